Source: an optimization exercise on an open RTL-to-GDS flow (aim: small area). Production flows keep margins and buffers that such runs may drop.
In this exercise RTL edits were held to simulation tests only and were not proved equivalent to the original.
Order is by start time. A run may have started before the one above it ended, and the first run may already hold edits.
Not every run is shown, and edits may drop behaviour that the tests do not exercise.
No activity file was given, so power comes from the tool's default toggle rates.

**flow/design.v**
```verilog
package rv_isa_pkg;
	localparam int XLEN       = 64;
	localparam int REG_ADDR_W = 5;
	localparam int NUM_REGS   = 32;
	localparam logic [63:0] PC_STEP = 64'd4;
	localparam logic [6:0] OP_LUI    = 7'b0110111;
	localparam logic [6:0] OP_JAL    = 7'b1101111;
	localparam logic [6:0] OP_JALR   = 7'b1100111;
	localparam logic [6:0] OP_BRANCH = 7'b1100011;
	localparam logic [6:0] OP_LOAD   = 7'b0000011;
	localparam logic [6:0] OP_STORE  = 7'b0100011;
	localparam logic [6:0] OP_IMM    = 7'b0010011;
	localparam logic [6:0] OP_REG    = 7'b0110011;
	localparam logic [4:0] UOP_NOP  = 5'd0;
	localparam logic [4:0] UOP_ADD  = 5'd1;
	localparam logic [4:0] UOP_SUB  = 5'd2;
	localparam logic [4:0] UOP_AND  = 5'd3;
	localparam logic [4:0] UOP_OR   = 5'd4;
	localparam logic [4:0] UOP_XOR  = 5'd5;
	localparam logic [4:0] UOP_ADDI = 5'd6;
	localparam logic [4:0] UOP_LUI  = 5'd7;
	localparam logic [4:0] UOP_BEQ  = 5'd8;
	localparam logic [4:0] UOP_BNE  = 5'd9;
	localparam logic [4:0] UOP_BLT  = 5'd10;
	localparam logic [4:0] UOP_BGE  = 5'd11;
	localparam logic [4:0] UOP_BLTU = 5'd12;
	localparam logic [4:0] UOP_BGEU = 5'd13;
	localparam logic [4:0] UOP_JAL  = 5'd14;
	localparam logic [4:0] UOP_JALR = 5'd15;
	localparam logic [4:0] UOP_LD   = 5'd16;
	localparam logic [4:0] UOP_SD   = 5'd17;
	localparam logic [2:0] F3_ADD  = 3'b000;
	localparam logic [2:0] F3_XOR  = 3'b100;
	localparam logic [2:0] F3_OR   = 3'b110;
	localparam logic [2:0] F3_AND  = 3'b111;
	localparam logic [2:0] F3_DW   = 3'b011;
	localparam logic [2:0] F3_BEQ  = 3'b000;
	localparam logic [2:0] F3_BNE  = 3'b001;
	localparam logic [2:0] F3_BLT  = 3'b100;
	localparam logic [2:0] F3_BGE  = 3'b101;
	localparam logic [2:0] F3_BLTU = 3'b110;
	localparam logic [2:0] F3_BGEU = 3'b111;
	localparam logic [6:0] F7_BASE = 7'b0000000;
	localparam logic [6:0] F7_ALT  = 7'b0100000;
endpackage
`timescale 1ns/10ps
module id_decoder (
	input  logic [31:0] inst_i,
	output logic [4:0]  uop_o,
	output logic        rs1_en_o,
	output logic        rs2_en_o,
	output logic        rd_en_o,
	output logic [4:0]  rd_o,
	output logic        is_branch_o,
	output logic        is_load_o,
	output logic        is_store_o,
	output logic [63:0] imm_o
);
	logic [6:0] opc;
	logic [2:0] funct3;
	logic [6:0] funct7;
	logic [63:0] imm_i;
	logic [63:0] imm_s;
	logic [63:0] imm_b;
	logic [63:0] imm_u;
	logic [63:0] imm_j;
	assign opc    = inst_i[6:0];
	assign funct3 = inst_i[14:12];
	assign funct7 = inst_i[31:25];
	assign imm_i = {{52{inst_i[31]}}, inst_i[31:20]};
	assign imm_s = {{52{inst_i[31]}}, inst_i[31:25], inst_i[11:7]};
	assign imm_b = {{51{inst_i[31]}}, inst_i[31], inst_i[7],
		inst_i[30:25], inst_i[11:8], 1'b0};
	assign imm_u = {{32{inst_i[31]}}, inst_i[31:12], 12'b0};
	assign imm_j = {{43{inst_i[31]}}, inst_i[31], inst_i[19:12],
		inst_i[20], inst_i[30:21], 1'b0};
	always_comb begin
		uop_o       = rv_isa_pkg::UOP_NOP;
		rs1_en_o    = 1'b0;
		rs2_en_o    = 1'b0;
		rd_en_o     = 1'b0;
		is_branch_o = 1'b0;
		is_load_o   = 1'b0;
		is_store_o  = 1'b0;
		imm_o       = '0;
		rd_o        = inst_i[11:7];
		case (opc)
			rv_isa_pkg::OP_LUI: begin
				uop_o   = rv_isa_pkg::UOP_LUI;
				rd_en_o = 1'b1;
				imm_o   = imm_u;
			end
			rv_isa_pkg::OP_JAL: begin
				uop_o   = rv_isa_pkg::UOP_JAL;
				rd_en_o = 1'b1;
				imm_o   = imm_j;
			end
			rv_isa_pkg::OP_JALR: begin
				if (funct3 == rv_isa_pkg::F3_ADD) begin
					uop_o    = rv_isa_pkg::UOP_JALR;
					rs1_en_o = 1'b1;
					rd_en_o  = 1'b1;
					imm_o    = imm_i;
				end
			end
			rv_isa_pkg::OP_BRANCH: begin
				case (funct3)
					rv_isa_pkg::F3_BEQ:  uop_o = rv_isa_pkg::UOP_BEQ;
					rv_isa_pkg::F3_BNE:  uop_o = rv_isa_pkg::UOP_BNE;
					rv_isa_pkg::F3_BLT:  uop_o = rv_isa_pkg::UOP_BLT;
					rv_isa_pkg::F3_BGE:  uop_o = rv_isa_pkg::UOP_BGE;
					rv_isa_pkg::F3_BLTU: uop_o = rv_isa_pkg::UOP_BLTU;
					rv_isa_pkg::F3_BGEU: uop_o = rv_isa_pkg::UOP_BGEU;
					default:             uop_o = rv_isa_pkg::UOP_NOP;
				endcase
				if (uop_o != rv_isa_pkg::UOP_NOP) begin
					rs1_en_o    = 1'b1;
					rs2_en_o    = 1'b1;
					is_branch_o = 1'b1;
					imm_o       = imm_b;
				end
			end
			rv_isa_pkg::OP_LOAD: begin
				if (funct3 == rv_isa_pkg::F3_DW) begin
					uop_o     = rv_isa_pkg::UOP_LD;
					rs1_en_o  = 1'b1;
					rd_en_o   = 1'b1;
					is_load_o = 1'b1;
					imm_o     = imm_i;
				end
			end
			rv_isa_pkg::OP_STORE: begin
				if (funct3 == rv_isa_pkg::F3_DW) begin
					uop_o      = rv_isa_pkg::UOP_SD;
					rs1_en_o   = 1'b1;
					rs2_en_o   = 1'b1;
					is_store_o = 1'b1;
					imm_o      = imm_s;
				end
			end
			rv_isa_pkg::OP_IMM: begin
				if (funct3 == rv_isa_pkg::F3_ADD) begin
					uop_o    = rv_isa_pkg::UOP_ADDI;
					rs1_en_o = 1'b1;
					rd_en_o  = 1'b1;
					imm_o    = imm_i;
				end
			end
			rv_isa_pkg::OP_REG: begin
				case ({funct7, funct3})
					{rv_isa_pkg::F7_BASE, rv_isa_pkg::F3_ADD}: uop_o = rv_isa_pkg::UOP_ADD;
					{rv_isa_pkg::F7_ALT,  rv_isa_pkg::F3_ADD}: uop_o = rv_isa_pkg::UOP_SUB;
					{rv_isa_pkg::F7_BASE, rv_isa_pkg::F3_AND}: uop_o = rv_isa_pkg::UOP_AND;
					{rv_isa_pkg::F7_BASE, rv_isa_pkg::F3_OR}:  uop_o = rv_isa_pkg::UOP_OR;
					{rv_isa_pkg::F7_BASE, rv_isa_pkg::F3_XOR}: uop_o = rv_isa_pkg::UOP_XOR;
					default:                                   uop_o = rv_isa_pkg::UOP_NOP;
				endcase
				if (uop_o != rv_isa_pkg::UOP_NOP) begin
					rs1_en_o = 1'b1;
					rs2_en_o = 1'b1;
					rd_en_o  = 1'b1;
				end
			end
			default: begin
				uop_o = rv_isa_pkg::UOP_NOP;
			end
		endcase
		if (rd_o == '0 || is_branch_o || is_store_o) begin
			rd_en_o = 1'b0;
		end
	end
endmodule
`timescale 1ns/10ps
module id_regfile (
	input  logic        clk,
	input  logic        rst_i,
	input  logic [4:0]  rs1_addr_i,
	input  logic [4:0]  rs2_addr_i,
	output logic [63:0] rs1_data_o,
	output logic [63:0] rs2_data_o,
	input  logic        wr_valid_i,
	input  logic [4:0]  wr_addr_i,
	input  logic [63:0] wr_data_i
);
	logic [63:0] regs [0:31];
	always_ff @(posedge clk) begin
		if (rst_i) begin
			for (int i = 0; i < 32; i++) regs[i] <= '0;
		end else if (wr_valid_i && wr_addr_i != '0) begin
			regs[wr_addr_i] <= wr_data_i;
		end
	end
	assign rs1_data_o = (rs1_addr_i == '0) ? '0 : regs[rs1_addr_i];
	assign rs2_data_o = (rs2_addr_i == '0) ? '0 : regs[rs2_addr_i];
endmodule
`timescale 1ns/10ps
module id_operand_fwd (
	input  logic        rs1_en_i,
	input  logic        rs2_en_i,
	input  logic [4:0]  rs1_i,
	input  logic [4:0]  rs2_i,
	input  logic [63:0] rs1_data_i,
	input  logic [63:0] rs2_data_i,
	input  logic        ex_valid_i,
	input  logic [4:0]  ex_addr_i,
	input  logic [63:0] ex_data_i,
	input  logic        ls_valid_i,
	input  logic [4:0]  ls_addr_i,
	input  logic [63:0] ls_data_i,
	input  logic        wb_valid_i,
	input  logic [4:0]  wb_addr_i,
	input  logic [63:0] wb_data_i,
	input  logic        ex_is_load_i,
	output logic [63:0] op1_o,
	output logic [63:0] op2_o,
	output logic        load_use_o
);
	logic ex1_hit, ls1_hit, wb1_hit;
	logic ex2_hit, ls2_hit, wb2_hit;
	assign ex1_hit = ex_valid_i && rs1_en_i && (rs1_i != '0) && (ex_addr_i == rs1_i);
	assign ls1_hit = ls_valid_i && rs1_en_i && (rs1_i != '0) && (ls_addr_i == rs1_i);
	assign wb1_hit = wb_valid_i && rs1_en_i && (rs1_i != '0) && (wb_addr_i == rs1_i);
	assign ex2_hit = ex_valid_i && rs2_en_i && (rs2_i != '0) && (ex_addr_i == rs2_i);
	assign ls2_hit = ls_valid_i && rs2_en_i && (rs2_i != '0) && (ls_addr_i == rs2_i);
	assign wb2_hit = wb_valid_i && rs2_en_i && (rs2_i != '0) && (wb_addr_i == rs2_i);
	always_comb begin
		if (!rs1_en_i)                   op1_o = '0;
		else if (ex1_hit && !ex_is_load_i) op1_o = ex_data_i;
		else if (ls1_hit)                op1_o = ls_data_i;
		else if (wb1_hit)                op1_o = wb_data_i;
		else                             op1_o = rs1_data_i;
	end
	always_comb begin
		if (!rs2_en_i)                   op2_o = '0;
		else if (ex2_hit && !ex_is_load_i) op2_o = ex_data_i;
		else if (ls2_hit)                op2_o = ls_data_i;
		else if (wb2_hit)                op2_o = wb_data_i;
		else                             op2_o = rs2_data_i;
	end
	assign load_use_o = ex_is_load_i && (ex1_hit || ex2_hit);
endmodule
`timescale 1ns/10ps
module id_branch_resolve (
	input  logic [4:0]  uop_i,
	input  logic [63:0] imm_i,
	input  logic [63:0] pc_i,
	input  logic [63:0] op1_i,
	input  logic [63:0] op2_i,
	input  logic        bpu_taken_i,
	output logic        jump_o,
	output logic [63:0] jump_pc_o
);
	logic eq, lt_s, lt_u;
	logic is_cond;
	logic taken;
	logic [63:0] jalr_sum;
	assign eq   = (op1_i == op2_i);
	assign lt_s = ($signed(op1_i) < $signed(op2_i));
	assign lt_u = (op1_i < op2_i);
	assign is_cond = (uop_i == rv_isa_pkg::UOP_BEQ) || (uop_i == rv_isa_pkg::UOP_BNE)
		|| (uop_i == rv_isa_pkg::UOP_BLT) || (uop_i == rv_isa_pkg::UOP_BGE)
		|| (uop_i == rv_isa_pkg::UOP_BLTU) || (uop_i == rv_isa_pkg::UOP_BGEU);
	always_comb begin
		case (uop_i)
			rv_isa_pkg::UOP_BEQ:  taken = eq;
			rv_isa_pkg::UOP_BNE:  taken = !eq;
			rv_isa_pkg::UOP_BLT:  taken = lt_s;
			rv_isa_pkg::UOP_BGE:  taken = !lt_s;
			rv_isa_pkg::UOP_BLTU: taken = lt_u;
			rv_isa_pkg::UOP_BGEU: taken = !lt_u;
			default:              taken = 1'b0;
		endcase
	end
	assign jump_o = (uop_i == rv_isa_pkg::UOP_JALR)
		|| ((uop_i == rv_isa_pkg::UOP_JAL) && !bpu_taken_i)
		|| (is_cond && (taken != bpu_taken_i));
	assign jalr_sum = op1_i + imm_i;
	always_comb begin
		if (uop_i == rv_isa_pkg::UOP_JALR)
			jump_pc_o = {jalr_sum[63:1], 1'b0};
		else if (is_cond && bpu_taken_i && !taken)
			jump_pc_o = pc_i + rv_isa_pkg::PC_STEP;
		else
			jump_pc_o = pc_i + imm_i;
	end
endmodule
`timescale 1ns/10ps
module id_stage (
	input  logic        clk,
	input  logic        rst_i,
	input  logic [31:0] inst_i,
	input  logic [63:0] pc_i,
	input  logic        if_valid_i,
	input  logic        bpu_taken_i,
	input  logic        ex_fwd_valid_i,
	input  logic [4:0]  ex_fwd_addr_i,
	input  logic [63:0] ex_fwd_data_i,
	input  logic        ls_fwd_valid_i,
	input  logic [4:0]  ls_fwd_addr_i,
	input  logic [63:0] ls_fwd_data_i,
	input  logic        wb_fwd_valid_i,
	input  logic [4:0]  wb_fwd_addr_i,
	input  logic [63:0] wb_fwd_data_i,
	input  logic        ex_is_load_i,
	input  logic        ex_ready_i,
	output logic        id_ready_o,
	output logic        id_flush_o,
	output logic        jump_o,
	output logic [63:0] jump_pc_o,
	output logic        id_ex_valid_o,
	output logic [4:0]  id_ex_uop_o,
	output logic [63:0] id_ex_op1_o,
	output logic [63:0] id_ex_op2_o,
	output logic [63:0] id_ex_imm_o,
	output logic [4:0]  id_ex_rd_o,
	output logic        id_ex_rd_en_o,
	output logic        id_ex_is_load_o,
	output logic        id_ex_is_store_o,
	output logic [63:0] id_ex_pc_o
);
	logic [4:0]  uop;
	logic        rs1_en, rs2_en, rd_en;
	logic [4:0]  rd;
	logic        is_branch, is_load, is_store;
	logic [63:0] imm;
	logic [4:0]  rs1, rs2;
	logic [63:0] rs1_data, rs2_data;
	logic [63:0] op1, op2;
	logic load_use;
	logic br_jump;
	logic accept;
	assign rs1 = inst_i[19:15];
	assign rs2 = inst_i[24:20];
	id_decoder u_decoder (
		.inst_i      (inst_i),
		.uop_o       (uop),
		.rs1_en_o    (rs1_en),
		.rs2_en_o    (rs2_en),
		.rd_en_o     (rd_en),
		.rd_o        (rd),
		.is_branch_o (is_branch),
		.is_load_o   (is_load),
		.is_store_o  (is_store),
		.imm_o       (imm)
	);
	id_regfile u_regfile (
		.clk        (clk),
		.rst_i      (rst_i),
		.rs1_addr_i (rs1),
		.rs2_addr_i (rs2),
		.rs1_data_o (rs1_data),
		.rs2_data_o (rs2_data),
		.wr_valid_i (wb_fwd_valid_i),
		.wr_addr_i  (wb_fwd_addr_i),
		.wr_data_i  (wb_fwd_data_i)
	);
	id_operand_fwd u_fwd (
		.rs1_en_i     (rs1_en),
		.rs2_en_i     (rs2_en),
		.rs1_i        (rs1),
		.rs2_i        (rs2),
		.rs1_data_i   (rs1_data),
		.rs2_data_i   (rs2_data),
		.ex_valid_i   (ex_fwd_valid_i),
		.ex_addr_i    (ex_fwd_addr_i),
		.ex_data_i    (ex_fwd_data_i),
		.ls_valid_i   (ls_fwd_valid_i),
		.ls_addr_i    (ls_fwd_addr_i),
		.ls_data_i    (ls_fwd_data_i),
		.wb_valid_i   (wb_fwd_valid_i),
		.wb_addr_i    (wb_fwd_addr_i),
		.wb_data_i    (wb_fwd_data_i),
		.ex_is_load_i (ex_is_load_i),
		.op1_o        (op1),
		.op2_o        (op2),
		.load_use_o   (load_use)
	);
	id_branch_resolve u_branch (
		.uop_i       (uop),
		.imm_i       (imm),
		.pc_i        (pc_i),
		.op1_i       (op1),
		.op2_i       (op2),
		.bpu_taken_i (bpu_taken_i),
		.jump_o      (br_jump),
		.jump_pc_o   (jump_pc_o)
	);
	assign id_ready_o = ex_ready_i && !load_use;
	assign accept     = if_valid_i && id_ready_o;
	assign jump_o     = accept && br_jump;
	assign id_flush_o = jump_o;
	always_ff @(posedge clk) begin
		if (rst_i) begin
			id_ex_valid_o    <= 1'b0;
			id_ex_uop_o      <= '0;
			id_ex_op1_o      <= '0;
			id_ex_op2_o      <= '0;
			id_ex_imm_o      <= '0;
			id_ex_rd_o       <= '0;
			id_ex_rd_en_o    <= 1'b0;
			id_ex_is_load_o  <= 1'b0;
			id_ex_is_store_o <= 1'b0;
			id_ex_pc_o       <= '0;
		end else if (ex_ready_i) begin
			if (accept) begin
				id_ex_valid_o    <= 1'b1;
				id_ex_uop_o      <= uop;
				id_ex_op1_o      <= op1;
				id_ex_op2_o      <= op2;
				id_ex_imm_o      <= imm;
				id_ex_rd_o       <= rd;
				id_ex_rd_en_o    <= rd_en;
				id_ex_is_load_o  <= is_load;
				id_ex_is_store_o <= is_store;
				id_ex_pc_o       <= pc_i;
			end else begin
				id_ex_valid_o <= 1'b0;
			end
		end
	end
endmodule
```
**flow/config.mk**
```make
export PLATFORM = sky130hd
export DESIGN_NAME = id_stage
export DESIGN_NICKNAME = id_stage
export VERILOG_FILES = /design/flow/design.v
export SDC_FILE = /design/flow/constraint.sdc
export NUM_CORES = 4
export LEC_CHECK = 0
export CAP_MARGIN = 20
export CORE_MARGIN = 2
export CORE_UTILIZATION = 30
export SLEW_MARGIN = 20
```
**flow/constraint.sdc**
```tcl
create_clock -name core_clock -period 15.0 [get_ports {clk}]
set_input_delay 3.0000 -clock core_clock [delete_from_list [all_inputs] [get_ports {clk}]]
set_output_delay 3.0000 -clock core_clock [all_outputs]
set_load 0.01 [all_outputs]
```
**flow/run.sh**
```bash
#!/bin/bash
# synth_recipe.tcl (not shown) runs the flow's synth.tcl, then flattens the netlist and writes it again
# the make line also repeats each setting of config.mk as NAME=value (left out here)
make -C /OpenROAD-flow-scripts/flow DESIGN_CONFIG=/design/flow/config.mk WORK_HOME=/design/flow/orfs CLKGATE_MAP_FILE= SYNTH_SCRIPT=/design/flow/synth_recipe.tcl finish
```
==> impl_summary.log, run 1 <==
INFO  metric detail_routed_via_count_per_cell = 5.93
INFO  metric io_pins = 649
INFO  metric fin_crit_sh = 0.980
INFO  metric worstSkewPairLatency = 0.95 ns
INFO  metric routedWlPerCell = 36.3 µm
INFO  metric worst_path_largest_cell_delay = 0.78 ns
INFO  metric grt_busiest_layer = met2
INFO  metric die_area = 0.445 mm²
INFO  metric detail-route-antenna-nets = 0
INFO  metric cts_setup_buffers = 0
INFO  metric grt_util_met3 = 0.0697
INFO  metric worst-endpoint-required = 12.00 ns
INFO  metric design_power_total = 16.1 mW
INFO  metric final_net_count = 10900
INFO  metric timing.hold.worst.class = reg -> reg
INFO  metric maximum_number_of_pins_on_one_net_before_global_route_repair = 172
INFO  metric synthesis.area = 0.132 mm²
INFO  metric timing.critical_path.from = inst_i[3]
INFO  metric maxCapViolCount = 0
INFO  metric critical_path.endpoint = jump_pc_o[10]
INFO  metric grt_setup_unrepaired = false
INFO  metric worstReg2RegEnd = id_ex_op1_o[1]
INFO  metric synthFlopType = sky130_fd_sc_hd__edfxtp_1
INFO  metric critical-path-slowest-cell = sky130_fd_sc_hd__or3_2
INFO  metric share_of_synthesized_registers_carrying_an_async_set_or_reset = 0
INFO  metric ir_worst_vdd = 0.0877 mV
INFO  metric synthesis.area_per_instance = 13.1 µm²
INFO  metric grt_overflow = 0
INFO  metric cell_repeated_most_along_the_worst_path = sky130_fd_sc_hd__nor2_1
INFO  metric wire_length_of_the_first_global_routing_pass = 801 mm
INFO  metric synth_cells = 10100
INFO  metric outcome = timing/DRC/antenna clean
INFO  metric timing.final.setup_violations = 0
INFO  metric timing.final.crit_period = 14.70 ns
INFO  metric reg2reg_setup_slack = 11.13 ns
INFO  metric synth-seq-area-share = 0.502
INFO  metric coreArea = 0.438 mm²
INFO  metric placedCellCount = 15900
INFO  metric rows = 243
INFO  metric die_x = 667 µm
INFO  metric synth-edff-count = 2048
INFO  metric crit_type = in -> out
INFO  metric drc = 0
INFO  metric slew_viol_final = 0
INFO  metric 1st_pass_router_iterations = 6
INFO  metric clock_tree.root_cell = sky130_fd_sc_hd__clkbuf_16
INFO  metric max_freq = 68.0 MHz
INFO  metric gp_congestion = 0.971
INFO  metric finalHoldViolCount = 0
INFO  metric die_y = 667 µm
INFO  metric fillerInstances = 42200
INFO  metric place.port_buffers = 648
INFO  metric cts_tree = done
INFO  metric grt_pass1_vias = 92800
INFO  metric timing.rr.start = u_regfile.regs[14][1]
INFO  metric global_route.usage.met2 = 0.398
INFO  metric worst-path-max-fanout = 21
INFO  metric tightest_slew = 1.22 ns
INFO  metric arrival_time_of_the_worst_setup_path = 11.70 ns
INFO  metric wl = 598 mm
INFO  metric track_usage = 0.260
INFO  metric placedInstanceArea = 0.146 mm²
INFO  metric power.static_leakage = 53.0 nW
INFO  metric dp.final_hpwl = 383 mm
INFO  metric iteration_0_drc_markers = 16400
INFO  metric startpoint_type = input port
INFO  metric setup.worst_path.end_class = primary output
INFO  metric cts.reportedPaths.clkPinSlew = 0.05 ns
INFO  metric fin_tns_setup = 0 ns
INFO  metric floorplan.initialDensity = 0.301
INFO  metric finished_layout_cell_area = 0.154 mm²
INFO  metric layout_cell_share_with_drive_strength_beyond_1 = 0.201
INFO  metric cts_buffer_depth = 4
INFO  metric maximum_level_of_the_cts_h_tree = 5
INFO  metric syn_to_layout_area_delta = 17.1%
INFO  metric ys_warn_count = 5
INFO  metric initial_antenna_violation_count = 161
INFO  metric synthDistinctLibCells = 85
INFO  metric worstRegToRegCells = 13
INFO  metric global_route.usage.met1 = 0.328
INFO  metric detailroute.via_count = 97500
INFO  metric layoutNonFillerInstCount = 16500
INFO  metric ys_ff_latch = 2286
INFO  metric timing.clock.skew = 0.0705 ns
INFO  metric slew_headroom = 0.163
INFO  metric cts_buffers = 265
INFO  metric tritoncts_sink_count = 2286
INFO  metric power.density = 105 mW/mm²
-- Yosys cell counts (all sizes together), types with 20 or more instances --
cell type  number  area (µm²)
inv            51         191
a31oi          20         125
dfxtp         238        4760
a21oi         554        2770
clkbuf        830        3120
mux4         1269       28600
ha            188        2350
and3           34         213
a211oi         33         253
buf           152         738
nand4          45         282
or3            21         131
o311ai         63         552
o21ai         333        1680
xor2           95         832
o21bai         22         165
nor2b          30         188
edfxtp       2048       61500
xnor2         112         981
nor3           72         365
or2            41         257
nand2         809        3040
nor2          398        1490
a21o          112         841
o211ai         32         240
mux2i         146        1460
nand2b         87         544
nand3          64         320
and2         1975       12400
-- state kept, by name, indices dropped and copies added (netlist names) --
name,flops
id_ex_imm_o,32
id_ex_is_load_o,1
id_ex_is_store_o,1
id_ex_op1_o,64
id_ex_op2_o,64
id_ex_pc_o,64
id_ex_rd_en_o,1
id_ex_rd_o,5
id_ex_uop_o,5
id_ex_valid_o,1
u_regfile.regs,2048
-- worst min-delay path by stage --
stage | startpoint | end | slack [ns] | cells after the start
global placement | id_ex_pc_o[14] | id_ex_pc_o[14] | 0.44 | 2
CTS | id_ex_op1_o[33] | id_ex_op1_o[33] | 0.45 | 2
finish | id_ex_pc_o[48] | id_ex_pc_o[48] | 0.45 | 2
global route | id_ex_op1_o[12] | id_ex_op1_o[12] | 0.47 | 2
floorplan | id_ex_imm_o[0] | id_ex_imm_o[0] | 0.48 | 2
detailed placement | id_ex_op1_o[33] | id_ex_op1_o[33] | 0.45 | 2
-- worst max-delay path, delay by kind of cell --
family	cells	cell delay, ns
simple gates	14	4.24
compound gates	11	2.09
buf+inv	5	2.07
fa+ha+maj	1	0.24
-- placed cells by master, fill, tap and decap left out, drive strengths merged, types with 45 or more instances in the layout --
| cell | instances |
|---|---|
| diode | 84 |
| nor3 | 72 |
| nand2 | 809 |
| and2 | 1975 |
| inv | 63 |
| nand2b | 87 |
| xor2 | 95 |
| conb | 64 |
| mux2i | 146 |
| ha | 188 |
| xnor2 | 112 |
| edfxtp | 2048 |
| clkbuf | 335 |
| buf | 384 |
| clkinv | 99 |
| nor2 | 398 |
| o311ai | 63 |
| a21oi | 554 |
| a21o | 112 |
| clkdlybuf4s50 | 629 |
| mux4 | 1269 |
| nand3 | 64 |
| dfxtp | 238 |
| nand4 | 45 |
| o21ai | 333 |
-- stage by stage --
stage / hold WS [ns] / setup slack [ns] / util
3_3_place_gp: 0.440 / 0.340 / 0.333
3_5_place_dp: 0.446 / 0.385 / 0.333
4_1_cts: 0.454 / 0.355 / 0.352
2_1_floorplan: 0.476 / 0.196 / -
6_report: 0.454 / 0.297 / 0.353
5_1_grt: 0.466 / 0.0112 / 0.352
-- kinds of logic (layout without fill, tap and decap cells) --
group / count (synthesis) / count (layout) / synth area share
adders and majority gates: 191 / 191 / 0.0182
muxes: 1423 / 1423 / 0.228
AOI/OAI and AO/OA: 1279 / 1279 / 0.0574
buffers and inverters: 1033 / 1528 / 0.0307
DFF: 2286 / 2286 / 0.502
xor gates and xnor gates: 207 / 207 / 0.0137
and+or+nand+nor: 3635 / 3637 / 0.149
other: 1 / 148 / 0.0000284
-- per-layer routing --
metal | share of wire | vias up
met5 | 0.00032 | -
met3 | 0.13 | 1532
li1 | - | 38600
met1 | 0.36 | 49900
met2 | 0.45 | 7452
met4 | 0.069 | 28
-- power breakdown --
part / internal, mW / leakage [nW] / switching (mW) / total [mW]
Combinational: 0.948 / 27.5 / 1.36 / 2.31
Sequential: 7.26 / 21.4 / 0.159 / 7.42
Clock: 3.60 / 4.04 / 2.82 / 6.42
-- repair_timing --
action                                  4_1_cts  5_1_grt
endpoints found under the setup margin        0       10
resized for setup                             0        4
hold endpoints to repair                      0        0
hold buffers                                  0        0
-- final cells by class --
type | instances | area, µm² | area share
tap | 5757 | 7200 | 0.0467
multi-input combinational | 6801 | 62300 | 0.403
timing repair buffer | 1014 | 10000 | 0.0648
antenna | 84 | 210 | 0.00136
inverter | 51 | 196 | 0.00127
clock inverter | 129 | 1110 | 0.00722
sequential | 2286 | 66300 | 0.429
clock buffer | 334 | 7120 | 0.0461
==> run 2, diff against run 1 <==
==> flow/design.v (replaced) <==
package rv_isa_pkg;
	localparam int XLEN       = 64;
	localparam int REG_ADDR_W = 5;
	localparam int NUM_REGS   = 32;
	localparam logic [63:0] PC_STEP = 64'd4;
	localparam logic [6:0] OP_LUI    = 7'b0110111;
	localparam logic [6:0] OP_JAL    = 7'b1101111;
	localparam logic [6:0] OP_JALR   = 7'b1100111;
	localparam logic [6:0] OP_BRANCH = 7'b1100011;
	localparam logic [6:0] OP_LOAD   = 7'b0000011;
	localparam logic [6:0] OP_STORE  = 7'b0100011;
	localparam logic [6:0] OP_IMM    = 7'b0010011;
	localparam logic [6:0] OP_REG    = 7'b0110011;
	localparam logic [4:0] UOP_NOP  = 5'd0;
	localparam logic [4:0] UOP_ADD  = 5'd1;
	localparam logic [4:0] UOP_SUB  = 5'd2;
	localparam logic [4:0] UOP_AND  = 5'd3;
	localparam logic [4:0] UOP_OR   = 5'd4;
	localparam logic [4:0] UOP_XOR  = 5'd5;
	localparam logic [4:0] UOP_ADDI = 5'd6;
	localparam logic [4:0] UOP_LUI  = 5'd7;
	localparam logic [4:0] UOP_BEQ  = 5'd8;
	localparam logic [4:0] UOP_BNE  = 5'd9;
	localparam logic [4:0] UOP_BLT  = 5'd10;
	localparam logic [4:0] UOP_BGE  = 5'd11;
	localparam logic [4:0] UOP_BLTU = 5'd12;
	localparam logic [4:0] UOP_BGEU = 5'd13;
	localparam logic [4:0] UOP_JAL  = 5'd14;
	localparam logic [4:0] UOP_JALR = 5'd15;
	localparam logic [4:0] UOP_LD   = 5'd16;
	localparam logic [4:0] UOP_SD   = 5'd17;
	localparam logic [2:0] F3_ADD  = 3'b000;
	localparam logic [2:0] F3_XOR  = 3'b100;
	localparam logic [2:0] F3_OR   = 3'b110;
	localparam logic [2:0] F3_AND  = 3'b111;
	localparam logic [2:0] F3_DW   = 3'b011;
	localparam logic [2:0] F3_BEQ  = 3'b000;
	localparam logic [2:0] F3_BNE  = 3'b001;
	localparam logic [2:0] F3_BLT  = 3'b100;
	localparam logic [2:0] F3_BGE  = 3'b101;
	localparam logic [2:0] F3_BLTU = 3'b110;
	localparam logic [2:0] F3_BGEU = 3'b111;
	localparam logic [6:0] F7_BASE = 7'b0000000;
	localparam logic [6:0] F7_ALT  = 7'b0100000;
endpackage
`timescale 1ns/10ps
module id_decoder (
	input  logic [31:0] inst_i,
	output logic [4:0]  uop_o,
	output logic        rs1_en_o,
	output logic        rs2_en_o,
	output logic        is_jal_o,
	output logic        is_jalr_o,
	output logic        is_cond_o,
	output logic [63:0] imm_o
);
	logic [6:0] opc;
	logic [2:0] f3;
	logic [6:0] f7;
	logic is_lui, is_ld, is_sd, is_addi, is_reg;
	logic [4:0] reg_uop;
	assign opc = inst_i[6:0];
	assign f3  = inst_i[14:12];
	assign f7  = inst_i[31:25];
	assign is_lui    = (opc == rv_isa_pkg::OP_LUI);
	assign is_jal_o  = (opc == rv_isa_pkg::OP_JAL);
	assign is_jalr_o = (opc == rv_isa_pkg::OP_JALR) && (f3 == 3'b000);
	assign is_cond_o = (opc == rv_isa_pkg::OP_BRANCH) && (f3[2:1] != 2'b01);
	assign is_ld     = (opc == rv_isa_pkg::OP_LOAD) && (f3 == 3'b011);
	assign is_sd     = (opc == rv_isa_pkg::OP_STORE) && (f3 == 3'b011);
	assign is_addi   = (opc == rv_isa_pkg::OP_IMM) && (f3 == 3'b000);
	always_comb begin
		case ({f7, f3})
			{7'b0000000, 3'b000}: reg_uop = rv_isa_pkg::UOP_ADD;
			{7'b0100000, 3'b000}: reg_uop = rv_isa_pkg::UOP_SUB;
			{7'b0000000, 3'b111}: reg_uop = rv_isa_pkg::UOP_AND;
			{7'b0000000, 3'b110}: reg_uop = rv_isa_pkg::UOP_OR;
			{7'b0000000, 3'b100}: reg_uop = rv_isa_pkg::UOP_XOR;
			default:              reg_uop = rv_isa_pkg::UOP_NOP;
		endcase
	end
	assign is_reg = (opc == rv_isa_pkg::OP_REG) && (reg_uop != rv_isa_pkg::UOP_NOP);
	always_comb begin
		uop_o = rv_isa_pkg::UOP_NOP;
		if (is_lui)    uop_o = rv_isa_pkg::UOP_LUI;
		if (is_jal_o)  uop_o = rv_isa_pkg::UOP_JAL;
		if (is_jalr_o) uop_o = rv_isa_pkg::UOP_JALR;
		if (is_cond_o) uop_o = {2'b01, f3[1], f3[2] & !f3[1], f3[0]};
		if (is_ld)     uop_o = rv_isa_pkg::UOP_LD;
		if (is_sd)     uop_o = rv_isa_pkg::UOP_SD;
		if (is_addi)   uop_o = rv_isa_pkg::UOP_ADDI;
		if (opc == rv_isa_pkg::OP_REG) uop_o = reg_uop;
	end
	assign rs1_en_o = is_jalr_o | is_cond_o | is_ld | is_sd | is_addi | is_reg;
	assign rs2_en_o = is_cond_o | is_sd | is_reg;
	id_imm_gen u_imm (
		.fmt_u_i (is_lui),
		.fmt_j_i (is_jal_o),
		.fmt_i_i (is_jalr_o | is_ld | is_addi),
		.fmt_s_i (is_sd),
		.fmt_b_i (is_cond_o),
		.ib_i    (inst_i[31:7]),
		.imm_o   (imm_o)
	);
endmodule
module id_imm_gen (
	input  logic        fmt_u_i,
	input  logic        fmt_j_i,
	input  logic        fmt_i_i,
	input  logic        fmt_s_i,
	input  logic        fmt_b_i,
	input  logic [31:7] ib_i,
	output logic [63:0] imm_o
);
	logic [31:0] inst;
	assign inst = {ib_i, 7'b0};
	always_comb begin
		imm_o = '0;
		if (fmt_u_i) imm_o = {{32{inst[31]}}, inst[31:12], 12'b0};
		if (fmt_j_i) imm_o = {{43{inst[31]}}, inst[31], inst[19:12], inst[20], inst[30:21], 1'b0};
		if (fmt_i_i) imm_o = {{52{inst[31]}}, inst[31:20]};
		if (fmt_s_i) imm_o = {{52{inst[31]}}, inst[31:25], inst[11:7]};
		if (fmt_b_i) imm_o = {{51{inst[31]}}, inst[31], inst[7], inst[30:25], inst[11:8], 1'b0};
	end
endmodule
`timescale 1ns/10ps
module id_aoi3 (
	input  logic [2:0] s_i,
	input  logic [2:0] d_i,
	output logic       y_o
);
	assign y_o = ~|(s_i & d_i);
endmodule
module id_nand2 (
	input  logic a_i,
	input  logic b_i,
	output logic y_o
);
	assign y_o = ~(a_i & b_i);
endmodule
module id_nand4 (
	input  logic [3:0] a_i,
	output logic       y_o
);
	assign y_o = ~&a_i;
endmodule
module id_or3 (
	input  logic [2:0] a_i,
	output logic       y_o
);
	assign y_o = |a_i;
endmodule
module id_nand3 (
	input  logic [2:0] a_i,
	output logic       y_o
);
	assign y_o = ~&a_i;
endmodule
module id_o31ai (
	input  logic [2:0] a_i,
	input  logic       b_i,
	output logic       y_o
);
	assign y_o = ~(|a_i & b_i);
endmodule
module id_rd_bit (
	input  logic [30:0] s_i,
	input  logic [30:0] d_i,
	input  logic        rf_en_i,
	input  logic [2:0]  fs_i,
	input  logic [2:0]  fd_i,
	output logic        y_o
);
	logic [10:0] lo;
	logic [2:0]  hi;
	logic        rf_n, fw_n;
	for (genvar k = 0; k < 10; k++) begin : g_a
		id_aoi3 u_aoi (.s_i(s_i[3*k +: 3]), .d_i(d_i[3*k +: 3]), .y_o(lo[k]));
	end
	id_nand2 u_n2 (.a_i(s_i[30]), .b_i(d_i[30]), .y_o(lo[10]));
	id_nand4 u_n4a (.a_i(lo[3:0]), .y_o(hi[0]));
	id_nand4 u_n4b (.a_i(lo[7:4]), .y_o(hi[1]));
	id_nand3 u_n3  (.a_i(lo[10:8]), .y_o(hi[2]));
	id_o31ai u_rf (.a_i(hi), .b_i(rf_en_i), .y_o(rf_n));
	id_aoi3  u_fw (.s_i(fs_i), .d_i(fd_i), .y_o(fw_n));
	id_nand2 u_y  (.a_i(rf_n), .b_i(fw_n), .y_o(y_o));
endmodule
module id_regfile (
	input  logic        clk,
	input  logic        rst_i,
	input  logic [31:1] rd1_sel_i,
	input  logic [31:1] rd2_sel_i,
	input  logic        rd1_rf_en_i,
	input  logic        rd2_rf_en_i,
	input  logic [2:0]  rd1_fw_i,
	input  logic [2:0]  rd2_fw_i,
	input  logic [63:0] ex_data_i,
	input  logic [63:0] ls_data_i,
	output logic [63:0] rd1_data_o,
	output logic [63:0] rd2_data_o,
	input  logic        wr_valid_i,
	input  logic [4:0]  wr_addr_i,
	input  logic [63:0] wr_data_i
);
	logic [63:0] regs [1:31];
	logic [63:0] wdata;
	assign wdata = wr_data_i & {64{!rst_i}};
	for (genvar r = 1; r < 32; r++) begin : g_reg
		logic we;
		assign we = rst_i || (wr_valid_i && (wr_addr_i == r));
		always_ff @(posedge clk) begin
			if (we) regs[r] <= wdata;
		end
	end
	for (genvar b = 0; b < 64; b++) begin : g_bit
		logic [30:0] d;
		for (genvar r = 1; r < 32; r++) begin : g_d
			assign d[r - 1] = regs[r][b];
		end
		id_rd_bit u_rd1 (.s_i(rd1_sel_i), .d_i(d), .rf_en_i(rd1_rf_en_i), .fs_i(rd1_fw_i),
			.fd_i({wr_data_i[b], ls_data_i[b], ex_data_i[b]}), .y_o(rd1_data_o[b]));
		id_rd_bit u_rd2 (.s_i(rd2_sel_i), .d_i(d), .rf_en_i(rd2_rf_en_i), .fs_i(rd2_fw_i),
			.fd_i({wr_data_i[b], ls_data_i[b], ex_data_i[b]}), .y_o(rd2_data_o[b]));
	end
endmodule
`timescale 1ns/10ps
module id_operand_fwd (
	input  logic        en_i,
	input  logic [4:0]  rs_i,
	input  logic        ex_valid_i,
	input  logic [4:0]  ex_addr_i,
	input  logic        ls_valid_i,
	input  logic [4:0]  ls_addr_i,
	input  logic        wb_valid_i,
	input  logic [4:0]  wb_addr_i,
	input  logic        ex_is_load_i,
	output logic [31:1] rf_sel_o,
	output logic        rf_en_o,
	output logic [2:0]  fw_sel_o,
	output logic        ex_hit_o
);
	logic act, ex_hit, ls_hit, wb_hit, sel_ex;
	assign act    = en_i && (rs_i != '0);
	assign ex_hit = act && ex_valid_i && (ex_addr_i == rs_i);
	assign ls_hit = act && ls_valid_i && (ls_addr_i == rs_i);
	assign wb_hit = act && wb_valid_i && (wb_addr_i == rs_i);
	assign sel_ex   = ex_hit && !ex_is_load_i;
	assign fw_sel_o[0] = sel_ex;
	assign fw_sel_o[1] = ls_hit && !sel_ex;
	assign fw_sel_o[2] = wb_hit && !sel_ex && !ls_hit;
	assign rf_en_o     = act && !sel_ex && !ls_hit && !wb_hit;
	for (genvar r = 1; r < 32; r++) begin : g_sel
		assign rf_sel_o[r] = (rs_i == r);
	end
	assign ex_hit_o = ex_hit;
endmodule
`timescale 1ns/10ps
module id_branch_resolve (
	input  logic        is_jal_i,
	input  logic        is_jalr_i,
	input  logic        is_cond_i,
	input  logic [2:0]  f3_i,
	input  logic [63:0] imm_i,
	input  logic [63:0] pc_i,
	input  logic [63:0] op1_i,
	input  logic [63:0] op2_i,
	input  logic        bpu_taken_i,
	output logic        jump_o,
	output logic [63:0] jump_pc_o
);
	logic eq, lt_u, lt_s, cmp, taken, fall;
	logic [63:0] a, b, sum;
	logic [63:0] cl, ce;
	always_comb begin
		cl = ~op1_i & op2_i;
		ce = ~(op1_i ^ op2_i);
		for (int w = 1; w < 64; w = w * 2) begin
			for (int i = 0; i < 64; i = i + 2 * w) begin
				cl[i] = cl[i + w] | (ce[i + w] & cl[i]);
				ce[i] = ce[i + w] & ce[i];
			end
		end
	end
	assign eq   = ce[0];
	assign lt_u = cl[0];
	assign lt_s = (op1_i[63] != op2_i[63]) ? op1_i[63] : lt_u;
	always_comb begin
		case (f3_i[2:1])
			2'b10:   cmp = lt_s;
			2'b11:   cmp = lt_u;
			default: cmp = eq;
		endcase
	end
	assign taken = cmp ^ f3_i[0];
	assign jump_o = is_jalr_i || (is_jal_i && !bpu_taken_i)
		|| (is_cond_i && (taken != bpu_taken_i));
	assign fall = is_cond_i && bpu_taken_i && !taken;
	assign a = is_jalr_i ? op1_i : pc_i;
	assign b = imm_i;
	logic [30:0] g, p, gg, pp;
	logic        c31, bs;
	always_comb begin
		g  = a[30:0] & b[30:0];
		p  = a[30:0] ^ b[30:0];
		gg = g;
		pp = p;
		for (int d = 1; d < 31; d = d * 2) begin
			for (int i = 2 * d - 1; i < 31; i = i + 2 * d) begin
				gg[i] = gg[i] | (pp[i] & gg[i - d]);
				pp[i] = pp[i] & pp[i - d];
			end
		end
		for (int d = 8; d >= 1; d = d / 2) begin
			for (int i = 3 * d - 1; i < 31; i = i + 2 * d) begin
				gg[i] = gg[i] | (pp[i] & gg[i - d]);
				pp[i] = pp[i] & pp[i - d];
			end
		end
	end
	assign c31 = gg[30];
	assign sum[30:0] = p ^ {gg[29:0], 1'b0};
	logic [32:0] t, run;
	assign bs = b[31];
	assign t  = a[63:31] ^ {33{bs}};
	assign run[0] = 1'b1;
	id_and_prefix #(.N(32)) u_run (.x_i(t[31:0]), .y_o(run[32:1]));
	assign sum[63:31] = a[63:31] ^ (run & {33{c31 ^ bs}});
	logic [63:0] pc4;
	logic [63:2] inc;
	assign inc[2] = 1'b1;
	id_and_prefix #(.N(61)) u_inc (.x_i(pc_i[62:2]), .y_o(inc[63:3]));
	assign pc4 = {pc_i[63:2] ^ inc, pc_i[1:0]};
	assign jump_pc_o = fall ? pc4 : {sum[63:1], sum[0] && !is_jalr_i};
endmodule
module id_and_prefix #(
	parameter int N = 8
) (
	input  logic [N-1:0] x_i,
	output logic [N-1:0] y_o
);
	always_comb begin
		y_o = x_i;
		for (int d = 1; d < N; d = d * 2) begin
			for (int i = 2 * d - 1; i < N; i = i + 2 * d) begin
				y_o[i] = y_o[i] & y_o[i - d];
			end
		end
		for (int d = 32; d >= 1; d = d / 2) begin
			for (int i = 3 * d - 1; i < N; i = i + 2 * d) begin
				y_o[i] = y_o[i] & y_o[i - d];
			end
		end
	end
endmodule
`timescale 1ns/10ps
module id_stage (
	input  logic        clk,
	input  logic        rst_i,
	input  logic [31:0] inst_i,
	input  logic [63:0] pc_i,
	input  logic        if_valid_i,
	input  logic        bpu_taken_i,
	input  logic        ex_fwd_valid_i,
	input  logic [4:0]  ex_fwd_addr_i,
	input  logic [63:0] ex_fwd_data_i,
	input  logic        ls_fwd_valid_i,
	input  logic [4:0]  ls_fwd_addr_i,
	input  logic [63:0] ls_fwd_data_i,
	input  logic        wb_fwd_valid_i,
	input  logic [4:0]  wb_fwd_addr_i,
	input  logic [63:0] wb_fwd_data_i,
	input  logic        ex_is_load_i,
	input  logic        ex_ready_i,
	output logic        id_ready_o,
	output logic        id_flush_o,
	output logic        jump_o,
	output logic [63:0] jump_pc_o,
	output logic        id_ex_valid_o,
	output logic [4:0]  id_ex_uop_o,
	output logic [63:0] id_ex_op1_o,
	output logic [63:0] id_ex_op2_o,
	output logic [63:0] id_ex_imm_o,
	output logic [4:0]  id_ex_rd_o,
	output logic        id_ex_rd_en_o,
	output logic        id_ex_is_load_o,
	output logic        id_ex_is_store_o,
	output logic [63:0] id_ex_pc_o
);
	logic [4:0]  uop;
	logic        rs1_en, rs2_en;
	logic        is_jal, is_jalr, is_cond;
	logic [63:0] imm;
	logic [31:1] sel1, sel2;
	logic        rfen1, rfen2;
	logic [2:0]  fw1, fw2;
	logic [63:0] op1, op2;
	logic        ex1_hit, ex2_hit;
	logic        load_use;
	logic        br_jump;
	logic        accept;
	id_decoder u_decoder (
		.inst_i    (inst_i),
		.uop_o     (uop),
		.rs1_en_o  (rs1_en),
		.rs2_en_o  (rs2_en),
		.is_jal_o  (is_jal),
		.is_jalr_o (is_jalr),
		.is_cond_o (is_cond),
		.imm_o     (imm)
	);
	id_regfile u_regfile (
		.clk        (clk),
		.rst_i      (rst_i),
		.rd1_sel_i  (sel1),
		.rd2_sel_i  (sel2),
		.rd1_rf_en_i(rfen1),
		.rd2_rf_en_i(rfen2),
		.rd1_fw_i   (fw1),
		.rd2_fw_i   (fw2),
		.ex_data_i  (ex_fwd_data_i),
		.ls_data_i  (ls_fwd_data_i),
		.rd1_data_o (op1),
		.rd2_data_o (op2),
		.wr_valid_i (wb_fwd_valid_i),
		.wr_addr_i  (wb_fwd_addr_i),
		.wr_data_i  (wb_fwd_data_i)
	);
	id_operand_fwd u_fwd1 (
		.en_i         (rs1_en),
		.rs_i         (inst_i[19:15]),
		.ex_valid_i   (ex_fwd_valid_i),
		.ex_addr_i    (ex_fwd_addr_i),
		.ls_valid_i   (ls_fwd_valid_i),
		.ls_addr_i    (ls_fwd_addr_i),
		.wb_valid_i   (wb_fwd_valid_i),
		.wb_addr_i    (wb_fwd_addr_i),
		.ex_is_load_i (ex_is_load_i),
		.rf_sel_o     (sel1),
		.rf_en_o      (rfen1),
		.fw_sel_o     (fw1),
		.ex_hit_o     (ex1_hit)
	);
	id_operand_fwd u_fwd2 (
		.en_i         (rs2_en),
		.rs_i         (inst_i[24:20]),
		.ex_valid_i   (ex_fwd_valid_i),
		.ex_addr_i    (ex_fwd_addr_i),
		.ls_valid_i   (ls_fwd_valid_i),
		.ls_addr_i    (ls_fwd_addr_i),
		.wb_valid_i   (wb_fwd_valid_i),
		.wb_addr_i    (wb_fwd_addr_i),
		.ex_is_load_i (ex_is_load_i),
		.rf_sel_o     (sel2),
		.rf_en_o      (rfen2),
		.fw_sel_o     (fw2),
		.ex_hit_o     (ex2_hit)
	);
	assign load_use = ex_is_load_i && (ex1_hit || ex2_hit);
	id_branch_resolve u_branch (
		.is_jal_i    (is_jal),
		.is_jalr_i   (is_jalr),
		.is_cond_i   (is_cond),
		.f3_i        (inst_i[14:12]),
		.imm_i       (imm),
		.pc_i        (pc_i),
		.op1_i       (op1),
		.op2_i       (op2),
		.bpu_taken_i (bpu_taken_i),
		.jump_o      (br_jump),
		.jump_pc_o   (jump_pc_o)
	);
	assign id_ready_o = ex_ready_i && !load_use;
	assign accept     = if_valid_i && id_ready_o;
	assign jump_o     = accept && br_jump;
	assign id_flush_o = jump_o;
	logic [31:12] ib_q;
	always_ff @(posedge clk) begin
		if (rst_i) begin
			id_ex_valid_o <= 1'b0;
		end else if (ex_ready_i) begin
			id_ex_valid_o <= accept;
		end
	end
	logic slot_we, keep;
	assign slot_we = rst_i || accept;
	assign keep    = !rst_i;
	always_ff @(posedge clk) begin
		if (slot_we) begin
			id_ex_uop_o <= uop & {5{keep}};
			id_ex_op1_o <= op1 & {64{keep}};
			id_ex_op2_o <= op2 & {64{keep}};
			id_ex_rd_o  <= inst_i[11:7] & {5{keep}};
			id_ex_pc_o  <= pc_i & {64{keep}};
		end
	end
	always_ff @(posedge clk) begin
		if (accept) ib_q <= inst_i[31:12];
	end
	logic q_lui, q_jal, q_i, q_sd, q_br, q_ld, q_wr;
	assign q_lui = (id_ex_uop_o == rv_isa_pkg::UOP_LUI);
	assign q_jal = (id_ex_uop_o == rv_isa_pkg::UOP_JAL);
	assign q_ld  = (id_ex_uop_o == rv_isa_pkg::UOP_LD);
	assign q_sd  = (id_ex_uop_o == rv_isa_pkg::UOP_SD);
	assign q_i   = (id_ex_uop_o == rv_isa_pkg::UOP_JALR) || (id_ex_uop_o == rv_isa_pkg::UOP_ADDI) || q_ld;
	assign q_br  = (id_ex_uop_o >= rv_isa_pkg::UOP_BEQ) && (id_ex_uop_o <= rv_isa_pkg::UOP_BGEU);
	assign q_wr  = (id_ex_uop_o != rv_isa_pkg::UOP_NOP) && !q_br && !q_sd;
	id_imm_gen u_imm_q (
		.fmt_u_i (q_lui),
		.fmt_j_i (q_jal),
		.fmt_i_i (q_i),
		.fmt_s_i (q_sd),
		.fmt_b_i (q_br),
		.ib_i    ({ib_q, id_ex_rd_o}),
		.imm_o   (id_ex_imm_o)
	);
	assign id_ex_rd_en_o    = q_wr && (id_ex_rd_o != '0);
	assign id_ex_is_load_o  = q_ld;
	assign id_ex_is_store_o = q_sd;
endmodule
==> flow/flow/run.sh (new file) <==
#!/bin/bash
set -euo pipefail
HERE=$(pwd)
bash standard.sh \
  "PRE_FLOORPLAN_TCL=$HERE/flow/downsize.tcl" \
  "FASTROUTE_TCL=$HERE/flow/fastroute.tcl" \
  "BUFFER_PORTS_ARGS=-buffer_cell sky130_fd_sc_hd__buf_1" \
  "CTS_ARGS=-sink_clustering_enable -repair_clock_nets -dont_use_dummy_load -sink_clustering_size 24 -sink_clustering_max_diameter 100" \
  finish > standard.log 2>&1
==> flow/flow/downsize.tcl (new file) <==
# Area recovery before floorplan repair: every combinational cell that
# synthesis sized above the smallest drive strength of the same function
# is set back to that smallest variant; the flow's timing and design
# repairs then size up only what needs it. Registers are left as they are.
set db [ord::get_db]
set block [ord::get_db_block]
set n 0
set saved 0.0
foreach inst [$block getInsts] {
  set m [$inst getMaster]
  set name [$m getName]
  if {![regexp {^(sky130_fd_sc_hd__[a-z0-9]+)_([0-9]+)$} $name -> base drive]} { continue }
  if {[$m isSequential]} { continue }
  if {[regexp {__(df|edf|sdf|dl|sed|clk|conb|tap|fill|decap|diode|buf|dly|probe|lpflow)} $name]} { continue }
  set area [expr {[$m getWidth] * [$m getHeight]}]
  set best ""
  foreach d {0 1 2 4} {
    if {$d == $drive} { continue }
    set c [$db findMaster ${base}_$d]
    if {$c eq "NULL" || $c eq ""} { continue }
    set ca [expr {[$c getWidth] * [$c getHeight]}]
    if {$ca < $area} { set area $ca; set best $c }
  }
  if {$best ne ""} {
    set saved [expr {$saved + [$m getWidth] * [$m getHeight] - $area}]
    replace_cell [$inst getName] [$best getName]
    incr n
  }
}
puts "downsize: $n cells set to their smallest drive strength, [expr {$saved / 1e6}] um2 less"
==> flow/flow/fastroute.tcl (new file) <==
# Global routing layers as the platform sets them, with less of met1
# handed to global routing so that detailed routing keeps met1 free
# for pin access.
set_global_routing_layer_adjustment $::env(MIN_ROUTING_LAYER)-$::env(MAX_ROUTING_LAYER) 0.2
set_global_routing_layer_adjustment met1 0.7

set_routing_layers -clock $::env(MIN_CLK_ROUTING_LAYER)-$::env(MAX_ROUTING_LAYER)
set_routing_layers -signal $::env(MIN_ROUTING_LAYER)-$::env(MAX_ROUTING_LAYER)
==> flow/standard.sh (new file) <==
#!/bin/bash
# synth_recipe.tcl (not shown) runs the flow's synth.tcl, then flattens the netlist and writes it again
# the make line also repeats each setting of config.mk as NAME=value (left out here)
make -C /OpenROAD-flow-scripts/flow DESIGN_CONFIG=/design/flow/config.mk WORK_HOME=/design/flow/orfs CLKGATE_MAP_FILE= SYNTH_SCRIPT=/design/flow/synth_recipe.tcl "${@:-finish}"
--- a/flow/config.mk
+++ b/flow/config.mk
@@ -7,5 +7,7 @@
 export LEC_CHECK = 0
-export CAP_MARGIN = 20
+export CAP_MARGIN = 10
 export CORE_MARGIN = 2
-export CORE_UTILIZATION = 30
-export SLEW_MARGIN = 20
+export CORE_UTILIZATION = 35
+export PLACE_DENSITY = 0.45
+export SLEW_MARGIN = 10
+export SYNTH_HIERARCHICAL = 1
removed: flow/run.sh
==> run 2 against run 1 <==
Compared with the run above: area after synthesis down 27%; utilization up 4.8 points; worst hold slack better by 0.028 ns; still clean; largest power group unchanged; sequential share of layout area up 18 points; routed wire length down 17%; sequential power up 2%; via count down 24%.
==> impl_summary.log, run 2 <==
INFO  metric outcome = timing/DRC/antenna clean (unchanged)
INFO  metric grt_busiest_layer = met1 (was met2)
INFO  metric maximum_number_of_pins_on_one_net_before_global_route_repair = 140 (was 172)
INFO  metric cts.reportedPaths.clkPinSlew = 0.10 ns (was 0.05 ns)
INFO  metric layoutNonFillerInstCount = 10700 (was 16500)
INFO  metric crit_type = in -> out (unchanged)
INFO  metric cts_buffer_depth = 3 (was 4)
INFO  metric timing.final.setup_violations = 0 (unchanged)
INFO  metric timing.hold.worst.class = reg -> reg (unchanged)
INFO  metric routedWlPerCell = 46.3 µm (was 36.3 µm)
INFO  metric wl = 494 mm (was 598 mm)
INFO  metric coreArea = 0.273 mm² (was 0.438 mm²)
INFO  metric die_area = 0.278 mm² (was 0.445 mm²)
INFO  metric drc = 0 (unchanged)
INFO  metric syn_to_layout_area_delta = 14.2% (was 17.1%)
INFO  metric wire_length_of_the_first_global_routing_pass = 652 mm (was 801 mm)
INFO  metric post-route-worst-setup-slack = 0.688 ns (was 0.297 ns)
INFO  metric layout_cell_share_with_drive_strength_beyond_1 = 0.0970 (was 0.201)
INFO  metric place.port_buffers = 648 (unchanged)
INFO  metric rows = 192 (was 243)
INFO  metric tritoncts_sink_count = 2207 (was 2286)
INFO  metric 1st_pass_router_iterations = 14 (was 6)
INFO  metric layout.cells.most_common_list = sky130_fd_sc_hd__edfxtp_1 (2206), sky130_fd_sc_hd__a222oi_1 (1408), sky130_fd_sc_hd__buf_1 (640) (was sky130_fd_sc_hd__edfxtp_1 (2048), sky130_fd_sc_hd__and2_1 (1973), sky130_fd_sc_hd__mux4_2 (1269))
INFO  metric detail_routed_via_count_per_cell = 6.97 (was 5.93)
INFO  metric worst-path-max-fanout = 25 (was 21)
INFO  metric power.density = 110 mW/mm² (was 105 mW/mm²)
INFO  metric ir_worst_vdd = 0.0999 mV (was 0.0877 mV)
INFO  metric slew_headroom = 0.0617 (was 0.163)
INFO  metric startpoint_type = input port (unchanged)
INFO  metric grt_pass1_vias = 79300 (was 92800)
INFO  metric maxCapViolCount = 0 (unchanged)
INFO  metric largest_register_ffs = 1984 (was 2048)
INFO  metric io_pins = 649 (unchanged)
INFO  metric power.static_leakage = 35.6 nW (was 53.0 nW)
INFO  metric cts_buffers = 114 (was 265)
INFO  metric worst-endpoint-required = 12.00 ns (about the same)
INFO  metric crit_path_cell_trace = buf_1 -> nand3b_1 -> nor2_4 -> buf_4 -> a222oi_1 -> nand3_1 -> o31ai_1 -> nand2_1 -> ha_1 -> and4_1 -> a221oi_1 -> buf_4 -> o21ai_1 -> a2111oi_1 -> nor3_1 -> and4b_4 -> buf_12 -> mux2i_1 -> buf_1
INFO  metric timing.critical_path.buf_inv = 5 (unchanged)
INFO  metric dp_slack = 0.964 ns (was 0.385 ns)
INFO  metric cts_setup_buffers = 0 (unchanged)
INFO  metric iteration_0_drc_markers = 9202 (was 16400)
INFO  metric max_freq = 69.9 MHz (was 68.0 MHz)
INFO  metric die_y = 527 µm (was 667 µm)
INFO  metric fin_tns_setup = 0 ns (unchanged)
INFO  metric worst_path_largest_cell_delay = 1.10 ns (was 0.78 ns)
INFO  metric detailroute.via_count = 74300 (was 97500)
INFO  metric cts_tree = done (unchanged)
INFO  metric grt_util_met3 = 0.420 (was 0.0697)
INFO  metric floorplan.initialDensity = 0.351 (was 0.301)
INFO  metric synth_cells = 6011 (was 10100)
INFO  metric timing.critical_path.max_delay_family = simple AND/OR/NAND/NOR gates (unchanged)
INFO  metric arrival_time_of_the_worst_setup_path = 11.31 ns (was 11.70 ns)
INFO  metric placedCellCount = 10500 (was 15900)
INFO  metric final_net_count = 7446 (was 10900)
INFO  metric tightest_slew = 1.41 ns (was 1.22 ns)
INFO  metric global_route.usage.met1 = 0.649 (was 0.328)
INFO  metric setup.worst_path.end_class = primary output (unchanged)
INFO  metric synthesis.area = 0.0958 mm² (was 0.132 mm²)
INFO  metric max_flop_register = u_regfile.regs (unchanged)
INFO  metric slew_viol_final = 0 (unchanged)
INFO  metric synthesis.area_per_instance = 15.9 µm² (was 13.1 µm²)
INFO  metric grt_setup_unrepaired = false (unchanged)
INFO  metric post_cts_resized = 0 (unchanged)
INFO  metric ys_warn_count = 14 (was 5)
INFO  metric initial_antenna_violation_count = 83 (was 161)
INFO  metric hold_buffers = 0 (unchanged)
INFO  metric timing.final.crit_period = 14.31 ns (was 14.70 ns)
INFO  metric die_x = 527 µm (was 667 µm)
INFO  metric layout_commonest_cell = sky130_fd_sc_hd__edfxtp_1 (unchanged)
INFO  metric dp.final_hpwl = 334 mm (was 383 mm)
INFO  metric gp_congestion = 0.989 (was 0.971)
INFO  metric track_usage = 0.439 (was 0.260)
INFO  metric timing.clock.skew = 0.114 ns (was 0.0705 ns)
INFO  metric maximum_level_of_the_cts_h_tree = 3 (was 5)
INFO  metric worstSkewPairLatency = 0.82 ns (was 0.95 ns)
INFO  metric fin_crit_sh = 0.954 (was 0.980)
INFO  metric grt_overflow = 0 (unchanged)
INFO  metric critical-path-slowest-cell = sky130_fd_sc_hd__nor2_4 (was sky130_fd_sc_hd__or3_2)
INFO  metric global_route.usage.met2 = 0.518 (was 0.398)
INFO  metric finalHoldViolCount = 0 (unchanged)
INFO  metric clock_tree.root_cell = sky130_fd_sc_hd__clkbuf_16 (unchanged)
INFO  metric detail-route-antenna-nets = 0 (unchanged)
## run 2: cell count changes in the layout (fill, tap and decap cells not counted), moves of 448 or more
cell and change:
sky130_fd_sc_hd__and2_1 -1955, sky130_fd_sc_hd__a222oi_1 +1408, sky130_fd_sc_hd__mux4_2 -1269, sky130_fd_sc_hd__buf_1 +640, sky130_fd_sc_hd__clkdlybuf4s50_1 -629, sky130_fd_sc_hd__a21oi_1 -516
sky130_fd_sc_hd__nand2_1 -448
## run 2: worst min-delay path, cell delays in order, from the launching register on
cell,delay [ns]
sky130_fd_sc_hd__dfxtp_1,0.32
sky130_fd_sc_hd__nand2b_1,0.06
sky130_fd_sc_hd__a21oi_1,0.06
## run 2: stage by stage
stage          power (mW)  hold WS [ns]  utilization  cell area (µm²)
3_5_place_dp         8.86         0.472        0.389           106000
2_1_floorplan        8.19         0.493            -            95800
3_3_place_gp         8.83         0.462        0.389           106000
6_report             12.1         0.482        0.401           109000
4_1_cts              12.1         0.485        0.400           109000
5_1_grt              12.4         0.515        0.400           109000
## run 2: worst paths after layout
| path | start | slack, ns | to | depth (start not counted) |
|---|---|---|---|---|
| worst max-delay path | inst_i[21] | 0.69 | jump_pc_o[31] | 19 |
| worst min-delay path | id_ex_valid_o | 0.48 | id_ex_valid_o | 2 |
| worst max register to register | u_regfile.regs[10][24] | 11.70 | id_ex_op1_o[24] | 5 |
| worst min register to register | id_ex_valid_o | 0.48 | id_ex_valid_o | 2 |
## run 2: cell type report
class,count,area (µm²)
antenna,57,143
multi-input combinational,3556,29200
timing repair buffer,1023,5900
clock buffer,114,2850
inverter,123,462
fill,25300,164000
tap,3589,4490
sequential,2207,66300
## run 2: power breakdown
| group | internal, mW | switching (mW) |
|---|---|---|
| Sequential | 7.36 | 0.248 |
| Clock | 1.34 | 1.97 |
| Combinational | 0.273 | 0.885 |
| Total | 8.97 | 3.11 |
## run 2: metal layers
| layer | part of all wire | up-vias |
|---|---|---|
| met4 | 0.062 | 119 |
| met3 | 0.24 | 1284 |
| li1 | - | 29600 |
| met5 | 0.0065 | - |
| met2 | 0.43 | 7864 |
| met1 | 0.27 | 35500 |
==> run 3, diff against run 2 <==
--- a/flow/design.v
+++ b/flow/design.v
@@ -126,5 +126,5 @@
 `timescale 1ns/10ps
-module id_aoi3 (
-	input  logic [2:0] s_i,
-	input  logic [2:0] d_i,
+module id_aoi2 (
+	input  logic [1:0] s_i,
+	input  logic [1:0] d_i,
 	output logic       y_o
@@ -146,8 +146,2 @@
 endmodule
-module id_or3 (
-	input  logic [2:0] a_i,
-	output logic       y_o
-);
-	assign y_o = |a_i;
-endmodule
 module id_nand3 (
@@ -158,4 +152,4 @@
 endmodule
-module id_o31ai (
-	input  logic [2:0] a_i,
+module id_o41ai (
+	input  logic [3:0] a_i,
 	input  logic       b_i,
@@ -173,15 +167,16 @@
 );
-	logic [10:0] lo;
-	logic [2:0]  hi;
-	logic        rf_n, fw_n;
-	for (genvar k = 0; k < 10; k++) begin : g_a
-		id_aoi3 u_aoi (.s_i(s_i[3*k +: 3]), .d_i(d_i[3*k +: 3]), .y_o(lo[k]));
+	logic [15:0] lo;
+	logic [3:0]  hi;
+	logic        rf_n, fa_n, fb_n;
+	for (genvar k = 0; k < 15; k++) begin : g_a
+		id_aoi2 u_aoi (.s_i(s_i[2*k +: 2]), .d_i(d_i[2*k +: 2]), .y_o(lo[k]));
+	end
+	id_nand2 u_n2 (.a_i(s_i[30]), .b_i(d_i[30]), .y_o(lo[15]));
+	for (genvar k = 0; k < 4; k++) begin : g_n
+		id_nand4 u_n4 (.a_i(lo[4*k +: 4]), .y_o(hi[k]));
 	end
-	id_nand2 u_n2 (.a_i(s_i[30]), .b_i(d_i[30]), .y_o(lo[10]));
-	id_nand4 u_n4a (.a_i(lo[3:0]), .y_o(hi[0]));
-	id_nand4 u_n4b (.a_i(lo[7:4]), .y_o(hi[1]));
-	id_nand3 u_n3  (.a_i(lo[10:8]), .y_o(hi[2]));
-	id_o31ai u_rf (.a_i(hi), .b_i(rf_en_i), .y_o(rf_n));
-	id_aoi3  u_fw (.s_i(fs_i), .d_i(fd_i), .y_o(fw_n));
-	id_nand2 u_y  (.a_i(rf_n), .b_i(fw_n), .y_o(y_o));
+	id_o41ai u_rf (.a_i(hi), .b_i(rf_en_i), .y_o(rf_n));
+	id_aoi2  u_fa (.s_i(fs_i[1:0]), .d_i(fd_i[1:0]), .y_o(fa_n));
+	id_nand2 u_fb (.a_i(fs_i[2]), .b_i(fd_i[2]), .y_o(fb_n));
+	id_nand3 u_y  (.a_i({rf_n, fa_n, fb_n}), .y_o(y_o));
 endmodule
==> run 3 against run 2 <==
Compared with the run above: total power up 0.39%; design area up 3.2%; maximum frequency fell by 3.8%; clock power barely moved; non-clock buffer count rose by 57; area after synthesis up 3.2%; critical path depth up 8; clock-buffer cell count is the same; combinational power about the same; highest routed layer unchanged.
==> impl_summary.log, run 3 <==
INFO  metric routed-wl-met3 = 126 mm (was 118 mm)
INFO  metric maximum_level_of_the_cts_h_tree = 3 (unchanged)
INFO  metric wire_length_of_the_first_global_routing_pass = 703 mm (was 652 mm)
INFO  metric max_freq = 67.2 MHz (was 69.9 MHz)
INFO  metric cts_tree = done (unchanged)
INFO  metric grt_setup_unrepaired = false (unchanged)
INFO  metric cts.reportedPaths.clkPinSlew = 0.09 ns (was 0.10 ns)
INFO  metric rows = 195 (was 192)
INFO  metric layout.cells.most_common_list = sky130_fd_sc_hd__edfxtp_1 (2206), sky130_fd_sc_hd__a22oi_1 (2048), sky130_fd_sc_hd__buf_1 (633) (was sky130_fd_sc_hd__edfxtp_1 (2206), sky130_fd_sc_hd__a222oi_1 (1408), sky130_fd_sc_hd__buf_1 (640))
INFO  metric ys_warn_count = 14 (unchanged)
INFO  metric worst_path_largest_cell_delay = 1.10 ns (about the same)
INFO  metric timing.hold.worst.class = reg -> reg (unchanged)
INFO  metric critical-path-slowest-cell = sky130_fd_sc_hd__o41ai_1 (was sky130_fd_sc_hd__nor2_4)
INFO  metric outcome = timing/DRC/antenna clean (unchanged)
INFO  metric layout_cell_share_with_drive_strength_beyond_1 = 0.0924 (was 0.0970)
INFO  metric clock_tree.root_cell = sky130_fd_sc_hd__clkbuf_16 (unchanged)
INFO  metric track_usage = 0.462 (was 0.439)
INFO  metric timing.final.crit_period = 14.87 ns (was 14.31 ns)
INFO  metric post_cts_resized = 0 (unchanged)
INFO  metric gp_congestion = 1.01 (was 0.989)
INFO  metric floorplan.initialDensity = 0.351 (about the same)
INFO  metric timing.clock.skew = 0.0925 ns (was 0.114 ns)
INFO  metric final_net_count = 8399 (was 7446)
INFO  metric slew_viol_final = 0 (unchanged)
INFO  metric die_y = 535 µm (was 527 µm)
INFO  metric 1st_pass_router_iterations = 6 (was 14)
INFO  metric drc = 0 (unchanged)
INFO  metric cts_buffer_depth = 3 (unchanged)
INFO  metric die_x = 535 µm (was 527 µm)
INFO  metric power.density = 107 mW/mm² (was 110 mW/mm²)
INFO  metric dp.final_hpwl = 349 mm (was 334 mm)
INFO  metric final_util = 0.401 (about the same)
INFO  metric cell_repeated_most_along_the_worst_path = sky130_fd_sc_hd__buf_4
INFO  metric layout_commonest_cell = sky130_fd_sc_hd__edfxtp_1 (unchanged)
INFO  metric place.port_buffers = 648 (unchanged)
INFO  metric worst-path-max-fanout = 33 (was 25)
INFO  metric die_area = 0.287 mm² (was 0.278 mm²)
INFO  metric met2_wirelength = 228 mm (was 211 mm)
INFO  metric largest_register_ffs = 1984 (unchanged)
INFO  metric ir_worst_vdd = 0.0994 mV (was 0.0999 mV)
INFO  metric maxCapViolCount = 0 (unchanged)
INFO  metric finalHoldViolCount = 0 (unchanged)
INFO  metric design_power_total = 12.1 mW (about the same)
INFO  metric met1_wirelength = 136 mm (was 131 mm)
INFO  metric coreArea = 0.282 mm² (was 0.273 mm²)
INFO  metric cts_setup_buffers = 0 (unchanged)
INFO  metric syn_to_layout_area_delta = 14.3% (was 14.2%)
INFO  metric grt_overflow = 0 (unchanged)
INFO  metric tritoncts_sink_count = 2207 (unchanged)
INFO  metric power.static_leakage = 35.4 nW (was 35.6 nW)
INFO  metric detail-route-antenna-nets = 0 (unchanged)
INFO  metric grt_pass1_vias = 85000 (was 79300)
INFO  metric highest_layer = met5 (unchanged)
INFO  metric routedWlPerCell = 45.3 µm (was 46.3 µm)
INFO  metric synthesis.area = 0.0988 mm² (was 0.0958 mm²)
INFO  metric worstSkewPairLatency = 0.84 ns (was 0.82 ns)
INFO  metric iteration_0_drc_markers = 5666 (was 9202)
INFO  metric hold_buffers = 0 (unchanged)
INFO  metric io_pins = 649 (unchanged)
INFO  metric cts_buffers = 114 (unchanged)
INFO  metric fin_crit_sh = 0.992 (was 0.954)
INFO  metric timing.final.setup_violations = 0 (unchanged)
INFO  metric wl = 533 mm (was 494 mm)
INFO  metric timing.critical_path.max_delay_family = compound AO/OA/AOI/OAI gates (was simple AND/OR/NAND/NOR gates)
INFO  metric tightest_slew = 1.34 ns (was 1.41 ns)
INFO  metric arrival_time_of_the_worst_setup_path = 11.87 ns (was 11.31 ns)
INFO  metric timing.critical_path.buf_inv = 6 (was 5)
INFO  metric detailroute.via_count = 79000 (was 74300)
INFO  metric max_flop_register = u_regfile.regs (unchanged)
INFO  metric maximum_number_of_pins_on_one_net_before_global_route_repair = 100 (was 140)
INFO  metric synth_cells = 6907 (was 6011)
INFO  metric fin_tns_setup = 0 ns (unchanged)
INFO  metric startpoint_type = input port (unchanged)
INFO  metric crit_type = in -> out (unchanged)
INFO  metric synthesis.area_per_instance = 14.3 µm² (was 15.9 µm²)
INFO  metric worst-endpoint-required = 12.00 ns (about the same)
INFO  metric detail_routed_via_count_per_cell = 6.72 (was 6.97)
INFO  metric slew_headroom = 0.0804 (was 0.0617)
INFO  metric setup.worst_path.end_class = primary output (unchanged)
INFO  metric initial_antenna_violation_count = 51 (was 83)
-- run 3: tightest hold or removal path, delay by kind of cell (launching register included) --
kind,cells,cell delay (ns)
flops,1,0.32
simple gates,1,0.07
compound gates,1,0.06
-- run 3: per-stage QoR --
stage | hold slack, ns | cells | cell area (µm²) | setup slack, ns
after floorplan | 0.493 | 6907 | 98800 | 0.276
after global placement | 0.466 | 11600 | 110000 | 0.323
after detailed placement | 0.464 | 11600 | 110000 | 0.409
after CTS | 0.479 | 11700 | 113000 | 0.381
after global routing | 0.536 | 11700 | 113000 | 0.0935
final | 0.484 | 11800 | 113000 | 0.127
-- run 3: final timing paths --
path                         start             end  slack [ns]  cells after the start
max reg2reg  u_regfile.regs[27][7]  id_ex_op2_o[7]       12.01                      5
max                     inst_i[18]   jump_pc_o[41]        0.13                     27
min                  id_ex_valid_o   id_ex_valid_o        0.48                      2
min reg2reg          id_ex_valid_o   id_ex_valid_o        0.48                      2
-- run 3: where the power goes --
group | switching [mW] | internal [mW] | total [mW]
Combinational | 0.923 | 0.265 | 1.19
Sequential | 0.255 | 7.36 | 7.61
Clock | 1.98 | 1.34 | 3.33
-- run 3: routing by layer --
layer / global-route usage / up-vias
met4: 0.235 / 138
met1: 0.643 / 37100
met2: 0.543 / 8739
met3: 0.449 / 1619
met5: 0.0745 / -
li1: - / 31400
-- run 3: final cells by class --
class                   instances  area, µm²
diodes                         38       95.1
fillers                     26300     169000
multi-input cells            4452      32300
inverters                     123        462
flip-flops and latches       2207      66300
clock buffers                 114       2850
repair buffers               1080       6230
well taps                    3743       4680
==> run 4, diff against run 3 <==
--- a/flow/flow/fastroute.tcl
+++ b/flow/flow/fastroute.tcl
@@ -4,3 +4,3 @@
 set_global_routing_layer_adjustment $::env(MIN_ROUTING_LAYER)-$::env(MAX_ROUTING_LAYER) 0.2
-set_global_routing_layer_adjustment met1 0.7
+set_global_routing_layer_adjustment met1 0.6
 
--- a/flow/config.mk
+++ b/flow/config.mk
@@ -9,4 +9,4 @@
 export CORE_MARGIN = 2
-export CORE_UTILIZATION = 35
-export PLACE_DENSITY = 0.45
+export CORE_UTILIZATION = 42
+export PLACE_DENSITY = 0.55
 export SLEW_MARGIN = 10
==> run 4 against run 3 <==
Compared with the run above: still clean; combinational power is 4% lower; global-route usage is 1.2 points higher; maximum frequency is 0.77% higher; design area is 0.88% lower; clock power is 3% lower.
==> impl_summary.log, run 4 <==
INFO  metric outcome = timing/DRC/antenna clean (unchanged)
INFO  metric synthesis.area_per_instance = 14.3 µm² (unchanged)
INFO  metric 1st_pass_router_iterations = 8 (was 6)
INFO  metric layout_cell_share_with_drive_strength_beyond_1 = 0.0895 (was 0.0924)
INFO  metric tightest_slew = 1.39 ns (was 1.34 ns)
INFO  metric ir_worst_vdd = 0.0922 mV (was 0.0994 mV)
INFO  metric worstSkewPairLatency = 0.83 ns (was 0.84 ns)
INFO  metric maximum_number_of_pins_on_one_net_before_global_route_repair = 71 (was 100)
INFO  metric routedWlPerCell = 43.2 µm (was 45.3 µm)
INFO  metric slew_viol_final = 0 (unchanged)
INFO  metric timing.final.setup_violations = 0 (unchanged)
INFO  metric die_x = 489 µm (was 535 µm)
INFO  metric rows = 178 (was 195)
INFO  metric cts_buffers = 108 (was 114)
INFO  metric setup.worst_path.end_class = primary output (unchanged)
INFO  metric power.switching = 3.08 mW (was 3.16 mW)
INFO  metric track_usage = 0.474 (was 0.462)
INFO  metric place.port_buffers = 648 (unchanged)
INFO  metric tritoncts_sink_count = 2207 (unchanged)
INFO  metric grt_setup_unrepaired = false (unchanged)
INFO  metric slew_headroom = 0.0611 (was 0.0804)
INFO  metric swShare = 0.257 (was 0.260)
INFO  metric worst-endpoint-required = 12.00 ns (about the same)
INFO  metric clkPwrFrac = 0.269 (was 0.274)
INFO  metric largest_register_ffs = 1984 (unchanged)
INFO  metric internal_power = 8.90 mW (was 8.97 mW)
INFO  metric ys_warn_count = 14 (unchanged)
INFO  metric cts_setup_buffers = 0 (unchanged)
INFO  metric grt_pass1_vias = 80800 (was 85000)
INFO  metric p_comb_frac = 0.095 (was 0.098)
INFO  metric layoutNonFillerInstCount = 11200 (was 11800)
INFO  metric fillerInstances = 20600 (was 26300)
INFO  metric timing.clock.skew = 0.0615 ns (was 0.0925 ns)
INFO  metric layout_commonest_cell = sky130_fd_sc_hd__edfxtp_1 (unchanged)
INFO  metric synth_cells = 6907 (unchanged)
INFO  metric layout.cells.most_common_list = sky130_fd_sc_hd__edfxtp_1 (2206), sky130_fd_sc_hd__a22oi_1 (2048), sky130_fd_sc_hd__buf_1 (646) (was sky130_fd_sc_hd__edfxtp_1 (2206), sky130_fd_sc_hd__a22oi_1 (2048), sky130_fd_sc_hd__buf_1 (633))
INFO  metric fin_tns_setup = 0 ns (unchanged)
INFO  metric wire_length_of_the_first_global_routing_pass = 640 mm (was 703 mm)
INFO  metric combined_area_of_the_multi_input_logic_cells = 0.0323 mm² (about the same)
INFO  metric critical-path-slowest-cell = sky130_fd_sc_hd__nor2_4 (was sky130_fd_sc_hd__o41ai_1)
INFO  metric post_cts_resized = 0 (unchanged)
INFO  metric initial_antenna_violation_count = 45 (was 51)
INFO  metric timing.hold.worst.class = reg -> reg (unchanged)
INFO  metric fin_crit_sh = 0.984 (was 0.992)
INFO  metric synthesis.area = 0.0988 mm² (unchanged)
INFO  metric timing.critical_path.buf_inv = 5 (was 6)
INFO  metric pwr-share-seq = 0.636 (was 0.628)
INFO  metric placedCellCount = 11000 (was 11600)
INFO  metric dp.final_hpwl = 320 mm (was 349 mm)
INFO  metric power.static_leakage = 35.2 nW (was 35.4 nW)
INFO  metric max_freq = 67.8 MHz (was 67.2 MHz)
INFO  metric hold_buffers = 0 (unchanged)
INFO  metric cp_num_cells = 26 (was 27)
INFO  metric floorplan.initialDensity = 0.421 (was 0.351)
INFO  metric die_y = 489 µm (was 535 µm)
INFO  metric die_area = 0.239 mm² (was 0.287 mm²)
INFO  metric iteration_0_drc_markers = 7281 (was 5666)
INFO  metric wl = 481 mm (was 533 mm)
INFO  metric startpoint_type = input port (unchanged)
INFO  metric finalHoldViolCount = 0 (unchanged)
INFO  metric gp_congestion = 1.03 (was 1.01)
INFO  metric clock_tree.root_cell = sky130_fd_sc_hd__clkbuf_16 (unchanged)
INFO  metric syn_to_layout_area_delta = 13.3% (was 14.3%)
INFO  metric grt_overflow = 0 (unchanged)
INFO  metric cts_tree = done (unchanged)
INFO  metric final_net_count = 8401 (was 8399)
INFO  metric io_pins = 649 (unchanged)
INFO  metric arrival_time_of_the_worst_setup_path = 11.76 ns (was 11.87 ns)
INFO  metric maxCapViolCount = 0 (unchanged)
INFO  metric detail-route-antenna-nets = 0 (unchanged)
INFO  metric worstHoldPathCells = 2 (unchanged)
INFO  metric drc = 0 (unchanged)
INFO  metric cts.reportedPaths.clkPinSlew = 0.09 ns (about the same)
INFO  metric worst_path_largest_cell_delay = 0.99 ns (was 1.10 ns)
INFO  metric timing.critical_path.max_delay_family = compound AO/OA/AOI/OAI gates (unchanged)
INFO  metric maximum_level_of_the_cts_h_tree = 3 (unchanged)
INFO  metric timing.final.crit_period = 14.76 ns (was 14.87 ns)
INFO  metric detail_routed_via_count_per_cell = 7.07 (was 6.72)
INFO  metric max_flop_register = u_regfile.regs (unchanged)
INFO  metric crit_type = in -> out (unchanged)
INFO  metric coreArea = 0.235 mm² (was 0.282 mm²)
INFO  metric worst-path-max-fanout = 33 (unchanged)
INFO  metric cts_buffer_depth = 3 (unchanged)
INFO  metric worstRegToRegCells = 5 (unchanged)
INFO  metric final-seq-area = 0.0663 mm² (unchanged)
INFO  metric detailroute.via_count = 78900 (was 79000)
INFO  metric power.density = 107 mW/mm² (about the same)
==> run 4: changes by cell type in the layout (fill, tap and decap cells not counted), sizes merged <==
cell,previous run,this run
clkbuf,115,109
diode,38,28
buf,1079,1087
==> run 4: layer usage <==
metal	track usage	vias to the layer above	share of wire
met4	0.275	97	0.082
met3	0.409	1618	0.21
met2	0.565	7697	0.42
met5	0.0795	-	0.0055
li1	-	31400	-
met1	0.644	38100	0.28
==> run 4: per-stage QoR <==
| step | utilization | total power [mW] | hold WS (ns) | area [µm²] | worst slack, ns |
|---|---|---|---|---|---|
| after global placement | 0.465 | 8.81 | 0.462 | 109000 | 0.430 |
| final | 0.477 | 12.0 | 0.482 | 112000 | 0.240 |
| after CTS | 0.477 | 11.9 | 0.480 | 112000 | 0.412 |
| after global routing | 0.477 | 12.2 | 0.511 | 112000 | 0.0576 |
| after floorplan | - | 8.19 | 0.493 | 98800 | 0.276 |
| after detailed placement | 0.465 | 8.83 | 0.465 | 109000 | 0.469 |
==> run 4: layout make-up <==
| cell class | instances | area share |
|---|---|---|
| repair buffers | 1088 | 0.0554 |
| inverters | 123 | 0.00413 |
| flip-flops and latches | 2207 | 0.592 |
| multi-input cells | 4452 | 0.288 |
| clock buffers | 108 | 0.0241 |
| diodes | 28 | 0.000626 |
| well taps | 3150 | 0.0352 |
==> run 4: path summary, 6_finish.rpt <==
path                         startpoint         endpoint  slack (ns)
setup reg to reg  u_regfile.regs[9][63]  id_ex_op1_o[63]       11.59
hold / removal            id_ex_valid_o    id_ex_valid_o        0.48
hold reg to reg           id_ex_valid_o    id_ex_valid_o        0.48
setup / recovery             inst_i[18]    jump_pc_o[57]        0.24
==> run 4: power groups by stage <==
stage	clock network, mW	registers, mW	logic (mW)
final	3.22	7.61	1.14
after global placement	0	7.72	1.09
after global routing	3.41	7.66	1.17
after detailed placement	0	7.74	1.09
after CTS	3.23	7.60	1.09
after floorplan	0	7.72	0.465
==> run 4: worst min-delay path, cell delays in order (launching register included) <==
cell	delay [ns]
sky130_fd_sc_hd__dfxtp_1	0.32
sky130_fd_sc_hd__nand2b_1	0.06
sky130_fd_sc_hd__a21oi_1	0.06

port drivers added, routing unchanged:
The flow's constraints put no driver on any port. The routed layouts listed below were extracted and timed again, unchanged, in two steps.
Step 1 (the two cells are an assumption about what drives the block):
set clk [get_ports {clk}]
set_driving_cell -lib_cell sky130_fd_sc_hd__clkbuf_16 $clk
set_driving_cell -lib_cell sky130_fd_sc_hd__buf_2 [delete_from_list [all_inputs] $clk]
Step 2 also shifts input and output timing later by t, the mid clock arrival at the registers, as if the neighbouring blocks saw the same clock.
a / b / c = no drivers / after step 1 / after step 2; a / b = the first two.
run | t, ns | slack for setup (ns) | slew at the worst register clock pin (ns)
run 1 | 1.028 | 0.297 / 0.194 / 0.194 | 0.08 / 0.08
run 2 | 0.883 | 0.688 / 0.655 / 0.655 | 0.10 / 0.10
run 3 | 0.905 | 0.127 / 0.032 / 0.032 | 0.11 / 0.11
run 4 | 0.893 | 0.240 / 0.202 / 0.202 | 0.10 / 0.10
After both steps every run listed still meets setup and hold. The setup slack of run 1, which loses most, moves by -0.103 ns with the drivers and by -0.103 ns with both steps.
